What follows belongs to an exercise in optimizing a design on an open flow for small area; a production flow would make more cautious choices.
Only simulation tests tie the RTL to the original design; equivalence was not proved.
The runs stand in the order in which they began. Some may have run side by side, so a run need not build on the results above it, and the first need not be the original design.
The series may have gaps, and a smaller design here may also do less where the tests do not look.
Power and IR drop assume default switching activity.

==> design.v <==
module reg_file #(
   parameter int                DATA_W  = 32,
   parameter int                ADDR_W  = 5,
   parameter int                BYPASS  = 1,
   parameter logic [DATA_W-1:0] SP_INIT = 32'h7FFF_EFFC,
   parameter logic [DATA_W-1:0] GP_INIT = 32'h1000_8000
) (
   input  logic              clk,
   input  logic              rst_n,
   input  logic [ADDR_W-1:0] rd_addr1,
   input  logic [ADDR_W-1:0] rd_addr2,
   output logic [DATA_W-1:0] rd_data1,
   output logic [DATA_W-1:0] rd_data2,
   input  logic              wr_en,
   input  logic [ADDR_W-1:0] wr_addr,
   input  logic [DATA_W-1:0] wr_data,
   input  logic [ADDR_W-1:0] dbg_addr,
   output logic [DATA_W-1:0] dbg_data
);
   localparam int N_REGS = 2 ** ADDR_W;
   logic [DATA_W-1:0] regs [N_REGS];
   logic              wr_live;
   function automatic logic [DATA_W-1:0] rst_val(input integer idx);
      if (idx == 29)      rst_val = SP_INIT;
      else if (idx == 28) rst_val = GP_INIT;
      else                rst_val = '0;
   endfunction
   always_ff @(posedge clk or negedge rst_n) begin
      if (!rst_n) begin
         for (int i = 0; i < N_REGS; i++) regs[i] <= rst_val(i);
      end else if (wr_en && (wr_addr != '0)) begin
         regs[wr_addr] <= wr_data;
      end
   end
   assign wr_live = (BYPASS != 0) && rst_n && wr_en && (wr_addr != '0);
   always_comb begin
      rd_data1 = (rd_addr1 == '0) ? '0 : regs[rd_addr1];
      rd_data2 = (rd_addr2 == '0) ? '0 : regs[rd_addr2];
      if (wr_live && (wr_addr == rd_addr1)) rd_data1 = wr_data;
      if (wr_live && (wr_addr == rd_addr2)) rd_data2 = wr_data;
   end
   assign dbg_data = (dbg_addr == '0) ? '0 : regs[dbg_addr];
endmodule
==> run.sh <==
#!/bin/bash
# synth_recipe.tcl (not shown) runs the flow's synth.tcl, then flattens the netlist and writes it again
# the make line also repeats each setting of config.mk as NAME=value (left out here)
make -C /OpenROAD-flow-scripts/flow DESIGN_CONFIG=/design/flow/config.mk WORK_HOME=/design/flow/orfs CLKGATE_MAP_FILE= SYNTH_SCRIPT=/design/flow/synth_recipe.tcl finish
==> config.mk <==
export PLATFORM = sky130hd
export DESIGN_NAME = reg_file
export DESIGN_NICKNAME = reg_file
export VERILOG_FILES = /design/flow/design.v
export SDC_FILE = /design/flow/constraint.sdc
export NUM_CORES = 4
export LEC_CHECK = 0
export CAP_MARGIN = 20
export CELL_PAD_IN_SITES_DETAIL_PLACEMENT = 1
export CORE_MARGIN = 2
export CORE_UTILIZATION = 30
export PLACE_DENSITY = 0.4
export SLEW_MARGIN = 20
==> constraint.sdc <==
create_clock -name core_clock -period 10.0 [get_ports {clk}]
set_input_delay 2.0000 -clock core_clock [delete_from_list [all_inputs] [get_ports {clk}]]
set_output_delay 2.0000 -clock core_clock [all_outputs]
set_load 0.01 [all_outputs]
==> flow_metrics.py, run 1 <==
metrics = {
    "cts": {
        "cts_resized": 0,
        "clk_pin_slew_ps": 60,
        "root_buffer": "clkbuf_16",
        "htree_levels": 3,
        "postCtsSetupBuffers": 0,
        "clkLatencyLatePin_ps": 810,
        "tritoncts": "built",
        "clockBufferDepth": 3,
        "holdBufCountCts": 0,
        "numCtsBuffers": 120,
        "cts_sinks": 992,
    },
    "synthesis": {
        "ys_seq_area_frac": 0.4433,
        "ys.flop_type": "dfrtp_1",
        "ys_seq_elements": 992,
        "synth_edf_count": 0,
        "avgSynthCellArea_um2": 10.91,
        "syn_area_mm2": 0.05608,
        "synth_async_sr_flop_share": 1.000,
        "synth_top_area_share": 0.4293,
        "yosysWarningCount": 2,
        "yosys.area.top_type": "dfrtp_1",
        "synth.area.top_cells": "dfrtp_1 (43%), mux2_2 (19%), a22oi_1 (9.0%)",
        "ys_types": 71,
        "synthCells": 5138,
    },
    "worst_setup_path": {
        "reg2reg_slack_ps": 8910,
        "startpoint": "rd_addr1[3]",
        "rr_endpoint": "regs[7][19]",
        "crit_fanout": 20,
        "reg2reg_depth": 1,
        "critical_path_required_ps": 8000,
        "endpoint": "rd_data1[15]",
        "crit_path_start_kind": "primary input",
        "reg2reg_from": "regs[7][19]",
        "worstSetupPathType": "primary input to primary output",
        "worstPathArrival_ps": 7710,
        "crit_path_end_kind": "primary output",
    },
    "timing": {
        "fin_crit_ps": 9715,
        "relSlewSlack": 0.04583,
        "whs_ps": 549.6,
        "tightest_slew_ps": 1428,
        "fmax_mhz": 102.9,
        "fin_skew_ps": 0,
        "slew_viol_final": 0,
        "setup-tns-final_ps": 0,
        "finalSetupViolCount": 0,
        "fin_crit_sh": 0.9715,
        "rsz0062_at_grt": "false",
        "finalHoldViolations": 0,
    },
    "placed_design": {
        "portBuffers": 150,
        "gp_congestion": 1.012,
        "hpwl_mm": 270.9,
    },
    "routing": {
        "vias": 59320,
        "drt-vias-per-instance": 7.610,
        "routedWlPerCell_um": 55.87,
        "drc_errors": 0,
        "antenna_left": 0,
        "drt-pass1-iter-count": 9,
        "drt_iter0_drc": 11270,
        "wirelength_mm": 435.5,
    },
    "die": {
        "rows": 158,
        "initial_core_util": 0.3021,
        "chipHeight_um": 436.4,
        "design.portCount": 151,
        "die_w_um": 436.4,
        "die-area_mm2": 0.1904,
        "core-area_mm2": 0.1856,
    },
    "layout": {
        "largestRegisters": "regs x992",
        "finalNetCount": 5229,
        "layout_commonest_cell": "dfrtp_1",
        "top_register": "regs",
        "largest_reg_flops": 992,
        "syn2layout_area_growth_pct": 18.34,
        "layout_common_cells": "dfrtp_1 (962), mux2_2 (948), a22oi_1 (672)",
        "layout-drive-gt1-share": 0.3164,
    },
    "power_and_ir_drop": {
        "leakage_nw": 26.77,
        "ir_drop_uv": 148.4,
        "powerDensity_mw_per_mm2": 199.9,
    },
    "global_routing": {
        "grt.total_usage": 0.4435,
        "busiest_layer": "met2",
        "grt_pass1_vias": 56310,
        "grt_max_degree": 73,
        "grt_use_met3": 0.1765,
        "antenna_found_initial": 47,
        "grt.met2_usage": 0.6044,
        "grt_pass1_wl_mm": 566.1,
        "overflow": 0,
        "grtUsageMet1": 0.5644,
    },
    "job": {
        "max_cap_viol_count": 0,
    },
    "outcome": {
        "status": "complete, no violations",
    },
    "min_path": {
        "hp-class": "flop to flop",
        "hold_path_depth": 2,
    },
}
[cell usage after synthesis (6+ instances only)]
master    instances
clkbuf_1        285
and2_1           10
nor3_1           74
nor2_2           17
nand2b_1         14
nor4_1           38
dfrtp_1         962
inv_1            11
a31oi_1          22
a211oi_1          9
mux2i_1          18
a32o_1           18
o31ai_1          55
buf_2           216
a32oi_1          22
nor2_1          164
nand4_1         180
and3_1           21
mux2_1           18
nand3_1         130
a221oi_1        299
o21ai_0          48
a21oi_1         195
nand3b_1          8
a22o_1          281
dfstp_2          30
nor3b_1           7
nand2_1         190
mux2_2          948
buf_4            29
xnor2_1           6
nor2b_1          16
a222oi_1         25
buf_1            20
a22oi_1         672
[cells by family (layout without fill, tap and decap cells)]
family,count (synthesis),in the layout,share of synthesized area
DFF,992,992,0.4433
muxes,984,984,0.1972
and+or+nand+nor,908,908,0.08324
other,0,33,0
xor gates and xnor gates,10,10,0.001562
AOI/OAI and AO/OA,1683,1683,0.2304
buffers and inverters,561,704,0.04431
[metal layers]
layer	routed length (um)	share of wire	vias to the layer above
met5	323	0.00074	-
li1	-	-	20580
met4	38290	0.088	44
met1	167300	0.38	30810
met3	57820	0.13	2062
met2	171800	0.39	5818
[worst min path at each step]
| stage | startpoint | to | slack (ps) |
|---|---|---|---|
| 2_1_floorplan | regs[2][2] | regs[2][2] | 490 |
| 3_3_place_gp | regs[1][15] | regs[1][15] | 520 |
| 3_5_place_dp | regs[1][15] | regs[1][15] | 530 |
| 4_1_cts | regs[1][15] | regs[1][15] | 550 |
| 5_1_grt | regs[1][15] | regs[1][15] | 580 |
| 6_report | regs[1][15] | regs[1][15] | 550 |
[worst max-delay path, stage by stage]
cell and delay [ps]:
clkdlybuf4s50_1 1060, nand2_1 880, nor2_4 850, buf_4 770, a22oi_1 150, nand3_1 140, nor4_1 80, o31ai_2 920
buf_4 250, clkdlybuf4s50_1 530
[metrics by stage]
| stage | worst slack [ps] | util | power (mW) | instance area (um2) | std cells |
|---|---|---|---|---|---|
| finish | 285.4 | 0.3575 | 13.27 | 66370 | 7794 |
| detailed placement | 598.9 | 0.3336 | 8.211 | 61920 | 7529 |
| floorplan | 4318 | - | 6.696 | 56080 | 5138 |
| CTS | 603.1 | 0.3570 | 13.13 | 66270 | 7758 |
| global placement | 667.9 | 0.3325 | 8.182 | 61720 | 7519 |
| global route | 622.3 | 0.3572 | 13.54 | 66310 | 7770 |
[power breakdown]
part           internal, mW  switching (mW)
logic                 0.999            1.18
registers              4.81            1.33
clock network          2.95            1.99
total                  8.76            4.51
[final cells by class]
| class | count | area [um2] |
|---|---|---|
| Sequential cell | 992 | 24860 |
| Timing Repair Buffer | 464 | 4295 |
| Clock buffer | 173 | 3548 |
| Tap cell | 2480 | 3103 |
| Multi-Input combinational cell | 3585 | 29630 |
| Inverter | 11 | 41.29 |
| Clock inverter | 56 | 800.8 |
| Fill cell | 19970 | 119300 |
| Antenna cell | 33 | 82.58 |
## Run 2: large edit since run 1, in outline
design.v: 43 -> 1228 lines; modules unchanged: 0
  reg_file_ao22: new, 3 lines
  reg_file_aoi222: new, 3 lines
  reg_file_aoi22: new, 3 lines
  reg_file_nand2: new, 3 lines
  reg_file_or11n: new, 3 lines
  reg_file: edited, 43 -> 1213 lines, shown in part
==> module reg_file_ao22 as of run 2 <==
module reg_file_ao22 (input logic a1, a2, b1, b2, output logic y);
   assign y = (a1 & a2) | (b1 & b2);
endmodule
==> module reg_file_aoi222 as of run 2 <==
module reg_file_aoi222 (input logic a1, a2, b1, b2, c1, c2, output logic y);
   assign y = ~((a1 & a2) | (b1 & b2) | (c1 & c2));
endmodule
==> module reg_file_aoi22 as of run 2 <==
module reg_file_aoi22 (input logic a1, a2, b1, b2, output logic y);
   assign y = ~((a1 & a2) | (b1 & b2));
endmodule
==> module reg_file_nand2 as of run 2 <==
module reg_file_nand2 (input logic a, b, output logic y);
   assign y = ~(a & b);
endmodule
==> module reg_file_or11n as of run 2 <==
module reg_file_or11n (input logic [10:0] n, output logic y);
   assign y = ~&n;
endmodule
==> module reg_file, changes in run 2, first 40 of 1217 lines <==
@@ -18,26 +18,1196 @@
    output logic [DATA_W-1:0] dbg_data
 );
    localparam int N_REGS = 2 ** ADDR_W;
-   logic [DATA_W-1:0] regs [N_REGS];
-   logic              wr_live;
-   function automatic logic [DATA_W-1:0] rst_val(input integer idx);
-      if (idx == 29)      rst_val = SP_INIT;
-      else if (idx == 28) rst_val = GP_INIT;
-      else                rst_val = '0;
-   endfunction
-   always_ff @(posedge clk or negedge rst_n) begin
-      if (!rst_n) begin
-         for (int i = 0; i < N_REGS; i++) regs[i] <= rst_val(i);
-      end else if (wr_en && (wr_addr != '0)) begin
-         regs[wr_addr] <= wr_data;
+   logic [N_REGS-1:1][DATA_W-1:0] regs;
+   logic [N_REGS-1:1][DATA_W-1:0] regs_d;
+   logic [N_REGS-1:1] valid;
+   logic [N_REGS-1:1] wsel;     
+   logic [N_REGS-1:1] wkeep;
+   logic [N_REGS-1:1] wlive;    
+   logic [N_REGS-1:1] sel1, sel2, seld;      
+   logic [N_REGS-1:1] rsel1, rsel2, rseld;   
+   logic              hit1, hit2;
+   logic              r29_1, r29_2, r29_d, r2829_1, r2829_2, r2829_d;
+   for (genvar i = 1; i < N_REGS; i++) begin : g_reg
+      assign wsel[i]  = wr_en && (wr_addr == i);
+      assign wkeep[i] = !wsel[i];
+      assign wlive[i] = (BYPASS != 0) && rst_n && wsel[i];
+      always_ff @(posedge clk or negedge rst_n) begin
+         if (!rst_n) valid[i] <= 1'b0;
+         else        valid[i] <= valid[i] | wsel[i];
       end
+      always_ff @(posedge clk) regs[i] <= regs_d[i];
+      for (genvar b = 0; b < DATA_W; b++) begin : g_bit
+         reg_file_ao22 u_hold (.a1(wsel[i]), .a2(wr_data[b]), .b1(wkeep[i]), .b2(regs[i][b]), .y(regs_d[i][b]));
+      end
+      assign sel1[i]  = (rd_addr1 == i) && valid[i] && !wlive[i];
+      assign sel2[i]  = (rd_addr2 == i) && valid[i] && !wlive[i];
--- a/config.mk
+++ b/config.mk
@@ -11,3 +11,4 @@
 export CORE_UTILIZATION = 30
 export PLACE_DENSITY = 0.4
 export SLEW_MARGIN = 20
+export SYNTH_HIERARCHICAL = 1
==> run 2 against run 1 <==
Still clean on timing, DRC and antenna. Sequential cell count rose by 31. Clock power fell by 1%. Clock skew did not move. Global-route usage fell by 7.9 points. Routed wire length fell by 33%. Cell count fell by 20%. Core utilization rose by 1.1 points. Total power fell by 7.2%. Largest power group unchanged. Highest routed layer unchanged.
==> flow_metrics.py, run 2 <==
metrics = {
    "synthesis": {
        "netlist_top_cells_count": "a222oi_1 (1016), a22o_1 (992), dfxtp_1 (992), nand4_1 (202), nand3_1 (121)",
        "synthCells": 3802,
        "yosys.area.top_type": "dfxtp_1",
        "yosysWarningCount": 7,
        "synth_edf_count": 0,
        "avgSynthCellArea_um2": 11.66,
        "synth_async_sr_flop_share": 0.03030,
        "synth.area.top_cells": "dfxtp_1 (45%), a222oi_1 (23%), a22o_1 (20%)",
        "ys_seq_elements": 1023,
        "yosysMostFrequentCell": "a222oi_1",
        "ys.flop_type": "dfxtp_1",
        "synth_top_area_share": 0.4479,
        "ys_seq_area_frac": 0.4654,
        "syn_area_mm2": 0.04434,
        "ys_types": 48,
    },
    "timing": {
        "rsz0062_at_grt": "false",
        "fin_skew_ps": 0,
        "fin_crit_ps": 8604,
        "fin_crit_sh": 0.8604,
        "finalSetupViolCount": 0,
        "relSlewSlack": 0.1250,
        "fmax_mhz": 116.2,
        "setup_slack_ps": 1396,
        "finalHoldViolations": 0,
        "tightest_slew_ps": 1313,
        "setup-tns-final_ps": 0,
        "slew_viol_final": 0,
    },
    "global_routing": {
        "antenna_found_initial": 15,
        "grt_pass1_wl_mm": 390.5,
        "grt_max_degree": 53,
        "grt_pass1_vias": 46190,
        "grt.total_usage": 0.3643,
        "overflow": 0,
    },
    "worst_setup_path": {
        "reg2reg_slack_ps": 9150,
        "reg2reg_from": "valid[18]",
        "worstSetupPathType": "primary input to primary output",
        "crit_path_end_kind": "primary output",
        "worstPathArrival_ps": 6600,
        "crit_path_start_kind": "primary input",
        "reg2reg_depth": 1,
        "rr_endpoint": "valid[18]",
        "critical_path_required_ps": 8000,
        "crit_fanout": 17,
        "startpoint": "wr_addr[4]",
    },
    "cts": {
        "clockBufferDepth": 3,
        "cts_resized": 0,
        "clkLatencyLatePin_ps": 760,
        "holdBufCountCts": 0,
        "cts_sinks": 1023,
        "clk_pin_slew_ps": 60,
        "htree_levels": 4,
        "root_buffer": "clkbuf_16",
        "numCtsBuffers": 130,
        "tritoncts": "built",
        "postCtsSetupBuffers": 0,
    },
    "layout": {
        "top_register": "regs",
        "largest_reg_flops": 992,
        "syn2layout_area_growth_pct": 22.28,
        "layout_common_cells": "a222oi_1 (1016), a22o_1 (992), dfxtp_1 (992)",
        "layout_commonest_cell": "a222oi_1",
        "finalNetCount": 4272,
        "largestRegisters": "regs x992, valid x31",
        "fin_area_mm2": 0.05421,
        "layout-drive-gt1-share": 0.1296,
    },
    "placed_design": {
        "portBuffers": 150,
        "dp_slack_ps": 1587,
        "placed_area_mm2": 0.04983,
        "hpwl_mm": 168.4,
        "gp_congestion": 0.9622,
    },
    "routing": {
        "vias": 49230,
        "wirelength_mm": 290.2,
        "drt-pass1-iter-count": 13,
        "drc_errors": 0,
        "drt_iter0_drc": 12020,
        "routedWlPerCell_um": 46.44,
        "antenna_left": 0,
        "drt-vias-per-instance": 7.878,
    },
    "min_path": {
        "hp-class": "flop to flop",
        "worstHoldEndpoint": "valid[22]",
        "hold_path_startpoint": "valid[22]",
        "hold_path_depth": 1,
    },
    "die": {
        "chipHeight_um": 388.4,
        "initial_core_util": 0.3010,
        "die_w_um": 388.4,
        "rows": 141,
        "design.portCount": 151,
        "die-area_mm2": 0.1509,
        "core-area_mm2": 0.1473,
    },
    "power_and_ir_drop": {
        "ir_drop_uv": 176.2,
        "powerDensity_mw_per_mm2": 227.0,
        "power.total_mw": 12.31,
        "leakage_nw": 20.58,
    },
    "job": {
        "max_cap_viol_count": 0,
    },
    "outcome": {
        "status": "complete, no violations",
    },
}
## run 2: cell count changes in the layout (fill, tap and decap cells not counted), moves of 62 or more
cell / change
dfxtp_1: +992
a222oi_1: +991
mux2_2: -948
dfrtp_1: -931
a22o_1: +711
a22oi_1: -672
a221oi_1: -299
a21oi_1: -195
nand2_1: -163
buf_4: -115
or3_1: +91
nor2_4: -73
nor2_1: -71
nor3_1: -62
## run 2: metal layers
| layer | vias to the layer above | global-route usage | part of all wire |
|---|---|---|---|
| li1 | 19320 | - | - |
| met1 | 25300 | 0.5021 | 0.41 |
| met2 | 3912 | 0.5067 | 0.40 |
| met3 | 701 | 0.1006 | 0.12 |
| met4 | 2 | 0.2055 | 0.063 |
| met5 | - | 0 | 0.000045 |
## run 2: area by class of cell
class                      count  area (um2)
sequential                  1023       20630
antenna                        7       17.52
timing repair buffer         309        2700
tap                         1930        2415
multi-input combinational   2722       23970
clock buffer                 199        3981
fill                       15740       93100
clock inverter                28       371.6
inverter                      31       121.4
## run 2: worst max path at each step
| stage | endpoint | slack (ps) |
|---|---|---|
| 6_report | rd_data2[26] | 1400 |
| 5_1_grt | rd_data2[26] | 1380 |
| 4_1_cts | rd_data2[29] | 1570 |
| 3_5_place_dp | rd_data2[29] | 1590 |
| 3_3_place_gp | rd_data2[29] | 1630 |
| 2_1_floorplan | dbg_data[10] | 1480 |
## run 2: cell families (layout without fill, tap and decap cells)
logic type      after synthesis  in the layout  synth area share
other cells                   0              7                 0
buf+inv                      57            567          0.006095
compound gates             2067           2067            0.4382
mux                           1              1         0.0002258
xor+xnor                     10             10          0.001975
simple gates                644            644           0.08805
flops                      1023           1023            0.4654
## run 2: Yosys stat by module, one instance, submodules excluded
module	cells	flip-flops and latches	area [um2]	times used
reg_file_aoi222	1	0	10.01	1016
reg_file_aoi22	1	0	12.51	36
reg_file_ao22	1	0	8.758	992
reg_file_nand2	1	0	3.754	4
reg_file	1370	1023	22730	1
reg_file_or11n	4	0	23.77	96
## run 2: where the power goes
part           switching [mW]  leakage, nW  total [mW]  internal [mW]
clock                    1.95         2.14        4.89           2.94
sequential              0.881         8.61        5.78           4.90
combinational           0.825         9.82        1.64          0.816
total                    3.65         20.6        12.3           8.65
## run 2: worst max-delay path: stages
cell,delay (ps)
clkdlybuf4s50_1,770
nor4b_4,780
nand3_1,190
and4_2,530
buf_4,360
a222oi_1,410
nand4_1,350
or3_1,640
clkdlybuf4s50_1,550
## run 2: metrics by stage
stage	util	hold slack (ps)	std cells
after detailed placement	0.3382	482.7	6014
after CTS	0.3678	499.6	6241
final	0.3680	497.9	6249
after global routing	0.3679	513.6	6243
after global placement	0.3382	480.9	6014
after floorplan	-	442.2	3802
==> inputs of run 3 (changes only) <==
==> flow/run.sh (new file) <==
#!/bin/bash
set -e
cp standard.sh standard.sh.orig.txt
cat >> config.mk <<'EOC'
export CTS_ARGS = -sink_clustering_enable -repair_clock_nets -dont_use_dummy_load -sink_clustering_size 24 -sink_clustering_max_diameter 60 -buf_list sky130_fd_sc_hd__clkbuf_8
export BUFFER_PORTS_ARGS = -buffer_cell sky130_fd_sc_hd__buf_1
EOC
bash standard.sh > standard.log 2>&1
==> standard.sh (new file) <==
#!/bin/bash
# synth_recipe.tcl (not shown) runs the flow's synth.tcl, then flattens the netlist and writes it again
# the make line also repeats each setting of config.mk as NAME=value (left out here)
make -C /OpenROAD-flow-scripts/flow DESIGN_CONFIG=/design/flow/config.mk WORK_HOME=/design/flow/orfs CLKGATE_MAP_FILE= SYNTH_SCRIPT=/design/flow/synth_recipe.tcl "${@:-finish}"
--- a/config.mk
+++ b/config.mk
@@ -12,3 +12,5 @@
 export PLACE_DENSITY = 0.4
 export SLEW_MARGIN = 20
 export SYNTH_HIERARCHICAL = 1
+export CTS_ARGS = -sink_clustering_enable -repair_clock_nets -dont_use_dummy_load -sink_clustering_size 24 -sink_clustering_max_diameter 60 -buf_list sky130_fd_sc_hd__clkbuf_8
+export BUFFER_PORTS_ARGS = -buffer_cell sky130_fd_sc_hd__buf_1
removed: run.sh
==> run 3 against run 2 <==
Still clean. Global-route usage is 0.50 points higher. Sequential share of layout area rose by 2.6 points. Register-to-register slack about the same. Maximum frequency is 6.8% higher. Area after synthesis unchanged. Non-clock buffer count grew 22. Routed wire length increased by 1.4%. Worst setup slack gained 540 ps. Clock-buffer cell count down 82. Critical endpoint is now rd_data2[5]. Highest routed layer unchanged.
==> flow_metrics.py, run 3 <==
metrics = {
    "cts": {
        "holdBufCountCts": 0,
        "postCtsSetupBuffers": 0,
        "htree_levels": 3,
        "tritoncts": "built",
        "numCtsBuffers": 117,
        "clockBufferDepth": 3,
        "clk_pin_slew_ps": 70,
        "cts_sinks": 1023,
        "cts_resized": 0,
        "clkLatencyLatePin_ps": 890,
        "root_buffer": "clkbuf_8",
    },
    "synthesis": {
        "synth_mux_area_frac": 0.0002258,
        "yosysMostFrequentCell": "a222oi_1",
        "synthCells": 3802,
        "synth_async_sr_flop_share": 0.03030,
        "yosys.area.top_type": "dfxtp_1",
        "synth_comb_area_leader": "compound AO/OA/AOI/OAI gates",
        "synth.area.top_cells": "dfxtp_1 (45%), a222oi_1 (23%), a22o_1 (20%)",
        "synth_fa_ha_area_frac": 0,
        "synth-simple-area-share": 0.08805,
        "synth_compound_area_frac": 0.4382,
        "synth_top_area_share": 0.4479,
        "ys_seq_area_frac": 0.4654,
        "ys_seq_elements": 1023,
        "syn_area_mm2": 0.04434,
        "ys.flop_type": "dfxtp_1",
        "avgSynthCellArea_um2": 11.66,
        "ys_types": 48,
        "yosysWarningCount": 7,
        "synth-xor-area-share": 0.001976,
        "synth_edf_count": 0,
        "netlist_top_cells_count": "a222oi_1 (1016), a22o_1 (992), dfxtp_1 (992), nand4_1 (202), nand3_1 (121)",
    },
    "min_path": {
        "hp-class": "flop to flop",
        "hold_path_startpoint": "valid[30]",
        "hold_path_depth": 1,
    },
    "timing": {
        "relSlewSlack": 0.1168,
        "setup-tns-final_ps": 0,
        "fin_crit_sh": 0.8060,
        "fin_skew_ps": 0,
        "rsz0062_at_grt": "false",
        "whs_ps": 519.4,
        "finalSetupViolCount": 0,
        "slew_viol_final": 0,
        "fmax_mhz": 124.1,
        "finalHoldViolations": 0,
        "tightest_slew_ps": 1325,
        "fin_crit_ps": 8060,
    },
    "layout": {
        "largestRegisters": "regs x992, valid x31",
        "top_register": "regs",
        "layout_common_cells": "a222oi_1 (1016), a22o_1 (992), dfxtp_1 (992)",
        "largest_reg_flops": 992,
        "syn2layout_area_growth_pct": 14.50,
        "layout-drive-gt1-share": 0.1259,
        "utilization": 0.3446,
        "nFillCells": 15980,
        "finalNetCount": 4281,
        "final_cells": 6166,
        "layout_commonest_cell": "a222oi_1",
    },
    "placed_design": {
        "place_inst": 6036,
        "hpwl_mm": 165.9,
        "gp_congestion": 1.065,
        "portBuffers": 150,
    },
    "global_routing": {
        "grt_pass1_wl_mm": 397.4,
        "grt_max_degree": 53,
        "antenna_found_initial": 12,
        "grt_pass1_vias": 46800,
        "grt.total_usage": 0.3692,
        "overflow": 0,
    },
    "power_and_ir_drop": {
        "leakage_nw": 19.12,
        "powerDensity_mw_per_mm2": 196.0,
        "ir_drop_uv": 112.8,
        "power.total_mw": 9.950,
    },
    "die": {
        "die_w_um": 388.4,
        "design.portCount": 151,
        "die-area_mm2": 0.1509,
        "core-area_mm2": 0.1473,
        "rows": 141,
        "chipHeight_um": 388.4,
        "initial_core_util": 0.3010,
    },
    "worst_setup_path": {
        "crit_fanout": 21,
        "worstPathArrival_ps": 6060,
        "crit_path_start_kind": "primary input",
        "startpoint": "wr_addr[0]",
        "critical_path_required_ps": 8000,
        "reg2reg_depth": 1,
        "crit_path_end_kind": "primary output",
        "worstSetupPathType": "primary input to primary output",
        "reg2reg_from": "valid[18]",
    },
    "routing": {
        "drt-pass1-iter-count": 13,
        "antenna_left": 0,
        "drt-vias-per-instance": 8.051,
        "routedWlPerCell_um": 47.73,
        "drt_iter0_drc": 11270,
        "wirelength_mm": 294.3,
        "drc_errors": 0,
        "vias": 49640,
    },
    "outcome": {
        "status": "complete, no violations",
    },
    "job": {
        "max_cap_viol_count": 0,
    },
}
-- run 3: cell counts after synthesis --
No cell type changed its count.
-- run 3: logic make-up after synthesis --
kind of cell,count (synthesis)
xor gates and xnor gates,10
muxes,1
buffers and inverters,57
and+or+nand+nor,644
AOI/OAI and AO/OA,2067
DFF,1023
-- run 3: path summary, 6_finish.rpt --
kind,end,slack [ps]
min,valid[30],520
max in group asynchronous,valid[23],7850
min reg2reg,valid[30],520
max,rd_data2[5],1940
max reg2reg,valid[18],9160
min in group asynchronous,valid[9],1300
-- run 3: cell type report --
class | instances | area (um2) | share of cell area
Tap cell | 1930 | 2415 | 0.04757
Inverter | 31 | 127.6 | 0.002514
Clock buffer | 117 | 1610 | 0.03172
Sequential cell | 1023 | 20630 | 0.4065
Antenna cell | 12 | 30.03 | 0.0005916
Timing Repair Buffer | 331 | 1978 | 0.03897
Multi-Input combinational cell | 2722 | 23970 | 0.4721
-- run 3: layer usage --
metal | global-route usage | vias up | share of wire
met5 | 0 | - | 0.00019
met4 | 0.1954 | 2 | 0.062
met3 | 0.09576 | 770 | 0.13
met2 | 0.5199 | 4270 | 0.40
met1 | 0.5123 | 25360 | 0.41
li1 | - | 19240 | -
-- run 3: critical path, stage by stage --
cell and delay (ps):
buf_1 680, and4bb_2 610, nand3_1 150, and4_2 570, buf_4 340, a222oi_1 550, nand4_1 400, or3_1 530
buf_1 170
-- run 3: Yosys stat by module, one instance, submodules excluded --
module	times used	flops+latches
reg_file_aoi222	1016	0
reg_file_aoi22	36	0
reg_file_ao22	992	0
reg_file_nand2	4	0
reg_file	1	1023
reg_file_or11n	96	0
-- run 3: metrics by stage --
| stage | worst slack, ps | area, um2 |
|---|---|---|
| 6_report | 1940 | 50760 |
| 5_1_grt | 1910 | 50750 |
| 4_1_cts | 2121 | 50710 |
| 3_5_place_dp | 2125 | 49100 |
| 3_3_place_gp | 2144 | 49090 |
| 2_1_floorplan | 1480 | 44340 |
-- run 3: power by group --
part           total [mW]  leakage (nW)  internal, mW  switching [mW]
clock                2.62         0.841          1.03            1.59
sequential           5.79          8.61          4.89           0.893
combinational        1.54          9.67         0.714           0.829
total                9.95          19.1          6.64            3.31
==> run 4: too many edits to list; what changed since run 3 <==
design.v: 1228 -> 1327 lines; modules unchanged: 5
  reg_file_or12n: new, 3 lines
  reg_file: edited, 1213 -> 1309 lines, shown in part
==> module reg_file_or12n as of run 4 <==
module reg_file_or12n (input logic [11:0] n, output logic y);
   assign y = ~&n;
endmodule
==> module reg_file, changes in run 4, first 20 of 1043 lines <==
@@ -55,7 +55,7 @@
    assign r2829_1 = rsel1[29] | rsel1[28];
    assign r2829_2 = rsel2[29] | rsel2[28];
    assign r2829_d = rseld[29] | rseld[28];
-   logic [DATA_W-1:0][10:0] t1;
+   logic [DATA_W-1:0][11:0] t1;
    reg_file_aoi222 u_t1_0_0 (.a1(sel1[1]), .a2(regs[1][0]), .b1(sel1[2]), .b2(regs[2][0]), .c1(sel1[3]), .c2(regs[3][0]), .y(t1[0][0]));
    reg_file_aoi222 u_t1_0_1 (.a1(sel1[4]), .a2(regs[4][0]), .b1(sel1[5]), .b2(regs[5][0]), .c1(sel1[6]), .c2(regs[6][0]), .y(t1[0][1]));
    reg_file_aoi222 u_t1_0_2 (.a1(sel1[7]), .a2(regs[7][0]), .b1(sel1[8]), .b2(regs[8][0]), .c1(sel1[9]), .c2(regs[9][0]), .y(t1[0][2]));
@@ -66,8 +66,9 @@
    reg_file_aoi222 u_t1_0_7 (.a1(sel1[22]), .a2(regs[22][0]), .b1(sel1[23]), .b2(regs[23][0]), .c1(sel1[24]), .c2(regs[24][0]), .y(t1[0][7]));
    reg_file_aoi222 u_t1_0_8 (.a1(sel1[25]), .a2(regs[25][0]), .b1(sel1[26]), .b2(regs[26][0]), .c1(sel1[27]), .c2(regs[27][0]), .y(t1[0][8]));
    reg_file_aoi222 u_t1_0_9 (.a1(sel1[28]), .a2(regs[28][0]), .b1(sel1[29]), .b2(regs[29][0]), .c1(sel1[30]), .c2(regs[30][0]), .y(t1[0][9]));
-   reg_file_aoi22 u_t1_0_10 (.a1(sel1[31]), .a2(regs[31][0]), .b1(hit1), .b2(wr_data[0]), .y(t1[0][10]));
-   reg_file_or11n u_o1_0 (.n(t1[0]), .y(rd_data1[0]));
+   reg_file_nand2 u_t1_0_10 (.a(sel1[31]), .b(regs[31][0]), .y(t1[0][10]));
+   reg_file_nand2 u_t1_0_11 (.a(hit1), .b(wr_data[0]), .y(t1[0][11]));
+   reg_file_or12n u_o1_0 (.n(t1[0]), .y(rd_data1[0]));
    reg_file_aoi222 u_t1_1_0 (.a1(sel1[1]), .a2(regs[1][1]), .b1(sel1[2]), .b2(regs[2][1]), .c1(sel1[3]), .c2(regs[3][1]), .y(t1[1][0]));
    reg_file_aoi222 u_t1_1_1 (.a1(sel1[4]), .a2(regs[4][1]), .b1(sel1[5]), .b2(regs[5][1]), .c1(sel1[6]), .c2(regs[6][1]), .y(t1[1][1]));
==> flow/run.sh (replaced) <==
#!/bin/bash
set -e
cat >> config.mk <<'EOC'
export CTS_ARGS = -sink_clustering_enable -repair_clock_nets -dont_use_dummy_load -sink_clustering_size 16 -sink_clustering_max_diameter 70 -buf_list sky130_fd_sc_hd__clkbuf_8 -root_buf sky130_fd_sc_hd__clkbuf_16
export BUFFER_PORTS_ARGS = -buffer_cell sky130_fd_sc_hd__buf_1
EOC
bash standard.sh > standard.log 2>&1
==> config.mk (replaced) <==
export PLATFORM = sky130hd
export DESIGN_NAME = reg_file
export DESIGN_NICKNAME = reg_file
export VERILOG_FILES = /design/flow/design.v
export SDC_FILE = /design/flow/constraint.sdc
export NUM_CORES = 4
export LEC_CHECK = 0
export CAP_MARGIN = 0
export CELL_PAD_IN_SITES_DETAIL_PLACEMENT = 1
export CORE_MARGIN = 2
export CORE_UTILIZATION = 30
export PLACE_DENSITY = 0.4
export SLEW_MARGIN = 0
export SYNTH_HIERARCHICAL = 1
export CTS_ARGS = -sink_clustering_enable -repair_clock_nets -dont_use_dummy_load -sink_clustering_size 16 -sink_clustering_max_diameter 70 -buf_list sky130_fd_sc_hd__clkbuf_8 -root_buf sky130_fd_sc_hd__clkbuf_16
export BUFFER_PORTS_ARGS = -buffer_cell sky130_fd_sc_hd__buf_1
==> run 4 against run 3 <==
Final area fell by 0.92%. Core utilization barely moved. Via count fell by 0.78%. Synthesized cell count rose by 0.95%. Combinational power barely moved. Register-to-register slack barely moved. Hold slack got worse by 1.1 ps. Routed wire length fell by 0.68%. Sequential share of layout area rose by 0.38 points. Critical path type unchanged. Critical endpoint is now rd_data1[7].
==> flow_metrics.py, run 4 <==
metrics = {
    "power_and_ir_drop": {
        "ir_drop_uv": 115.4,
        "powerDensity_mw_per_mm2": 194.9,
        "leakage_nw": 18.92,
    },
    "layout": {
        "layout_common_cells": "a222oi_1 (1016), a22o_1 (992), dfxtp_1 (992)",
        "finalNetCount": 4282,
        "syn2layout_area_growth_pct": 13.79,
        "largestRegisters": "regs x992, valid x31",
        "layout_commonest_cell": "a222oi_1",
        "layout-drive-gt1-share": 0.1008,
        "top_register": "regs",
        "utilization": 0.3447,
        "largest_reg_flops": 992,
    },
    "cts": {
        "cts_sinks": 1023,
        "root_buffer": "clkbuf_16",
        "htree_levels": 3,
        "clockBufferDepth": 3,
        "postCtsSetupBuffers": 0,
        "holdBufCountCts": 0,
        "clk_pin_slew_ps": 60,
        "numCtsBuffers": 96,
        "cts_resized": 0,
        "clkLatencyLatePin_ps": 690,
        "tritoncts": "built",
    },
    "synthesis": {
        "ys_seq_area_frac": 0.4669,
        "netlist_top_cells_count": "a222oi_1 (1016), a22o_1 (992), dfxtp_1 (992), nand4_1 (238)",
        "ys_types": 47,
        "avgSynthCellArea_um2": 11.52,
        "synth_top_area_share": 0.4493,
        "synth_edf_count": 0,
        "yosysWarningCount": 7,
        "syn_area_mm2": 0.04420,
        "synth.area.top_cells": "dfxtp_1 (45%), a222oi_1 (23%), a22o_1 (20%)",
        "yosysMostFrequentCell": "a222oi_1",
        "ys.flop_type": "dfxtp_1",
        "yosys.area.top_type": "dfxtp_1",
        "synthCells": 3838,
        "synth_async_sr_flop_share": 0.03030,
        "ys_seq_elements": 1023,
    },
    "global_routing": {
        "grt_pass1_vias": 45580,
        "antenna_found_initial": 13,
        "overflow": 0,
        "grt.total_usage": 0.3681,
        "grt_max_degree": 53,
        "grt_pass1_wl_mm": 396.3,
    },
    "die": {
        "rows": 140,
        "die-area_mm2": 0.1504,
        "die_w_um": 387.8,
        "core-area_mm2": 0.1459,
        "design.portCount": 151,
        "initial_core_util": 0.3029,
        "chipHeight_um": 387.8,
    },
    "worst_setup_path": {
        "crit_path_start_kind": "primary input",
        "worstPathCellList": "buf_1, nand4_1, o21ai_0, nor3_2, buf_4, a222oi_1, nand4_1, or3_1, buf_1",
        "reg2reg_slack_ps": 9160,
        "critical_path_required_ps": 8000,
        "worstPathArrival_ps": 6110,
        "worstSetupPathType": "primary input to primary output",
        "reg2reg_from": "valid[22]",
        "max_stage_delay_ps": 770,
        "crit_fanout": 32,
        "crit_path_top_delay_cell": "nand4_1",
        "cp_top_family": "simple AND/OR/NAND/NOR gates",
        "rr_endpoint": "valid[22]",
        "crit_path_end_kind": "primary output",
        "startpoint": "wr_addr[4]",
        "reg2reg_depth": 1,
        "cp_num_buf_inv": 3,
    },
    "routing": {
        "wirelength_mm": 292.3,
        "routedWlPerCell_um": 47.42,
        "drt-pass1-iter-count": 14,
        "antenna_left": 0,
        "drc_errors": 0,
        "drt-vias-per-instance": 7.990,
        "vias": 49250,
        "drt_iter0_drc": 11850,
    },
    "timing": {
        "slew_viol_final": 0,
        "fin_skew_ps": 0,
        "rsz0062_at_grt": "false",
        "fmax_mhz": 123.3,
        "fin_crit_sh": 0.8108,
        "finalSetupViolCount": 0,
        "fin_crit_ps": 8108,
        "finalHoldViolations": 0,
        "tightest_slew_ps": 1446,
        "setup-tns-final_ps": 0,
        "whs_ps": 518.3,
        "relSlewSlack": 0.03588,
    },
    "min_path": {
        "hold_path_depth": 1,
        "hold_path_startpoint": "valid[19]",
        "hp-class": "flop to flop",
        "worstHoldEndpoint": "valid[19]",
    },
    "placed_design": {
        "portBuffers": 150,
        "hpwl_mm": 182.9,
        "gp_congestion": 0.9581,
    },
    "job": {
        "max_cap_viol_count": 0,
    },
    "outcome": {
        "status": "complete, no violations",
    },
}
[run 4: cell types whose count changed in the layout (fill, tap and decap cells not counted), moves of 13 or more]
cell	change
a22oi_2	-36
buf_4	-13
clkbuf_8	-30
inv_1	+24
inv_2	-18
nand2_1	+72
nand3_1	-36
nand4_1	+36
[run 4: power breakdown]
part,switching [mW],internal (mW),total [mW]
sequential,0.909,4.89,5.80
clock,1.54,0.943,2.49
combinational,0.810,0.707,1.52
[run 4: stage by stage]
stage	total power [mW]	std cells	area [um2]	setup WS (ps)
3_5_place_dp	7.312	6046	48820	2020
6_report	9.805	6164	50300	1892
2_1_floorplan	6.475	3838	44200	1325
3_3_place_gp	7.269	6046	48820	2108
5_1_grt	10.17	6161	50290	1828
4_1_cts	9.775	6142	50240	2046
[run 4: how the worst max path moves through the flow]
stage                    to  depth (start not counted)
2_1_floorplan  dbg_data[10]                          6
3_3_place_gp    rd_data2[7]                          9
3_5_place_dp    rd_data2[7]                          9
4_1_cts         rd_data2[7]                          9
5_1_grt         rd_data1[7]                          9
6_report        rd_data1[7]                          9
[run 4: layer usage]
layer / up-vias / global-route usage / wire, um
li1: 19230 / - / -
met1: 25390 / 0.4935 / 114700
met2: 3963 / 0.5458 / 123600
met3: 669 / 0.05975 / 31000
met4: 0 / 0.2391 / 23010
met5: - / 0 / 0
[run 4: cell families (layout without fill, tap and decap cells)]
group           Yosys count  count (layout)  share of synthesized area
compound gates         2031            2031                     0.4294
simple gates            716             716                    0.09545
flops                  1023            1023                     0.4669
other cells               0              22                          0
buf+inv                  57             444                   0.006114
mux                       1               1                  0.0002265
xor+xnor                 10              10                   0.001981
[run 4: modules after synthesis (local to each module, per instance)]
module           times used  flip-flops and latches  cells inside
reg_file_or12n           36                       0             4
reg_file_aoi222        1016                       0             1
reg_file_nand2           76                       0             1
reg_file_or11n           60                       0             4
reg_file_ao22           992                       0             1
reg_file                  1                    1023          1370
[run 4: cell type report]
type                    count  area [um2]
fillers                 15990       95620
multi-input cells        2758       23820
flip-flops and latches   1023       20630
well taps                1917        2399
repair buffers            317        1854
clock buffers              96        1423
inverters                  31       116.4
diodes                     22       55.05
--- run 5: outline of the changes from run 4 ---
design.v: 1327 -> 1370 lines; modules unchanged: 6
  reg_file_and2: new, 3 lines
  reg_file_and3: new, 3 lines
  reg_file_or2: new, 3 lines
  reg_file_dec2: new, 5 lines
  reg_file_dec3: new, 5 lines
  reg_file_dec3n: new, 5 lines
  reg_file: edited, 1309 -> 1328 lines, shown in part
==> module reg_file_and2 as of run 5 <==
module reg_file_and2 (input logic a, b, output logic y);
   assign y = a & b;
endmodule
==> module reg_file_and3 as of run 5 <==
module reg_file_and3 (input logic a, b, c, output logic y);
   assign y = a & b & c;
endmodule
==> module reg_file_or2 as of run 5 <==
module reg_file_or2 (input logic a, b, output logic y);
   assign y = a | b;
endmodule
==> module reg_file_dec2 as of run 5 <==
module reg_file_dec2 (input logic [1:0] a, output logic [3:0] y);
   for (genvar k = 0; k < 4; k++) begin : g_y
      assign y[k] = (a == k);
   end
endmodule
==> module reg_file_dec3 as of run 5 <==
module reg_file_dec3 (input logic [2:0] a, input logic en, output logic [7:0] y);
   for (genvar k = 0; k < 8; k++) begin : g_y
      assign y[k] = en && (a == k);
   end
endmodule
==> module reg_file_dec3n as of run 5 <==
module reg_file_dec3n (input logic [2:0] a, output logic [7:0] y);
   for (genvar k = 0; k < 8; k++) begin : g_y
      assign y[k] = (a == k);
   end
endmodule
==> module reg_file, changes in run 5, first 35 of 980 lines <==
@@ -23,38 +23,57 @@
    logic [N_REGS-1:1] valid;
    logic [N_REGS-1:1] wsel;     
    logic [N_REGS-1:1] wkeep;
-   logic [N_REGS-1:1] wlive;    
    logic [N_REGS-1:1] sel1, sel2, seld;      
    logic [N_REGS-1:1] rsel1, rsel2, rseld;   
    logic              hit1, hit2;
-   logic              r29_1, r29_2, r29_d, r2829_1, r2829_2, r2829_d;
+   logic [DATA_W-1:0] rval1, rval2, rvald;   
+   logic [3:0] lo1, lo2, lod, low;
+   logic [7:0] hi1, hi2, hid, hiw;
+   reg_file_dec2 u_lo1 (.a(rd_addr1[1:0]), .y(lo1));
+   reg_file_dec2 u_lo2 (.a(rd_addr2[1:0]), .y(lo2));
+   reg_file_dec2 u_lod (.a(dbg_addr[1:0]), .y(lod));
+   reg_file_dec2 u_low (.a(wr_addr[1:0]),  .y(low));
+   reg_file_dec3 u_hi1 (.a(rd_addr1[4:2]), .en(!hit1), .y(hi1));
+   reg_file_dec3 u_hi2 (.a(rd_addr2[4:2]), .en(!hit2), .y(hi2));
+   reg_file_dec3n u_hid (.a(dbg_addr[4:2]), .y(hid));
+   reg_file_dec3 u_hiw (.a(wr_addr[4:2]),  .en(wr_en), .y(hiw));
+   assign hit1 = (BYPASS != 0) && rst_n && wr_en && (wr_addr != '0) && (wr_addr == rd_addr1);
+   assign hit2 = (BYPASS != 0) && rst_n && wr_en && (wr_addr != '0) && (wr_addr == rd_addr2);
    for (genvar i = 1; i < N_REGS; i++) begin : g_reg
-      assign wsel[i]  = wr_en && (wr_addr == i);
-      assign wkeep[i] = !wsel[i];
-      assign wlive[i] = (BYPASS != 0) && rst_n && wsel[i];
+      logic valid_d;
+      reg_file_and2  u_wsel  (.a(low[i % 4]), .b(hiw[i / 4]), .y(wsel[i]));
+      reg_file_nand2 u_wkeep (.a(low[i % 4]), .b(hiw[i / 4]), .y(wkeep[i]));
+      reg_file_or2   u_vd    (.a(valid[i]), .b(wsel[i]), .y(valid_d));
       always_ff @(posedge clk or negedge rst_n) begin
          if (!rst_n) valid[i] <= 1'b0;
-         else        valid[i] <= valid[i] | wsel[i];
+         else        valid[i] <= valid_d;
       end
==> run 5 against run 4 <==
Total power rose by 1.2%. Clock power rose by 2%. First-iteration DRC count rose by 11%. Largest cell class unchanged. Highest routed layer is now met5.
==> flow_metrics.py, run 5 <==
metrics = {
    "placed_design": {
        "portBuffers": 150,
        "dp_slack_ps": 1942,
        "place_inst": 5986,
        "gp_congestion": 0.9576,
        "hpwl_mm": 187.4,
    },
    "outcome": {
        "status": "complete, no violations",
    },
    "die": {
        "initial_core_util": 0.3019,
        "die-area_mm2": 0.1494,
        "die_w_um": 386.5,
        "core-area_mm2": 0.1454,
        "rows": 140,
        "design.portCount": 151,
        "chipHeight_um": 386.5,
    },
    "routing": {
        "wirelength_mm": 318.3,
        "vias": 50780,
        "drt-vias-per-instance": 8.319,
        "antenna_left": 0,
        "routedWlPerCell_um": 52.14,
        "drt-pass1-iter-count": 15,
        "drt_iter0_drc": 13200,
        "drc_errors": 0,
    },
    "power_and_ir_drop": {
        "p_switching_mw": 3.361,
        "powerDensity_mw_per_mm2": 198.5,
        "p_clk_frac": 0.255,
        "pwr-share-comb": 0.154,
        "leakage_nw": 19.07,
        "ir_drop_uv": 95.10,
        "seqPwrFrac": 0.591,
        "power_switching_share": 0.3387,
        "intPower_mw": 6.563,
    },
    "layout": {
        "layout-drive-gt1-share": 0.1108,
        "layout_commonest_cell": "a222oi_1",
        "syn2layout_area_growth_pct": 13.87,
        "layout_common_cells": "a222oi_1 (1024), a22o_1 (992), dfxtp_1 (992)",
        "utilization": 0.3438,
        "largest_reg_flops": 992,
        "top_register": "regs",
        "nFillCells": 15950,
        "largestRegisters": "regs x992, valid x31",
        "finalNetCount": 4225,
        "final_cells": 6104,
    },
    "worst_setup_path": {
        "critical_path_required_ps": 8000,
        "crit_path_end_kind": "primary output",
        "reg2reg_depth": 1,
        "worstSetupPathType": "primary input to primary output",
        "crit_path_top_delay_cell": "or4_1",
        "rr_endpoint": "regs[703]",
        "cp_top_family": "simple AND/OR/NAND/NOR gates",
        "reg2reg_slack_ps": 9100,
        "max_stage_delay_ps": 740,
        "worstPathArrival_ps": 6310,
        "crit_path_start_kind": "primary input",
        "reg2reg_from": "regs[703]",
        "cp_num_buf_inv": 2,
        "worstPathCellList": "buf_1, or4_1, o211ai_2, or4_1, and4_2, and3_2, a222oi_1, nand4_1, or3_1, buf_1",
        "crit_fanout": 32,
    },
    "synthesis": {
        "synth_compound_area_frac": 0.4322,
        "yosysWarningCount": 7,
        "synth_async_sr_flop_share": 0.03030,
        "yosysMostFrequentCell": "a222oi_1",
        "synth_top_area_share": 0.4525,
        "synth_comb_area_leader": "compound AO/OA/AOI/OAI gates",
        "synth.area.top_cells": "dfxtp_1 (45%), a222oi_1 (23%), a22o_1 (20%)",
        "ys_seq_area_frac": 0.4701,
        "synth-simple-area-share": 0.09564,
        "yosys.area.top_type": "dfxtp_1",
        "ys_seq_elements": 1023,
        "avgSynthCellArea_um2": 11.70,
        "ys_types": 33,
        "synthCells": 3752,
        "syn_area_mm2": 0.04389,
        "synth-xor-area-share": 0.001995,
        "synth_mux_area_frac": 0,
        "synth_edf_count": 0,
        "ys.flop_type": "dfxtp_1",
        "netlist_top_cells_count": "a222oi_1 (1024), a22o_1 (992), dfxtp_1 (992), nand4_1 (224), nand2_1 (100)",
        "synth_fa_ha_area_frac": 0,
    },
    "timing": {
        "setup_slack_ps": 1687,
        "slew_viol_final": 0,
        "setup-tns-final_ps": 0,
        "fin_skew_ps": 0,
        "fmax_mhz": 120.3,
        "rsz0062_at_grt": "false",
        "tightest_slew_ps": 1359,
        "fin_crit_ps": 8313,
        "relSlewSlack": 0.09067,
        "finalSetupViolCount": 0,
        "finalHoldViolations": 0,
        "fin_crit_sh": 0.8313,
    },
    "cts": {
        "clockBufferDepth": 3,
        "htree_levels": 3,
        "clkLatencyLatePin_ps": 700,
        "cts_resized": 0,
        "postCtsSetupBuffers": 0,
        "tritoncts": "built",
        "root_buffer": "clkbuf_16",
        "numCtsBuffers": 99,
        "cts_sinks": 1023,
        "clk_pin_slew_ps": 90,
        "holdBufCountCts": 0,
    },
    "min_path": {
        "hp-class": "flop to flop",
        "hold_path_startpoint": "valid[7]",
        "worstHoldEndpoint": "valid[7]",
        "hold_path_depth": 1,
    },
    "global_routing": {
        "grt_max_degree": 54,
        "antenna_found_initial": 30,
        "grt_pass1_vias": 47660,
        "overflow": 0,
        "grt.total_usage": 0.4029,
        "grt_pass1_wl_mm": 423.4,
    },
    "job": {
        "max_cap_viol_count": 0,
    },
}
[run 5: changes by cell type after synthesis, sizes merged, moves of 25 or more]
cell	change
nor2	-29
nand2b	-29
and3	+61
and4	-27
inv	-31
and2	+30
or2	+25
[run 5: worst max-delay path by stage]
stage | cells after the start | endpoint | start | slack (ps)
6_report | 10 | rd_data1[2] | wr_addr[4] | 1690
5_1_grt | 10 | rd_data1[2] | wr_addr[2] | 1680
2_1_floorplan | 9 | rd_data2[10] | wr_addr[1] | 2580
4_1_cts | 12 | rd_data1[28] | wr_addr[2] | 1940
3_5_place_dp | 12 | rd_data1[28] | wr_addr[2] | 1940
3_3_place_gp | 12 | rd_data1[28] | rd_addr1[4] | 1950
[run 5: kinds of logic after synthesis]
family	after synthesis
XOR/XNOR	10
flip-flops	1023
AO/OA/AOI/OAI	2020
AND/OR/NAND/NOR	698
other	1
[run 5: area by class of cell]
class / count / area, um2 / area share
Antenna cell: 19 / 47.55 / 0.0009513
Clock buffer: 99 / 1464 / 0.02929
Multi-Input combinational cell: 2752 / 23760 / 0.4754
Sequential cell: 1023 / 20630 / 0.4129
Tap cell: 1917 / 2399 / 0.04799
Timing Repair Buffer: 294 / 1677 / 0.03355
[run 5: power by group through the flow]
| stage | logic (mW) | clock network (mW) | registers [mW] |
|---|---|---|---|
| floorplan | 0.897 | 0 | 5.56 |
| global placement | 1.44 | 0 | 5.88 |
| detailed placement | 1.48 | 0 | 5.87 |
| CTS | 1.48 | 2.55 | 5.80 |
| global route | 1.59 | 2.68 | 5.96 |
| finish | 1.53 | 2.53 | 5.87 |
[run 5: routing by layer]
layer,up-vias,wire (um),track usage
li1,19030,-,-
met1,25900,122900,0.5314
met2,4716,125500,0.5524
met3,1118,42350,0.1190
met4,16,27400,0.2940
met5,-,106,0.0009740
[run 5: per-stage QoR]
step	power (mW)	area, um2	hold slack (ps)
2_1_floorplan	6.457	43980	454.6
3_3_place_gp	7.322	48470	481.7
3_5_place_dp	7.353	48470	489.9
4_1_cts	9.832	49930	512.4
5_1_grt	10.23	49950	533.9
6_report	9.923	49980	518.1
[run 5: per-module statistics from Yosys, one instance, submodules excluded]
module,cell area (um2),copies in the design,flops+latches,cells
reg_file_or12n,25.02,32,0,4
reg_file_and3,6.256,93,0,1
reg_file_and2,6.256,31,0,1
reg_file,20850,1,1023,1054
reg_file_aoi222,10.01,1024,0,1
reg_file_or11n,23.77,64,0,4
reg_file_dec2,26.28,4,0,4
reg_file_nand2,3.754,95,0,1
reg_file_ao22,8.758,992,0,1
reg_file_dec3n,65.06,1,0,8
reg_file_dec3,96.34,3,0,8
reg_file_or2,6.256,31,0,1
==> inputs of run 6 (changes only) <==
--- a/config.mk
+++ b/config.mk
@@ -8,8 +8,8 @@
 export CAP_MARGIN = 0
 export CELL_PAD_IN_SITES_DETAIL_PLACEMENT = 1
 export CORE_MARGIN = 2
-export CORE_UTILIZATION = 30
-export PLACE_DENSITY = 0.4
+export CORE_UTILIZATION = 35
+export PLACE_DENSITY = 0.5
 export SLEW_MARGIN = 0
 export SYNTH_HIERARCHICAL = 1
 export CTS_ARGS = -sink_clustering_enable -repair_clock_nets -dont_use_dummy_load -sink_clustering_size 16 -sink_clustering_max_diameter 70 -buf_list sky130_fd_sc_hd__clkbuf_8 -root_buf sky130_fd_sc_hd__clkbuf_16
==> run 6 against run 5 <==
Still clean on timing, DRC and antenna. Sequential power is 1% lower. Core utilization rose by 5.2 points. Die area is 14% lower. First-iteration DRC count up 5.0%. Clock skew unchanged. Critical path type unchanged. Critical endpoint is now rd_data1[16]. Largest cell class unchanged.
==> flow_metrics.py, run 6 <==
metrics = {
    "synthesis": {
        "ys_seq_elements": 1023,
        "ys_seq_area_frac": 0.4701,
        "yosysWarningCount": 7,
        "synth.area.top_cells": "dfxtp_1 (45%), a222oi_1 (23%), a22o_1 (20%)",
        "synthCells": 3752,
        "avgSynthCellArea_um2": 11.70,
        "yosysMostFrequentCell": "a222oi_1",
        "yosys.area.top_type": "dfxtp_1",
        "synth_top_area_share": 0.4525,
        "syn_area_mm2": 0.04389,
        "ys.flop_type": "dfxtp_1",
        "synth_edf_count": 0,
        "synth_async_sr_flop_share": 0.03030,
        "netlist_top_cells_count": "a222oi_1 (1024), a22o_1 (992), dfxtp_1 (992), nand4_1 (224), nand2_1 (100)",
        "ys_types": 33,
    },
    "routing": {
        "drc_errors": 0,
        "antenna_left": 0,
        "vias": 50200,
        "drt-vias-per-instance": 8.653,
        "routedWlPerCell_um": 48.13,
        "drt-pass1-iter-count": 12,
        "wirelength_mm": 279.2,
        "drt_iter0_drc": 13870,
    },
    "layout": {
        "syn2layout_area_growth_pct": 11.98,
        "layout-drive-gt1-share": 0.09718,
        "finalNetCount": 4204,
        "multi_input_area_mm2": 0.02353,
        "layout_common_cells": "a222oi_1 (1024), a22o_1 (992), dfxtp_1 (992)",
        "layout_commonest_cell": "a222oi_1",
        "utilization": 0.3960,
        "largestRegisters": "regs x992, valid x31",
        "nFillCells": 13470,
        "top_register": "regs",
        "regArea_mm2": 0.02063,
        "largest_reg_flops": 992,
    },
    "worst_setup_path": {
        "startpoint": "wr_addr[2]",
        "crit_path_start_kind": "primary input",
        "reg2reg_depth": 1,
        "critical_path_required_ps": 8000,
        "worstSetupPathType": "primary input to primary output",
        "rr_endpoint": "valid[29]",
        "crit_fanout": 32,
        "crit_path_end_kind": "primary output",
        "reg2reg_slack_ps": 9060,
        "reg2reg_from": "valid[29]",
        "endpoint": "rd_data1[16]",
        "worstPathArrival_ps": 6420,
    },
    "cts": {
        "cts_resized": 0,
        "tritoncts": "built",
        "clkLatencyLatePin_ps": 690,
        "postCtsSetupBuffers": 0,
        "htree_levels": 3,
        "clockBufferDepth": 3,
        "holdBufCountCts": 0,
        "cts_sinks": 1023,
        "clk_pin_slew_ps": 80,
        "root_buffer": "clkbuf_16",
        "numCtsBuffers": 85,
    },
    "placed_design": {
        "hpwl_mm": 154.9,
        "portBuffers": 150,
        "dp_slack_ps": 2072,
        "gp_congestion": 0.9911,
    },
    "timing": {
        "fin_crit_ps": 8417,
        "finalSetupViolCount": 0,
        "finalHoldViolations": 0,
        "fin_skew_ps": 0,
        "relSlewSlack": 0.001900,
        "slew_viol_final": 0,
        "fin_crit_sh": 0.8417,
        "rsz0062_at_grt": "false",
        "tightest_slew_ps": 1497,
        "fmax_mhz": 118.8,
        "setup_slack_ps": 1583,
        "setup-tns-final_ps": 0,
    },
    "min_path": {
        "hp-class": "flop to flop",
    },
    "power_and_ir_drop": {
        "power.total_mw": 9.608,
        "p_switching_mw": 3.169,
        "power_switching_share": 0.3298,
        "p_clk_frac": 0.243,
        "ir_drop_uv": 121.2,
        "leakage_nw": 18.84,
        "pwr-share-comb": 0.154,
        "powerDensity_mw_per_mm2": 195.5,
        "seqPwrFrac": 0.603,
        "intPower_mw": 6.440,
    },
    "die": {
        "die_w_um": 358.1,
        "core-area_mm2": 0.1241,
        "design.portCount": 151,
        "die-area_mm2": 0.1283,
        "chipHeight_um": 358.1,
        "initial_core_util": 0.3536,
        "rows": 129,
    },
    "job": {
        "max_cap_viol_count": 0,
    },
    "outcome": {
        "status": "complete, no violations",
    },
    "global_routing": {
        "grt_pass1_wl_mm": 379.7,
        "overflow": 0,
        "grt_pass1_vias": 47120,
        "grt.total_usage": 0.4160,
        "grt_max_degree": 54,
        "antenna_found_initial": 24,
    },
}
run 6: changes by cell type in the layout (fill, tap and decap cells not counted), moves of 2 or more:
cell and change:
and2_2 +10, and2_4 -10, diode_2 -2, clkbuf_8 -14, and3_2 +4, and3_1 +23
buf_4 -7, nand2_2 -4, nand2_4 -10, nand2_1 +14, and3_4 -27
run 6: critical path, cell delays in order:
cell	delay, ps
buf_1	350
or4_1	200
o211ai_2	130
or4_1	700
and4bb_2	330
and3_2	530
a222oi_1	500
nand4_1	770
or3_1	670
buf_1	150
run 6: area by class of cell:
class / instances / area share
repair buffers: 287 / 0.03302
multi-input cells: 2752 / 0.4788
clock buffers: 85 / 0.02586
well taps: 1637 / 0.04167
diodes: 17 / 0.0008655
flip-flops and latches: 1023 / 0.4198
run 6: how the worst min path moves through the flow:
stage / slack [ps] / to / depth (start not counted) / start
2_1_floorplan: 450 / valid[10] / 1 / valid[10]
3_3_place_gp: 480 / valid[7] / 1 / valid[7]
3_5_place_dp: 480 / valid[7] / 1 / valid[7]
4_1_cts: 510 / valid[3] / 1 / valid[3]
5_1_grt: 540 / valid[7] / 1 / valid[7]
6_report: 520 / valid[2] / 1 / valid[2]
run 6: power groups by stage:
stage	sequential [mW]	combinational, mW	clock (mW)
4_1_cts	5.73	1.42	2.34
3_3_place_gp	5.78	1.38	0
2_1_floorplan	5.56	0.897	0
6_report	5.79	1.48	2.34
3_5_place_dp	5.81	1.42	0
5_1_grt	5.89	1.54	2.47
run 6: kinds of logic (layout without fill, tap and decap cells):
| family | Yosys count | after routing | share of synthesized area |
|---|---|---|---|
| simple gates | 698 | 698 | 0.09564 |
| buf+inv | 0 | 372 | 0 |
| other cells | 1 | 41 | 0.00008544 |
| xor+xnor | 10 | 10 | 0.001996 |
| flops | 1023 | 1023 | 0.4701 |
| compound gates | 2020 | 2020 | 0.4322 |
run 6: layer usage:
layer / wire [um] / track usage / up-vias / share of wire
li1: - / - / 18950 / -
met1: 100900 / 0.5271 / 25150 / 0.36
met2: 109000 / 0.5624 / 4936 / 0.39
met3: 43300 / 0.1588 / 1142 / 0.16
met4: 25850 / 0.3213 / 12 / 0.093
met5: 167 / 0.004444 / - / 0.00060
run 6: modules after synthesis (local to each module, per instance), excerpt:
module / cells / area (um2) / flops+latches / copies in the design
reg_file_dec3: 8 / 96.34 / 0 / 3
reg_file_or2: 1 / 6.256 / 0 / 31
reg_file_or11n: 4 / 23.77 / 0 / 64
reg_file_nand2: 1 / 3.754 / 0 / 95
reg_file_and2: 1 / 6.256 / 0 / 31
reg_file: 1054 / 20850 / 1023 / 1
reg_file_dec3n: 8 / 65.06 / 0 / 1
reg_file_dec2: 4 / 26.28 / 0 / 4
run 6: per-stage QoR:
step | instances | instance area (um2) | hold WS (ps)
2_1_floorplan | 3775 | 43980 | 454.6
3_3_place_gp | 5699 | 47840 | 475.1
5_1_grt | 5790 | 49120 | 536.5
4_1_cts | 5784 | 49110 | 508.5
6_report | 5801 | 49150 | 519.0
3_5_place_dp | 5699 | 47840 | 483.0
==> inputs of run 7 (changes only) <==
--- a/config.mk
+++ b/config.mk
@@ -8,8 +8,8 @@
 export CAP_MARGIN = 0
 export CELL_PAD_IN_SITES_DETAIL_PLACEMENT = 1
 export CORE_MARGIN = 2
-export CORE_UTILIZATION = 35
-export PLACE_DENSITY = 0.5
+export CORE_UTILIZATION = 40
+export PLACE_DENSITY = 0.58
 export SLEW_MARGIN = 0
 export SYNTH_HIERARCHICAL = 1
 export CTS_ARGS = -sink_clustering_enable -repair_clock_nets -dont_use_dummy_load -sink_clustering_size 16 -sink_clustering_max_diameter 70 -buf_list sky130_fd_sc_hd__clkbuf_8 -root_buf sky130_fd_sc_hd__clkbuf_16
==> run 7 against run 6 <==
Still clean on timing, DRC and antenna. Hold slack is essentially flat. Sequential power is essentially flat. Combinational power is essentially flat. Final area shrank 0.91%. Clock skew is the same. Area after synthesis is the same. Maximum frequency grew 1.3%. Clock power shrank 4%. Critical endpoint is now rd_data2[0].
==> flow_metrics.py, run 7 <==
metrics = {
    "outcome": {
        "status": "complete, no violations",
    },
    "cts": {
        "clk_pin_slew_ps": 80,
        "clockBufferDepth": 3,
        "holdBufCountCts": 0,
        "numCtsBuffers": 77,
        "root_buffer": "clkbuf_16",
        "cts_resized": 0,
        "tritoncts": "built",
        "postCtsSetupBuffers": 0,
        "cts_sinks": 1023,
        "htree_levels": 3,
        "clkLatencyLatePin_ps": 670,
    },
    "placed_design": {
        "portBuffers": 150,
        "place_inst": 5472,
        "hpwl_mm": 153.6,
        "gp_congestion": 0.9791,
    },
    "synthesis": {
        "yosys.area.top_type": "dfxtp_1",
        "syn_area_mm2": 0.04389,
        "yosysWarningCount": 7,
        "synth.area.top_cells": "dfxtp_1 (45%), a222oi_1 (23%), a22o_1 (20%)",
        "synth_edf_count": 0,
        "synth_async_sr_flop_share": 0.03030,
        "ys_seq_area_frac": 0.4701,
        "yosysMostFrequentCell": "a222oi_1",
        "synth_top_area_share": 0.4525,
        "ys.flop_type": "dfxtp_1",
        "synthCells": 3752,
        "avgSynthCellArea_um2": 11.70,
        "ys_types": 33,
        "netlist_top_cells_count": "a222oi_1 (1024), a22o_1 (992), dfxtp_1 (992), nand4_1 (224), nand2_1 (100)",
        "ys_seq_elements": 1023,
    },
    "min_path": {
        "hp-class": "flop to flop",
        "worstHoldEndpoint": "valid[24]",
        "hold_path_startpoint": "valid[24]",
        "hold_path_depth": 1,
    },
    "routing": {
        "antenna_left": 0,
        "drt-pass1-iter-count": 17,
        "drt_iter0_drc": 15310,
        "wirelength_mm": 272.0,
        "routedWlPerCell_um": 48.88,
        "drt-vias-per-instance": 9.246,
        "vias": 51460,
        "drc_errors": 0,
    },
    "global_routing": {
        "grt.total_usage": 0.4603,
        "overflow": 0,
        "grt_pass1_wl_mm": 374.2,
        "grt_pass1_vias": 48130,
        "antenna_found_initial": 19,
        "grt_max_degree": 54,
    },
    "power_and_ir_drop": {
        "leakage_nw": 18.72,
        "power.total_mw": 9.514,
        "ir_drop_uv": 130.3,
        "powerDensity_mw_per_mm2": 195.4,
    },
    "worst_setup_path": {
        "worstPathArrival_ps": 6310,
        "reg2reg_slack_ps": 9090,
        "rr_endpoint": "valid[29]",
        "critical_path_required_ps": 8000,
        "crit_path_end_kind": "primary output",
        "reg2reg_from": "valid[29]",
        "reg2reg_depth": 1,
        "crit_path_start_kind": "primary input",
        "crit_fanout": 32,
        "worstSetupPathType": "primary input to primary output",
    },
    "layout": {
        "layout_commonest_cell": "a222oi_1",
        "utilization": 0.4474,
        "final_cells": 5566,
        "finalNetCount": 4192,
        "largest_reg_flops": 992,
        "layout_common_cells": "a222oi_1 (1024), a22o_1 (992), dfxtp_1 (992)",
        "layout-drive-gt1-share": 0.08972,
        "syn2layout_area_growth_pct": 10.96,
        "top_register": "regs",
        "largestRegisters": "regs x992, valid x31",
    },
    "timing": {
        "tightest_slew_ps": 1484,
        "fin_crit_sh": 0.8307,
        "whs_ps": 518.8,
        "relSlewSlack": 0.01097,
        "finalHoldViolations": 0,
        "finalSetupViolCount": 0,
        "slew_viol_final": 0,
        "fin_skew_ps": 0,
        "fmax_mhz": 120.4,
        "setup-tns-final_ps": 0,
        "rsz0062_at_grt": "false",
        "fin_crit_ps": 8307,
    },
    "die": {
        "die-area_mm2": 0.1124,
        "core-area_mm2": 0.1089,
        "die_w_um": 335.3,
        "chipHeight_um": 335.3,
        "design.portCount": 151,
        "rows": 121,
        "initial_core_util": 0.4032,
    },
    "job": {
        "max_cap_viol_count": 0,
    },
}
run 7: cell counts after synthesis:
Identical to the previous run, type by type.
run 7: worst max path at each step:
stage	startpoint	end	slack (ps)	cells after the start
floorplan	wr_addr[1]	rd_data2[10]	2580	9
global placement	rst_n	rd_data1[15]	2080	12
detailed placement	rst_n	rd_data1[15]	2000	12
CTS	rst_n	rd_data1[15]	2000	12
global route	rst_n	rd_data1[28]	1640	12
finish	rst_n	rd_data2[0]	1690	10
run 7: power by group:
group	switching [mW]	internal (mW)	total, mW	leakage, nW
clock	1.46	0.780	2.24	0.600
combinational	0.764	0.702	1.47	9.51
sequential	0.916	4.89	5.81	8.61
total	3.14	6.37	9.51	18.7
run 7: cell type report:
type,instances,area (um2)
fill,11720,60150
multi-input combinational,2752,23520
sequential,1023,20630
tap,1414,1769
timing repair buffer,283,1579
clock buffer,77,1161
antenna,17,42.54
run 7: cells by family (layout without fill, tap and decap cells):
kind of cell    count (synthesis)  after routing  share of synthesized area
xor+xnor                       10             10                   0.001996
flops                        1023           1023                     0.4701
compound gates               2020           2020                     0.4322
simple gates                  698            698                    0.09564
other cells                     1             41                 0.00008544
buf+inv                         0            360                          0
run 7: critical path, cell delays in order:
cell and delay (ps):
clkbuf_2 80, buf_4 390, o211ai_2 230, or4_1 750
and4bb_2 330, and3_2 600, a222oi_1 610, nand4_1 540
or3_1 560, buf_1 150
run 7: per-stage QoR:
step                      setup WS [ps]  cell area [um2]
after floorplan                    2584            43980
after global placement             2077            47500
after detailed placement           1996            47500
after CTS                          1997            48660
after global routing               1640            48670
final                              1693            48700
run 7: per-module statistics from Yosys, one instance, submodules excluded:
| module | flip-flops and latches | area [um2] | copies in the design | cells inside |
|---|---|---|---|---|
| reg_file_and3 | 0 | 6.256 | 93 | 1 |
| reg_file_dec2 | 0 | 26.28 | 4 | 4 |
| reg_file_or12n | 0 | 25.02 | 32 | 4 |
| reg_file_aoi222 | 0 | 10.01 | 1024 | 1 |
| reg_file_and2 | 0 | 6.256 | 31 | 1 |
| reg_file_nand2 | 0 | 3.754 | 95 | 1 |
| reg_file_or11n | 0 | 23.77 | 64 | 4 |
| reg_file_dec3 | 0 | 96.34 | 3 | 8 |
| reg_file_or2 | 0 | 6.256 | 31 | 1 |
| reg_file_ao22 | 0 | 8.758 | 992 | 1 |
| reg_file_dec3n | 0 | 65.06 | 1 | 8 |
| reg_file | 1023 | 20850 | 1 | 1054 |
run 7: layer usage:
metal  share of wire  vias to the layer above  routed length [um]  global-route usage
met1            0.34                    25100               93670              0.5729
met3            0.18                     1497               49080              0.2110
met4           0.095                       18               25930              0.3428
li1                -                    18950                   -                   -
met5         0.00090                        -                 244            0.009119
met2            0.38                     5905              103100              0.6130
==> inputs of run 8 (changes only) <==
--- a/config.mk
+++ b/config.mk
@@ -5,12 +5,12 @@
 export SDC_FILE = /design/flow/constraint.sdc
 export NUM_CORES = 4
 export LEC_CHECK = 0
-export CAP_MARGIN = 0
+export CAP_MARGIN = 5
 export CELL_PAD_IN_SITES_DETAIL_PLACEMENT = 1
 export CORE_MARGIN = 2
 export CORE_UTILIZATION = 40
 export PLACE_DENSITY = 0.58
-export SLEW_MARGIN = 0
+export SLEW_MARGIN = 5
 export SYNTH_HIERARCHICAL = 1
 export CTS_ARGS = -sink_clustering_enable -repair_clock_nets -dont_use_dummy_load -sink_clustering_size 16 -sink_clustering_max_diameter 70 -buf_list sky130_fd_sc_hd__clkbuf_8 -root_buf sky130_fd_sc_hd__clkbuf_16
 export BUFFER_PORTS_ARGS = -buffer_cell sky130_fd_sc_hd__buf_1
==> run 8 against run 7 <==
Still clean. Clock skew unchanged. Total power unchanged. Hold slack unchanged. Die area unchanged. Worst setup slack unchanged. Critical endpoint unchanged. Clock-buffer cell count unchanged.
==> flow_metrics.py, run 8 <==
metrics = {
    "worst_setup_path": {
        "crit_fanout": 32,
        "cp_num_buf_inv": 3,
        "worstPathCellList": "clkbuf_2, buf_4, o211ai_2, or4_1, and4bb_2, and3_2, a222oi_1, nand4_1, or3_1, buf_1",
        "crit_path_end_kind": "primary output",
        "cp_top_family": "simple AND/OR/NAND/NOR gates",
        "critical_path_required_ps": 8000,
        "crit_path_top_delay_cell": "or4_1",
        "worstPathArrival_ps": 6310,
        "max_stage_delay_ps": 750,
        "crit_path_start_kind": "primary input",
        "worstSetupPathType": "primary input to primary output",
    },
    "power_and_ir_drop": {
        "leakage_nw": 18.72,
        "power_switching_share": 0.3302,
        "seqPwrFrac": 0.610,
        "p_switching_mw": 3.141,
        "intPower_mw": 6.373,
        "ir_drop_uv": 130.3,
        "p_clk_frac": 0.236,
        "pwr-share-comb": 0.154,
        "powerDensity_mw_per_mm2": 195.4,
    },
    "routing": {
        "drt_iter0_drc": 15310,
        "wl_met2_mm": 103.1,
        "drt-vias-per-instance": 9.246,
        "drt-pass1-iter-count": 17,
        "vias": 51460,
        "drc_errors": 0,
        "routedWlPerCell_um": 48.88,
        "wl_met3_mm": 49.08,
        "wirelength_mm": 272.0,
        "highest_layer": "met5",
        "antenna_left": 0,
        "met1_length_mm": 93.67,
    },
    "cts": {
        "clockBufferDepth": 3,
        "clkLatencyLatePin_ps": 670,
        "tritoncts": "built",
        "holdBufCountCts": 0,
        "htree_levels": 3,
        "postCtsSetupBuffers": 0,
        "clk_pin_slew_ps": 80,
        "numCtsBuffers": 77,
        "cts_sinks": 1023,
        "root_buffer": "clkbuf_16",
        "cts_resized": 0,
    },
    "synthesis": {
        "synthCells": 3752,
        "synth_async_sr_flop_share": 0.03030,
        "yosysWarningCount": 7,
        "ys.flop_type": "dfxtp_1",
        "ys_seq_elements": 1023,
        "netlist_top_cells_count": "a222oi_1 (1024), a22o_1 (992), dfxtp_1 (992), nand4_1 (224), nand2_1 (100)",
        "synth.area.top_cells": "dfxtp_1 (45%), a222oi_1 (23%), a22o_1 (20%)",
        "ys_seq_area_frac": 0.4701,
        "syn_area_mm2": 0.04389,
        "yosysMostFrequentCell": "a222oi_1",
        "synth_top_area_share": 0.4525,
        "synth_edf_count": 0,
        "avgSynthCellArea_um2": 11.70,
        "ys_types": 33,
        "yosys.area.top_type": "dfxtp_1",
    },
    "outcome": {
        "status": "complete, no violations",
    },
    "global_routing": {
        "grt_max_degree": 54,
        "antenna_found_initial": 19,
        "grt_pass1_vias": 48130,
        "grt.total_usage": 0.4603,
        "overflow": 0,
        "grt_pass1_wl_mm": 374.2,
    },
    "layout": {
        "utilization": 0.4474,
        "layout_commonest_cell": "a222oi_1",
        "syn2layout_area_growth_pct": 10.96,
        "final_cells": 5566,
        "layout_common_cells": "a222oi_1 (1024), a22o_1 (992), dfxtp_1 (992)",
        "fin_area_mm2": 0.04870,
        "top_register": "regs",
        "layout-drive-gt1-share": 0.08972,
        "largest_reg_flops": 992,
        "largestRegisters": "regs x992, valid x31",
        "finalNetCount": 4192,
    },
    "placed_design": {
        "hpwl_mm": 153.6,
        "place_inst": 5472,
        "placed_area_mm2": 0.04750,
        "portBuffers": 150,
        "gp_congestion": 0.9791,
    },
    "min_path": {
        "hp-class": "flop to flop",
    },
    "timing": {
        "slew_viol_final": 0,
        "fmax_mhz": 120.4,
        "relSlewSlack": 0.01097,
        "setup-tns-final_ps": 0,
        "finalHoldViolations": 0,
        "fin_crit_sh": 0.8307,
        "finalSetupViolCount": 0,
        "fin_skew_ps": 0,
        "whs_ps": 518.8,
        "rsz0062_at_grt": "false",
        "tightest_slew_ps": 1484,
        "fin_crit_ps": 8307,
    },
    "die": {
        "design.portCount": 151,
        "die_w_um": 335.3,
        "initial_core_util": 0.4032,
        "rows": 121,
        "core-area_mm2": 0.1089,
        "die-area_mm2": 0.1124,
        "chipHeight_um": 335.3,
    },
    "job": {
        "max_cap_viol_count": 0,
    },
}
run 8: modules after synthesis (local to each module, per instance), a selection:
module          copies in the design  flops+latches
reg_file                           1           1023
reg_file_dec3                      3              0
reg_file_dec2                      4              0
reg_file_or12n                    32              0
reg_file_or11n                    64              0
reg_file_ao22                    992              0
run 8: cell type report:
| class | instances | area (um2) |
|---|---|---|
| tap | 1414 | 1769 |
| sequential | 1023 | 20630 |
| clock buffer | 77 | 1161 |
| antenna | 17 | 42.54 |
| multi-input combinational | 2752 | 23520 |
| fill | 11720 | 60150 |
| timing repair buffer | 283 | 1579 |
run 8: stage by stage:
step	total power, mW	worst slack, ps
CTS	9.336	1997
detailed placement	7.211	1996
finish	9.514	1693
floorplan	6.457	2584
global route	9.773	1640
global placement	7.122	2077
run 8: per-layer routing:
metal | vias up | global-route usage
li1 | 18950 | -
met1 | 25100 | 0.5729
met2 | 5905 | 0.6130
met3 | 1497 | 0.2110
met4 | 18 | 0.3428
met5 | - | 0.009119
run 8: power groups by stage:
stage          logic (mW)  registers [mW]  clock network [mW]
2_1_floorplan       0.897            5.56                   0
3_3_place_gp         1.34            5.78                   0
3_5_place_dp         1.40            5.81                   0
4_1_cts              1.40            5.74                2.20
5_1_grt              1.52            5.89                2.36
6_report             1.47            5.81                2.24
run 8: cell families (layout without fill, tap and decap cells):
kind of cell / after synthesis / in the layout / synth area share
compound gates: 2020 / 2020 / 0.4322
xor+xnor: 10 / 10 / 0.001996
buf+inv: 0 / 360 / 0
flops: 1023 / 1023 / 0.4701
other cells: 1 / 41 / 0.00008544
simple gates: 698 / 698 / 0.09564
run 8: final timing paths:
path	start	to	slack (ps)	cells after the start
max	rst_n	rd_data2[0]	1690	10
min	valid[24]	valid[24]	520	1
max reg2reg	valid[29]	valid[29]	9090	1
min reg2reg	valid[24]	valid[24]	520	1
max in group asynchronous	rst_n	valid[11]	8250	2
min in group asynchronous	rst_n	valid[28]	1370	2

==> separate check: timing with driven ports <==
How much do the figures lean on ideal ports? The routed layouts below were timed once more, with nothing changed but the port constraints.
Step 1 sets driving cells, clkbuf_16 on the clock port and buf_2 on the other inputs (assumed; they add their load-dependent delay and slew).
Step 2 times the ports against the registers' clock, not the clock port: input delays grow and output delays shrink by t, the midpoint of the rising clock arrivals with the driver on.
Slacks: ideal ports / drivers / drivers and shift; pairs: ideal ports / drivers.
run | shift t [ns] | slack for setup (ns) | worst data-port slew with drivers (ns)
run 1 | 0.891 | 0.285 / 0.221 / 0.221 | 0.19
run 2 | 0.841 | 1.396 / 1.274 / 1.274 | 0.15
run 3 | 0.935 | 1.940 / 1.822 / 1.822 | 0.13
run 4 | 0.756 | 1.892 / 1.860 / 1.860 | 0.05
run 5 | 0.769 | 1.687 / 1.664 / 1.664 | 0.07
run 6 | 0.755 | 1.583 / 1.561 / 1.561 | 0.11
run 7 | 0.718 | 1.693 / 1.669 / 1.669 | 0.18
run 8 | 0.718 | 1.693 / 1.669 / 1.669 | 0.18
After both steps every run listed still meets setup and hold. For run 2, which loses most, drivers alone change the setup slack by -0.122 ns; drivers and shift together by -0.122 ns.
